This is an optimization exercise on Yosys and OpenROAD, whose aim is a short achievable clock period and few clock cycles per item, not a production implementation. RTL that was checked went through simulation tests only; none was proved equivalent to the original. Order is by start time. A run may have started before the one above it ended, and the first run may already hold edits. Not every run is shown, and edits may drop behaviour that the tests do not exercise. For run 1, only the layout was checked, not whether the RTL still works.

==> design/flow/design.v <==
`default_nettype none
package frvac_pkg;
  localparam int unsigned POS_W          = 32;   
  localparam int unsigned DVS_W          = 9;    
  localparam int unsigned CNT_W          = $clog2(POS_W);
  localparam int unsigned BSIZE_W        = 26;
  localparam int unsigned VOFF_W         = 26;
  localparam int unsigned OP_W           = 2;
  localparam int unsigned SLOT_W         = 3;
  localparam int unsigned FRM_W          = 4;
  localparam int unsigned VCNT_W         = 20;
  localparam int unsigned NEED_W         = VCNT_W + DVS_W;
  localparam int unsigned KIB_BYTES      = 1024;
  localparam int unsigned BUFFER_KIB_DEF = 32768;
  localparam int unsigned MAX_FRAMES_DEF = 8;
  typedef enum logic [OP_W-1:0] {
    OP_FRAME  = 2'd0,
    OP_LOCK   = 2'd1,
    OP_UNLOCK = 2'd2
  } op_e;
endpackage
`default_nettype wire
`default_nettype none
module frvac_div (
  input  wire logic                         clk_i,
  input  wire logic                         rst_ni,
  input  wire logic                         start_i,
  input  wire logic [frvac_pkg::POS_W-1:0]  dividend_i,
  input  wire logic [frvac_pkg::DVS_W-1:0]  divisor_i,
  output logic                              done_o,
  output logic [frvac_pkg::POS_W-1:0]       quotient_o
);
  localparam int unsigned POS_W = frvac_pkg::POS_W;
  localparam int unsigned DVS_W = frvac_pkg::DVS_W;
  localparam int unsigned CNT_W = frvac_pkg::CNT_W;
  logic             active_q, active_d;
  logic             done_q, done_d;
  logic [CNT_W-1:0] cnt_q, cnt_d;
  logic [POS_W-1:0] quo_q, quo_d;
  logic [DVS_W:0]   rem_q, rem_d;
  logic [DVS_W-1:0] dvs_q, dvs_d;
  logic [DVS_W:0]   rem_sh;
  logic             ge;
  always_comb begin
    rem_sh   = {rem_q[DVS_W-1:0], quo_q[POS_W-1]};
    ge       = (rem_sh >= {1'b0, dvs_q});
    active_d = active_q;
    done_d   = 1'b0;
    cnt_d    = cnt_q;
    quo_d    = quo_q;
    rem_d    = rem_q;
    dvs_d    = dvs_q;
    if (start_i) begin
      active_d = 1'b1;
      cnt_d    = CNT_W'(POS_W - 1);
      quo_d    = dividend_i;
      rem_d    = '0;
      dvs_d    = divisor_i;
    end else if (active_q) begin
      quo_d = {quo_q[POS_W-2:0], ge};
      rem_d = ge ? (rem_sh - {1'b0, dvs_q}) : rem_sh;
      cnt_d = cnt_q - CNT_W'(1);
      if (cnt_q == '0) begin
        active_d = 1'b0;
        done_d   = 1'b1;
      end
    end
  end
  always_ff @(posedge clk_i or negedge rst_ni) begin
    if (!rst_ni) begin
      active_q <= 1'b0;
      done_q   <= 1'b0;
      cnt_q    <= '0;
    end else begin
      active_q <= active_d;
      done_q   <= done_d;
      cnt_q    <= cnt_d;
    end
  end
  always_ff @(posedge clk_i) begin
    quo_q <= quo_d;
    rem_q <= rem_d;
    dvs_q <= dvs_d;
  end
  assign done_o     = done_q;
  assign quotient_o = quo_q;
endmodule
`default_nettype wire
`default_nettype none
module frvac_modstep #(
  parameter int unsigned SH = 4
) (
  input  wire logic [8:0]        x_i,
  input  wire logic [15:0][12:0] m_i,
  output logic      [8:0]        y_o
);
  localparam int unsigned NJ = 1 << SH;
  logic [12:0]         v;
  logic [NJ:0]         ge;
  logic [NJ-1:0][13:0] d;
  always_comb begin
    v      = 13'(x_i) << SH;
    ge[NJ] = 1'b0;
    for (int j = 0; j < NJ; j++) begin
      d[j]  = {1'b0, v} - {1'b0, m_i[j]};
      ge[j] = ~d[j][13];
    end
    y_o = '0;
    for (int j = 0; j < NJ; j++) begin
      if (ge[j] && !ge[j+1]) y_o = y_o | d[j][8:0];
    end
  end
endmodule
module frvac_addmod (
  input  wire logic [8:0] a_i,
  input  wire logic [8:0] b_i,
  input  wire logic [8:0] s_i,
  output logic      [8:0] y_o
);
  logic [9:0]  t;
  logic [10:0] d;
  always_comb begin
    t   = {1'b0, a_i} + {1'b0, b_i};
    d   = {1'b0, t} - {2'b0, s_i};
    y_o = d[10] ? t[8:0] : d[8:0];
  end
endmodule
module frvac_csa #(
  parameter int unsigned W = 14
) (
  input  wire logic [W-1:0] a_i,
  input  wire logic [W-1:0] b_i,
  input  wire logic [W-1:0] c_i,
  output logic      [W-1:0] s_o,
  output logic      [W-1:0] c_o
);
  logic [W-1:0] maj;
  assign s_o = a_i ^ b_i ^ c_i;
  assign maj = (a_i & b_i) | (a_i & c_i) | (b_i & c_i);
  assign c_o = {maj[W-2:0], 1'b0};
endmodule
module frvac_pad (
  input  wire logic [7:0][15:0]       xh_i,
  input  wire logic [7:0][15:0][8:0]  g_i,
  input  wire logic [8:0][13:0]       mp_i,    
  output logic      [8:0][8:0]        d_o,
  output logic      [8:0]             sel_o
);
  logic [7:0][13:0] t;
  logic [13:0] s1a, c1a, s1b, c1b;
  logic [13:0] s2a, c2a, s2b, c2b;
  logic [13:0] s3, c3, s4, c4;
  logic [8:0][13:0] ks, kc, d;
  logic [9:0] nn;
  always_comb begin
    for (int n = 0; n < 8; n++) begin
      t[n] = '0;
      for (int v = 0; v < 16; v++) begin
        t[n] = t[n] | ({14{xh_i[n][v]}} & 14'(g_i[n][v]));
      end
    end
  end
  frvac_csa #(14) u_c1a (.a_i(t[0]), .b_i(t[1]), .c_i(t[2]), .s_o(s1a), .c_o(c1a));
  frvac_csa #(14) u_c1b (.a_i(t[3]), .b_i(t[4]), .c_i(t[5]), .s_o(s1b), .c_o(c1b));
  frvac_csa #(14) u_c2a (.a_i(s1a),  .b_i(c1a),  .c_i(s1b),  .s_o(s2a), .c_o(c2a));
  frvac_csa #(14) u_c2b (.a_i(c1b),  .b_i(t[6]), .c_i(t[7]), .s_o(s2b), .c_o(c2b));
  frvac_csa #(14) u_c3  (.a_i(s2a),  .b_i(c2a),  .c_i(s2b),  .s_o(s3),  .c_o(c3));
  frvac_csa #(14) u_c4  (.a_i(s3),   .b_i(c3),   .c_i(c2b),  .s_o(s4),  .c_o(c4));
  for (genvar k = 0; k < 9; k++) begin : g_k
    frvac_csa #(14) u_ck (.a_i(mp_i[k]), .b_i(~s4), .c_i(~c4), .s_o(ks[k]), .c_o(kc[k]));
    assign d[k]   = ks[k] + kc[k];
    assign d_o[k] = d[k][8:0];
  end
  always_comb begin
    nn[0] = 1'b0;
    for (int k = 0; k < 9; k++) nn[k+1] = ~d[k][13];
    for (int k = 0; k < 9; k++) sel_o[k] = nn[k+1] & ~nn[k];
  end
endmodule
module frvac_nib (
  input  wire logic [31:0]      x_i,
  output logic      [7:0][15:0] h_o
);
  always_comb begin
    for (int n = 0; n < 8; n++) begin
      for (int v = 0; v < 16; v++) h_o[n][v] = (x_i[4*n +: 4] == 4'(v));
    end
  end
endmodule
`default_nettype wire
`default_nettype none
module frame_ring_vertex_allocator_core #(
  parameter int unsigned BUFFER_KIB           = frvac_pkg::BUFFER_KIB_DEF,
  parameter int unsigned MAX_FRAMES_IN_FLIGHT = frvac_pkg::MAX_FRAMES_DEF
) (
  input  wire logic                           clk_i,
  input  wire logic                           rst_ni,
  input  wire logic                           start,
  output logic                                busy,
  input  wire logic                           cfg_we_i,
  input  wire logic [frvac_pkg::BSIZE_W-1:0]  cfg_wdata_i,
  input  wire logic [frvac_pkg::OP_W-1:0]     op_i,
  input  wire logic [frvac_pkg::SLOT_W-1:0]   frame_slot_i,
  input  wire logic [frvac_pkg::FRM_W-1:0]    frames_in_flight_i,
  input  wire logic [frvac_pkg::VCNT_W-1:0]   vertex_count_i,
  input  wire logic [frvac_pkg::DVS_W-1:0]    stride_i,
  output logic                                done_o,
  output logic                                status_o,
  output logic [frvac_pkg::POS_W-1:0]         byte_offset_o,
  output logic [frvac_pkg::VOFF_W-1:0]        vertex_offset_o,
  output logic                                wrapped_o,
  output logic [frvac_pkg::POS_W-1:0]         discard_count_o,
  output logic [frvac_pkg::POS_W-1:0]         peak_bytes_o,
  output logic [frvac_pkg::POS_W-1:0]         frame_wraps_o,
  output logic [frvac_pkg::POS_W-1:0]         frame_calls_o
);
  localparam int unsigned POS_W     = frvac_pkg::POS_W;
  localparam int unsigned DVS_W     = frvac_pkg::DVS_W;
  localparam int unsigned BSIZE_W   = frvac_pkg::BSIZE_W;
  localparam int unsigned VOFF_W    = frvac_pkg::VOFF_W;
  localparam int unsigned OP_W      = frvac_pkg::OP_W;
  localparam int unsigned SLOT_W    = frvac_pkg::SLOT_W;
  localparam int unsigned FRM_W     = frvac_pkg::FRM_W;
  localparam int unsigned VCNT_W    = frvac_pkg::VCNT_W;
  localparam int unsigned NEED_W    = frvac_pkg::NEED_W;
  localparam int unsigned KIB_BYTES = frvac_pkg::KIB_BYTES;
  localparam logic [OP_W-1:0] OP_FRAME  = frvac_pkg::OP_FRAME;
  localparam logic [OP_W-1:0] OP_LOCK   = frvac_pkg::OP_LOCK;
  localparam logic [OP_W-1:0] OP_UNLOCK = frvac_pkg::OP_UNLOCK;
  localparam logic [BSIZE_W-1:0] BSIZE_RST = BSIZE_W'(BUFFER_KIB * KIB_BYTES);
  localparam logic [FRM_W:0]     MAX_F     = (FRM_W + 1)'(MAX_FRAMES_IN_FLIGHT);
  localparam int unsigned NV = 10;      
  logic [BSIZE_W-1:0] bsize_q;
  logic [BSIZE_W-1:0] rdiv3_q, rdiv5_q, rdiv7_q;
  logic               busy_q;
  logic               d3_done, d5_done, d7_done;
  logic [POS_W-1:0]   d3_quo, d5_quo, d7_quo;
  frvac_div u_div3 (.clk_i(clk_i), .rst_ni(rst_ni), .start_i(cfg_we_i),
                    .dividend_i(POS_W'(cfg_wdata_i)), .divisor_i(DVS_W'(3)),
                    .done_o(d3_done), .quotient_o(d3_quo));
  frvac_div u_div5 (.clk_i(clk_i), .rst_ni(rst_ni), .start_i(cfg_we_i),
                    .dividend_i(POS_W'(cfg_wdata_i)), .divisor_i(DVS_W'(5)),
                    .done_o(d5_done), .quotient_o(d5_quo));
  frvac_div u_div7 (.clk_i(clk_i), .rst_ni(rst_ni), .start_i(cfg_we_i),
                    .dividend_i(POS_W'(cfg_wdata_i)), .divisor_i(DVS_W'(7)),
                    .done_o(d7_done), .quotient_o(d7_quo));
  always_ff @(posedge clk_i or negedge rst_ni) begin
    if (!rst_ni) begin
      bsize_q <= BSIZE_RST;
      rdiv3_q <= BSIZE_RST / 3;
      rdiv5_q <= BSIZE_RST / 5;
      rdiv7_q <= BSIZE_RST / 7;
      busy_q  <= 1'b0;
    end else begin
      if (cfg_we_i) begin
        bsize_q <= cfg_wdata_i;
        busy_q  <= 1'b1;
      end else if (d3_done) begin
        busy_q  <= 1'b0;
      end
      if (d3_done) rdiv3_q <= d3_quo[BSIZE_W-1:0];
      if (d5_done) rdiv5_q <= d5_quo[BSIZE_W-1:0];
      if (d7_done) rdiv7_q <= d7_quo[BSIZE_W-1:0];
    end
  end
  assign busy = busy_q;
  logic [NV-1:0] v_q;
  always_ff @(posedge clk_i or negedge rst_ni) begin
    if (!rst_ni) v_q <= '0;
    else         v_q <= {v_q[NV-2:0], start & ~busy_q};
  end
  logic [OP_W-1:0]    op0_q;
  logic [SLOT_W-1:0]  slot0_q;
  logic [FRM_W-1:0]   frm0_q;
  logic [VCNT_W-1:0]  cnt0_q;
  logic [DVS_W-1:0]   str0_q;
  always_ff @(posedge clk_i) begin
    op0_q   <= op_i;
    slot0_q <= frame_slot_i;
    frm0_q  <= frames_in_flight_i;
    cnt0_q  <= vertex_count_i;
    str0_q  <= stride_i;
  end
  logic [FRM_W:0]         f0;
  logic [BSIZE_W-1:0]     rsel0;
  logic [POS_W-1:0]       bsel0;
  logic [NEED_W-1:0]      need0;
  logic [15:0][12:0]      mul0;
  logic [31:0][DVS_W-1:0] tab0;
  logic [3:0]             tz0;
  logic [DVS_W-1:0]       odd0;
  logic [5:0]             inv0;
  always_comb begin
    f0 = ({1'b0, frm0_q} > MAX_F) ? MAX_F : {1'b0, frm0_q};
    case (f0[3:0])
      4'd1:    rsel0 = bsize_q;
      4'd2:    rsel0 = bsize_q >> 1;
      4'd3:    rsel0 = rdiv3_q;
      4'd4:    rsel0 = bsize_q >> 2;
      4'd5:    rsel0 = rdiv5_q;
      4'd6:    rsel0 = rdiv3_q >> 1;
      4'd7:    rsel0 = rdiv7_q;
      default: rsel0 = bsize_q >> 3;
    endcase
    bsel0 = POS_W'(slot0_q) * POS_W'(rsel0);
    need0 = NEED_W'(cnt0_q) * NEED_W'(str0_q);
    for (int j = 0; j < 16; j++) mul0[j] = 13'(j) * 13'(str0_q);
    tz0 = 4'd0;
    for (int i = DVS_W - 1; i >= 0; i--) begin
      if (str0_q[i]) tz0 = 4'(i);
    end
    odd0 = str0_q >> tz0;
    begin
      logic [5:0] x, o;
      o = 6'(odd0);
      x = o;
      x = x * (6'd2 - o * x);
      inv0 = x;
    end
  end
  assign tab0[0] = (str0_q == DVS_W'(1)) ? '0 : DVS_W'(1);
  for (genvar j = 1; j <= 4; j++) begin : g_t0
    frvac_modstep #(.SH(j)) u_ms (.x_i(tab0[0]), .m_i(mul0), .y_o(tab0[j]));
  end
  assign tab0[31:5] = '0;
  logic [OP_W-1:0]        op1_q;
  logic                   fnz1_q;
  logic [BSIZE_W-1:0]     rsel1_q;
  logic [POS_W-1:0]       bsel1_q;
  logic                   cz1_q;
  logic [DVS_W-1:0]       str1_q;
  logic [NEED_W-1:0]      need1_q;
  logic [15:0][12:0]      mul1_q;
  logic [4:0][DVS_W-1:0]  tab1_q;
  logic [3:0]             tz1_q;
  logic [DVS_W-1:0]       odd1_q;
  logic [5:0]             inv1_q;
  always_ff @(posedge clk_i) begin
    op1_q   <= op0_q;
    fnz1_q  <= (f0 != '0);
    rsel1_q <= rsel0;
    bsel1_q <= bsel0;
    cz1_q   <= (cnt0_q == '0);
    str1_q  <= str0_q;
    need1_q <= need0;
    mul1_q  <= mul0;
    tab1_q  <= tab0[4:0];
    tz1_q   <= tz0;
    odd1_q  <= odd0;
    inv1_q  <= inv0;
  end
  logic [BSIZE_W-1:0]     rctx_q;
  logic [POS_W-1:0]       bctx_q;
  logic                   fr1;
  logic [12:0][DVS_W-1:0] tab1;
  logic [11:0]            inv1;
  assign fr1 = v_q[1] && (op1_q == OP_FRAME) && fnz1_q;
  always_ff @(posedge clk_i or negedge rst_ni) begin
    if (!rst_ni) begin
      rctx_q <= BSIZE_RST;
      bctx_q <= '0;
    end else if (fr1) begin
      rctx_q <= rsel1_q;
      bctx_q <= bsel1_q;
    end
  end
  assign tab1[4:0] = tab1_q;
  for (genvar c = 0; c < 2; c++) begin : g_t1
    for (genvar j = 1; j <= 4; j++) begin : g_j
      frvac_modstep #(.SH(j)) u_ms (.x_i(tab1[4 + 4*c]), .m_i(mul1_q), .y_o(tab1[4 + 4*c + j]));
    end
  end
  always_comb begin
    logic [11:0] x, o, e;
    o = 12'(odd1_q);
    x = 12'(inv1_q);
    e = 12'd1 - o * x;             
    inv1 = x + {6'(x[5:0] * e[11:6]), 6'd0};
  end
  logic [OP_W-1:0]        op2_q;
  logic                   fnz2_q;
  logic                   ref2_q;
  logic [DVS_W-1:0]       str2_q;
  logic [NEED_W-1:0]      need2_q;
  logic [POS_W-1:0]       base2_q;    
  logic [POS_W-1:0]       end2_q;
  logic [15:0][12:0]      mul2_q;
  logic [12:0][DVS_W-1:0] tab2_q;
  logic [3:0]             tz2_q;
  logic [DVS_W-1:0]       odd2_q;
  logic [11:0]            inv2_q;
  always_ff @(posedge clk_i) begin
    op2_q   <= op1_q;
    fnz2_q  <= fnz1_q;
    ref2_q  <= cz1_q || (str1_q == '0) || (POS_W'(need1_q) > POS_W'(rctx_q));
    str2_q  <= str1_q;
    need2_q <= need1_q;
    base2_q <= (op1_q == OP_FRAME) ? bsel1_q : bctx_q;
    end2_q  <= bctx_q + POS_W'(rctx_q);
    mul2_q  <= mul1_q;
    tab2_q  <= tab1;
    tz2_q   <= tz1_q;
    odd2_q  <= odd1_q;
    inv2_q  <= inv1;
  end
  logic [20:0][DVS_W-1:0] tab2;
  logic [23:0]            inv2;
  assign tab2[12:0] = tab2_q;
  for (genvar c = 0; c < 2; c++) begin : g_t2
    for (genvar j = 1; j <= 4; j++) begin : g_j
      frvac_modstep #(.SH(j)) u_ms (.x_i(tab2[12 + 4*c]), .m_i(mul2_q), .y_o(tab2[12 + 4*c + j]));
    end
  end
  always_comb begin
    logic [23:0] x, o, e;
    o = 24'(odd2_q);
    x = 24'(inv2_q);
    e = 24'd1 - o * x;             
    inv2 = x + {12'(x[11:0] * e[23:12]), 12'd0};
  end
  logic [OP_W-1:0]        op3_q;
  logic                   fnz3_q;
  logic                   ref3_q;
  logic [DVS_W-1:0]       str3_q;
  logic [NEED_W-1:0]      need3_q;
  logic [POS_W-1:0]       base3_q;
  logic [POS_W-1:0]       end3_q;
  logic [15:0][12:0]      mul3_q;
  logic [20:0][DVS_W-1:0] tab3_q;
  logic [3:0]             tz3_q;
  logic [DVS_W-1:0]       odd3_q;
  logic [23:0]            inv3_q;
  always_ff @(posedge clk_i) begin
    op3_q   <= op2_q;
    fnz3_q  <= fnz2_q;
    ref3_q  <= ref2_q;
    str3_q  <= str2_q;
    need3_q <= need2_q;
    base3_q <= base2_q;
    end3_q  <= end2_q;
    mul3_q  <= mul2_q;
    tab3_q  <= tab2;
    tz3_q   <= tz2_q;
    odd3_q  <= odd2_q;
    inv3_q  <= inv2;
  end
  logic [28:0][DVS_W-1:0] tab3;
  logic [25:0]            inv3;
  assign tab3[20:0] = tab3_q;
  for (genvar c = 0; c < 2; c++) begin : g_t3
    for (genvar j = 1; j <= 4; j++) begin : g_j
      frvac_modstep #(.SH(j)) u_ms (.x_i(tab3[20 + 4*c]), .m_i(mul3_q), .y_o(tab3[20 + 4*c + j]));
    end
  end
  always_comb begin
    logic [25:0] x, o, e;
    o = 26'(odd3_q);
    x = 26'(inv3_q);
    e = 26'd1 - o * x;             
    inv3 = x + {2'(x[1:0] * e[25:24]), 24'd0};
  end
  logic [OP_W-1:0]        op4_q;
  logic                   fnz4_q;
  logic                   ref4_q;
  logic [DVS_W-1:0]       str4_q;
  logic [NEED_W-1:0]      need4_q;
  logic [POS_W-1:0]       base4_q;
  logic [POS_W-1:0]       end4_q;
  logic [15:0][12:0]      mul4_q;
  logic [28:0][DVS_W-1:0] tab4_q;
  logic [3:0]             tz4_q;
  logic [25:0]            inv4_q;
  always_ff @(posedge clk_i) begin
    op4_q   <= op3_q;
    fnz4_q  <= fnz3_q;
    ref4_q  <= ref3_q;
    str4_q  <= str3_q;
    need4_q <= need3_q;
    base4_q <= base3_q;
    end4_q  <= end3_q;
    mul4_q  <= mul3_q;
    tab4_q  <= tab3;
    tz4_q   <= tz3_q;
    inv4_q  <= inv3;
  end
  logic [31:0][DVS_W-1:0]        tab4;
  logic [7:0][15:0][DVS_W-1:0]   g4;
  assign tab4[28:0] = tab4_q;
  for (genvar j = 1; j <= 3; j++) begin : g_t4
    frvac_modstep #(.SH(j)) u_ms (.x_i(tab4[28]), .m_i(mul4_q), .y_o(tab4[28 + j]));
  end
  logic [7:0][3:0][DVS_W-1:0] glo4, ghi4;
  for (genvar n = 0; n < 8; n++) begin : g_n
    assign glo4[n][0] = '0;
    assign glo4[n][1] = tab4[4*n];
    assign glo4[n][2] = tab4[4*n + 1];
    assign ghi4[n][0] = '0;
    assign ghi4[n][1] = tab4[4*n + 2];
    assign ghi4[n][2] = tab4[4*n + 3];
    frvac_addmod u_lo (.a_i(glo4[n][1]), .b_i(glo4[n][2]), .s_i(str4_q), .y_o(glo4[n][3]));
    frvac_addmod u_hi (.a_i(ghi4[n][1]), .b_i(ghi4[n][2]), .s_i(str4_q), .y_o(ghi4[n][3]));
    for (genvar v = 0; v < 16; v++) begin : g_v
      if (v < 4) begin : g_l
        assign g4[n][v] = glo4[n][v];
      end else if (v % 4 == 0) begin : g_h
        assign g4[n][v] = ghi4[n][v / 4];
      end else begin : g_s
        frvac_addmod u_s (.a_i(glo4[n][v % 4]), .b_i(ghi4[n][v / 4]), .s_i(str4_q), .y_o(g4[n][v]));
      end
    end
  end
  logic [OP_W-1:0]              op5_q;
  logic                         fnz5_q;
  logic                         ref5_q;
  logic [DVS_W-1:0]             str5_q;
  logic [NEED_W-1:0]            need5_q;
  logic [POS_W-1:0]             base5_q;
  logic [POS_W-1:0]             end5_q;
  logic [7:0][15:0][DVS_W-1:0]  g5_q;
  logic [8:0][13:0]             mp5_q;
  logic [3:0]                   tz5_q;
  logic [25:0]                  inv5_q;
  always_ff @(posedge clk_i) begin
    op5_q   <= op4_q;
    fnz5_q  <= fnz4_q;
    ref5_q  <= ref4_q;
    str5_q  <= str4_q;
    need5_q <= need4_q;
    base5_q <= base4_q;
    end5_q  <= end4_q;
    g5_q    <= g4;
    for (int k = 0; k < 9; k++) mp5_q[k] <= 14'(mul4_q[k]) + 14'd2;
    tz5_q   <= tz4_q;
    inv5_q  <= inv4_q;
  end
  logic [7:0][15:0]     bh5;
  logic [8:0][DVS_W-1:0] bd5;
  logic [8:0]           bsel5;
  logic [POS_W-1:0]     upb5;
  frvac_nib u_bnib (.x_i(base5_q), .h_o(bh5));
  frvac_pad u_bpad (.xh_i(bh5), .g_i(g5_q), .mp_i(mp5_q), .d_o(bd5), .sel_o(bsel5));
  always_comb begin
    logic [DVS_W-1:0] pad;
    pad = '0;
    for (int k = 0; k < 9; k++) pad = pad | ({DVS_W{bsel5[k]}} & bd5[k]);
    upb5 = base5_q + POS_W'(pad);
  end
  logic                         lk6_q, ul6_q, fr6_q;
  logic [OP_W-1:0]              op6_q;
  logic                         ref6_q;
  logic [NEED_W-1:0]            need6_q;
  logic [POS_W-1:0]             base6_q;
  logic [POS_W-1:0]             upb6_q;
  logic [POS_W-1:0]             end6_q;
  logic [POS_W-1:0]             nb6_q;      
  logic [POS_W-1:0]             thr6_q;     
  logic                         nge6_q;     
  logic [7:0][15:0][DVS_W-1:0]  g6_q;
  logic [8:0][13:0]             mp6_q;
  logic [3:0]                   tz6_q;
  logic [25:0]                  inv6_q;
  always_ff @(posedge clk_i) begin
    lk6_q   <= (op5_q == OP_LOCK) && !ref5_q;
    ul6_q   <= (op5_q == OP_UNLOCK);
    fr6_q   <= (op5_q == OP_FRAME) && fnz5_q;
    op6_q   <= op5_q;
    ref6_q  <= ref5_q;
    need6_q <= need5_q;
    base6_q <= base5_q;
    upb6_q  <= upb5;
    end6_q  <= end5_q;
    nb6_q   <= POS_W'(need5_q) - base5_q;
    thr6_q  <= POS_W'(0) - POS_W'(str5_q);
    nge6_q  <= POS_W'(need5_q) > end5_q;
    g6_q    <= g5_q;
    mp6_q   <= mp5_q;
    tz6_q   <= tz5_q;
    inv6_q  <= inv5_q;
  end
  logic [POS_W-1:0]      pos_q;
  logic [7:0][15:0]      posh_q;       
  logic [8:0][DVS_W-1:0] pd;
  logic [8:0]            psel;
  logic                  ovf;
  logic [POS_W-1:0]      xn;            
  logic [22:0]           ph1;
  logic [POS_W:0]        ua, ub;
  logic [POS_W+1:0]      ta;
  logic                  u_never, a_always, a_never, b_never;
  logic [8:0]            pn_wrap;
  logic [8:0][POS_W-1:0] pn;
  logic [POS_W-1:0]      pnew, pos_d;
  logic                  wrap;
  logic [7:0][15:0]      posh_d;
  frvac_pad u_ppad (.xh_i(posh_q), .g_i(g6_q), .mp_i(mp6_q), .d_o(pd), .sel_o(psel));
  always_comb begin
    ovf = pos_q > thr6_q;                        
    xn  = pos_q + POS_W'(need6_q);
    ph1 = pos_q[31:9] + 23'd1;
    ua = {1'b1, {POS_W{1'b0}}} - {1'b0, xn};     
    ta = {2'b0, end6_q} - {2'b0, xn};            
    ub = {1'b0, end6_q} + ua;                    
    u_never  = (ua > (POS_W + 1)'(511));
    a_always = ta[POS_W+1];
    a_never  = !ta[POS_W+1] && (ta > (POS_W + 2)'(510));
    b_never  = (ub > (POS_W + 1)'(510));
    for (int k = 0; k < 9; k++) begin
      logic [9:0]  plo;
      logic        cx, w;
      plo = {1'b0, pos_q[8:0]} + {1'b0, pd[k]};
      cx  = !u_never && ({1'b0, pd[k]} >= ua[9:0]);
      if (ovf)     w = nge6_q;
      else if (cx) w = !b_never && ({1'b0, pd[k]} > ub[9:0]);
      else         w = a_always || (!a_never && ({1'b0, pd[k]} > ta[9:0]));
      pn_wrap[k] = w;
      pn[k] = w   ? upb6_q :
              ovf ? '0 :
              {plo[9] ? ph1 : pos_q[31:9], plo[8:0]};
    end
    pnew = '0;
    wrap = 1'b0;
    for (int k = 0; k < 9; k++) begin
      pnew = pnew | ({POS_W{psel[k]}} & pn[k]);
      wrap = wrap | (psel[k] & pn_wrap[k]);
    end
    if (v_q[6] && lk6_q)      pos_d = pnew;
    else if (v_q[6] && ul6_q) pos_d = xn;
    else if (v_q[6] && fr6_q) pos_d = base6_q;
    else                      pos_d = pos_q;
  end
  frvac_nib u_pnib (.x_i(pos_d), .h_o(posh_d));
  always_ff @(posedge clk_i or negedge rst_ni) begin
    if (!rst_ni) begin
      pos_q  <= '0;
      posh_q <= {8{16'h0001}};
    end else begin
      pos_q  <= pos_d;
      posh_q <= posh_d;
    end
  end
  logic [OP_W-1:0]    op7_q;
  logic               lk7_q, ref7_q, wrap7_q;
  logic [POS_W-1:0]   p7_q, nb7_q;
  logic [3:0]         tz7_q;
  logic [25:0]        inv7_q;
  always_ff @(posedge clk_i) begin
    op7_q   <= op6_q;
    lk7_q   <= lk6_q;
    ref7_q  <= ref6_q;
    wrap7_q <= wrap;
    p7_q    <= pnew;
    nb7_q   <= nb6_q;
    tz7_q   <= tz6_q;
    inv7_q  <= inv6_q;
  end
  logic [POS_W-1:0] disc_q, peak_q, fwrap_q, fcall_q;
  logic             fr7;
  logic [POS_W-1:0] use7;
  logic [POS_W-1:0] peak_n, fwrap_n, fcall_n, disc_n;
  logic [25:0]      pt7;
  assign fr7  = v_q[7] && (op7_q == OP_FRAME);
  assign use7 = p7_q + nb7_q;
  assign pt7  = 26'(p7_q >> tz7_q);
  always_comb begin
    peak_n  = peak_q;
    fwrap_n = fwrap_q;
    fcall_n = fcall_q;
    disc_n  = disc_q;
    if (v_q[7] && lk7_q) begin
      peak_n  = (use7 > peak_q) ? use7 : peak_q;
      fcall_n = fcall_q + POS_W'(1);
      if (wrap7_q) begin
        fwrap_n = fwrap_q + POS_W'(1);
        disc_n  = disc_q + POS_W'(1);
      end
    end
  end
  always_ff @(posedge clk_i or negedge rst_ni) begin
    if (!rst_ni) begin
      disc_q  <= '0;
      peak_q  <= '0;
      fwrap_q <= '0;
      fcall_q <= '0;
    end else if (fr7) begin
      peak_q  <= '0;
      fwrap_q <= '0;
      fcall_q <= '0;
    end else begin
      disc_q  <= disc_n;
      peak_q  <= peak_n;
      fwrap_q <= fwrap_n;
      fcall_q <= fcall_n;
    end
  end
  logic               st8_q, lk8_q, wrap8_q;
  logic [POS_W-1:0]   p8_q, disc8_q, peak8_q, fwrap8_q, fcall8_q;
  logic [25:0]        pp0_8_q;
  logic [16:0]        pp1_8_q;
  logic [7:0]         pp2_8_q;
  always_ff @(posedge clk_i) begin
    st8_q    <= (op7_q == OP_LOCK) && ref7_q;
    lk8_q    <= lk7_q;
    wrap8_q  <= wrap7_q;
    p8_q     <= p7_q;
    disc8_q  <= disc_n;
    peak8_q  <= peak_n;
    fwrap8_q <= fwrap_n;
    fcall8_q <= fcall_n;
    pp0_8_q  <= 26'(pt7 * 26'(inv7_q[8:0]));
    pp1_8_q  <= 17'(pt7[16:0] * 17'(inv7_q[17:9]));
    pp2_8_q  <= 8'(pt7[7:0] * inv7_q[25:18]);
  end
  logic               res_status_q, res_wrapped_q;
  logic [POS_W-1:0]   res_boff_q, res_disc_q, res_peak_q, res_fwrap_q, res_fcall_q;
  logic [VOFF_W-1:0]  res_voff_q;
  always_ff @(posedge clk_i) begin
    res_status_q  <= st8_q;
    res_wrapped_q <= lk8_q && wrap8_q;
    res_boff_q    <= lk8_q ? p8_q : '0;
    res_voff_q    <= lk8_q ? (pp0_8_q + {pp1_8_q, 9'd0} + {pp2_8_q, 18'd0}) : '0;
    res_disc_q    <= disc8_q;
    res_peak_q    <= peak8_q;
    res_fwrap_q   <= fwrap8_q;
    res_fcall_q   <= fcall8_q;
  end
  assign done_o          = v_q[9];
  assign status_o        = res_status_q;
  assign byte_offset_o   = res_boff_q;
  assign vertex_offset_o = res_voff_q;
  assign wrapped_o       = res_wrapped_q;
  assign discard_count_o = res_disc_q;
  assign peak_bytes_o    = res_peak_q;
  assign frame_wraps_o   = res_fwrap_q;
  assign frame_calls_o   = res_fcall_q;
endmodule
`default_nettype wire
==> design/flow/run.sh <==
#!/bin/bash
# synth_recipe.tcl (not shown) runs the flow's synth.tcl, then flattens the netlist and writes it again
# the make line also repeats each setting of config.mk as NAME=value (left out here)
make -C /OpenROAD-flow-scripts/flow DESIGN_CONFIG=/design/flow/config.mk WORK_HOME=/design/flow/orfs CLKGATE_MAP_FILE= SYNTH_SCRIPT=/design/flow/synth_recipe.tcl finish
==> design/flow/config.mk <==
export PLATFORM = sky130hd
export DESIGN_NAME = frame_ring_vertex_allocator_core
export DESIGN_NICKNAME = frame_ring_vertex_allocator_core
export VERILOG_FILES = /design/flow/design.v
export SDC_FILE = /design/flow/constraint.sdc
export NUM_CORES = 4
export LEC_CHECK = 0
export CAP_MARGIN = 20
export CORE_MARGIN = 2
export CORE_UTILIZATION = 40
export SETUP_SLACK_MARGIN = 3.0
export SLEW_MARGIN = 20
==> design/flow/constraint.sdc <==
create_clock -name core_clock -period 10.0 [get_ports {clk_i}]
set_input_delay 2.0000 -clock core_clock [delete_from_list [all_inputs] [get_ports {clk_i}]]
set_output_delay 2.0000 -clock core_clock [all_outputs]
set_load 0.01 [all_outputs]
==> results.cfg, run 1 <==
[status]
outcome = finished with violations
so.violations = setup timing

[layout]
nNetsFinal = 38400
final_cell_mix = dfxtp_1 (4460), ha_1 (3551), inv_1 (2662)
synthToLayoutAreaGrowth_pct = 19.4
fin_util_pct = 47.9
layout-drive-gt1-share_pct = 14.3
layout_commonest_cell = dfxtp_1

[sta]
setup_slack_ps = -128
max_slew_margin_pct = 13.6
rsz0062_at_grt = true
drv_slew = 0
final.setup.tns_ps = -499
finalCriticalPeriod_ps = 10130
final.period_utilization_pct = 101
finalSetupViolCount = 9
hold_violations = 0
max_freq_ghz = 0.0987
tightest_slew_ps = 1280
skew_ps = 112
holdWs_ps = 274

[critical_path]
crit_top_cell = fa_1
worst-r2r-cell-count = 42
cp.required_ps = 10970
cp-start-kind = flip-flop
max_stage_delay_ps = 830
end_kind = flip-flop
crit_arrival_ps = 11100
crit_type = reg -> reg
worst-path-max-fanout = 4
cpMaxStageDelayCell = a222oi_1

[die]
core-area_mm2 = 0.749
start_util_pct = 40.1
rows = 318
io-pin-count = 258
die_h_um = 871
die_x_um = 871
dieArea_mm2 = 0.758

[logic_synthesis]
yosys_warnings = 9
synth-seq-area-share_pct = 34.8
synth_cell_types = 128
synth_area_per_cell_um2 = 9.62
synth_seq_cells = 5067
async_flop_share_pct = 9.30
synth_cells = 31200
synth_edf_count = 78
synth_area_mm2 = 0.300
synth_ff_type = dfxtp_1

[clock_network]
cts_tree = done
clock_latency_ps = 1170
clk_pin_slew_worst_paths_ps = 60
cts_sinks = 5067
ctsHtreeMaxLevel = 6
cts_buffer_depth = 4
cts_hold_buf = 0
cts_inserted_buffers = 564
cts_root_buffer = clkbuf_16

[detailed_routing]
routed_wl_um = 1240000
dr.pass1.iters = 9
drcViolationCount = 0
vias_per_cell = 5.65
ant_nets = 0
drtIter0Drc = 25200
wl_per_cell_um = 28.2
vias = 249000

[placed_design]
gp_congestion = 1.02
portBuffers = 257
place_hpwl_um = 998000

[grt]
grt_max_degree = 133
grt_pass1_wl_um = 1750000
grt_pass1_vias = 243000
overflow = 0
track_usage_pct = 31.5
antenna_found_initial = 186

[run]
max-cap-violations = 0

[worst_hold_path]
min_path_cells = 0
hold_class = reg -> reg
routing by layer:
layer	track usage (%)	vias up	wire length, µm
met5	0	-	501
met4	16.3	74	77800
met3	6.52	2512	110000
met2	47.5	10800	525000
met1	42.5	122000	530000
li1	-	114000	-
final timing paths:
check / startpoint / end / slack (ps)
worst max-delay path: base5_q[0] / upb6_q[24] / -130
worst min-delay path: fcall8_q[21] / res_fcall_q[21] / 270
worst max register to register: base5_q[0] / upb6_q[24] / -130
worst min register to register: fcall8_q[21] / res_fcall_q[21] / 270
max in group asynchronous: rst_ni / posh_q[121] / 7120
min in group asynchronous: rst_ni / rdiv7_q[17] / 850
worst max-delay path: cells and delay by family, from the launching register on:
kind            cells  cell delay [ps]
compound gates     17             3770
xor+xnor            1              120
fa+ha+maj           7             3180
buf+inv             7             1080
flops               1              400
mux                 1              310
simple gates        9             1060
through the flow:
stage | setup WS, ps | cells | area [µm²]
after floorplan | -2280 | 31200 | 302000
after global placement | -758 | 42800 | 332000
after detailed placement | -880 | 42800 | 332000
after CTS | -213 | 43900 | 355000
after global routing | -471 | 44000 | 358000
final | -128 | 44100 | 359000
sequential cells by signal, summed over array words and instances (netlist names), 64 cells and up:
register  flops
posh_q      120
g6_q       1072
tab3_q      181
mp5_q        64
mul1_q       71
tab4_q      253
tab2_q      109
mul3_q       71
g5_q       1072
mp6_q        71
mul2_q       71
cell usage after synthesis (all sizes together) (476+ instances only):
cell type | count | share of area [%]
dfxtp | 4518 | 30
ha | 3617 | 15
inv | 2741 | 3.4
nand2 | 2179 | 2.7
a21oi | 2046 | 3.4
xnor2 | 1811 | 5.3
o21ai | 1557 | 2.6
nor2 | 1322 | 1.7
a21o | 1237 | 3.1
fa | 1147 | 7.6
xor2 | 761 | 2.2
clkbuf | 759 | 0.95
o21bai | 699 | 1.7
a22oi | 639 | 1.6
and2 | 623 | 1.3
nor2b | 476 | 0.99
cell families after synthesis:
| logic type | Yosys count | share of synthesized area, % |
|---|---|---|
| other cells | 1 | 0.00125 |
| buf+inv | 3640 | 4.56 |
| xor+xnor | 2575 | 7.52 |
| fa+ha+maj | 4764 | 22.7 |
| flops | 5067 | 34.8 |
| simple gates | 6640 | 10.8 |
| mux | 607 | 2.29 |
| compound gates | 7911 | 17.3 |
repair_timing:
action | 4_1_cts | 5_1_grt
endpoints found under the setup margin | 793 | 820
setup buffers | 95 | 64
pin swaps | 330 | 260
resized for setup | 629 | 454
gates cloned | 1 | 3
final cells by class:
| cell class | instances | area, µm² |
|---|---|---|
| diodes | 137 | 343 |
| inverters | 2751 | 10600 |
| repair buffers | 2680 | 22900 |
| fillers | 69600 | 391000 |
| clock buffers | 740 | 15800 |
| well taps | 9920 | 12400 |
| clock inverters | 284 | 4150 |
| multi-input cells | 22500 | 188000 |
| flip-flops and latches | 5067 | 105000 |
Power of run 1 is left out: the tool's default activity adds up to more than one toggle a clock period on the data nets, which glitch-free logic cannot reach.
==> run 2, diff against run 1 <==
==> design/flow/design.v (replaced) <==
`default_nettype none
package frvac_pkg;
  localparam int unsigned POS_W          = 32;   
  localparam int unsigned DVS_W          = 9;    
  localparam int unsigned CNT_W          = $clog2(POS_W);
  localparam int unsigned BSIZE_W        = 26;
  localparam int unsigned VOFF_W         = 26;
  localparam int unsigned OP_W           = 2;
  localparam int unsigned SLOT_W         = 3;
  localparam int unsigned FRM_W          = 4;
  localparam int unsigned VCNT_W         = 20;
  localparam int unsigned NEED_W         = VCNT_W + DVS_W;
  localparam int unsigned KIB_BYTES      = 1024;
  localparam int unsigned BUFFER_KIB_DEF = 32768;
  localparam int unsigned MAX_FRAMES_DEF = 8;
  typedef enum logic [OP_W-1:0] {
    OP_FRAME  = 2'd0,
    OP_LOCK   = 2'd1,
    OP_UNLOCK = 2'd2
  } op_e;
endpackage
`default_nettype wire
`default_nettype none
module frvac_div (
  input  wire logic                         clk_i,
  input  wire logic                         rst_ni,
  input  wire logic                         start_i,
  input  wire logic [frvac_pkg::POS_W-1:0]  dividend_i,
  input  wire logic [frvac_pkg::DVS_W-1:0]  divisor_i,
  output logic                              done_o,
  output logic [frvac_pkg::POS_W-1:0]       quotient_o
);
  localparam int unsigned POS_W = frvac_pkg::POS_W;
  localparam int unsigned DVS_W = frvac_pkg::DVS_W;
  localparam int unsigned CNT_W = frvac_pkg::CNT_W;
  logic             active_q, active_d;
  logic             done_q, done_d;
  logic [CNT_W-1:0] cnt_q, cnt_d;
  logic [POS_W-1:0] quo_q, quo_d;
  logic [DVS_W:0]   rem_q, rem_d;
  logic [DVS_W-1:0] dvs_q, dvs_d;
  logic [DVS_W:0]   rem_sh;
  logic             ge;
  always_comb begin
    rem_sh   = {rem_q[DVS_W-1:0], quo_q[POS_W-1]};
    ge       = (rem_sh >= {1'b0, dvs_q});
    active_d = active_q;
    done_d   = 1'b0;
    cnt_d    = cnt_q;
    quo_d    = quo_q;
    rem_d    = rem_q;
    dvs_d    = dvs_q;
    if (start_i) begin
      active_d = 1'b1;
      cnt_d    = CNT_W'(POS_W - 1);
      quo_d    = dividend_i;
      rem_d    = '0;
      dvs_d    = divisor_i;
    end else if (active_q) begin
      quo_d = {quo_q[POS_W-2:0], ge};
      rem_d = ge ? (rem_sh - {1'b0, dvs_q}) : rem_sh;
      cnt_d = cnt_q - CNT_W'(1);
      if (cnt_q == '0) begin
        active_d = 1'b0;
        done_d   = 1'b1;
      end
    end
  end
  always_ff @(posedge clk_i or negedge rst_ni) begin
    if (!rst_ni) begin
      active_q <= 1'b0;
      done_q   <= 1'b0;
      cnt_q    <= '0;
    end else begin
      active_q <= active_d;
      done_q   <= done_d;
      cnt_q    <= cnt_d;
    end
  end
  always_ff @(posedge clk_i) begin
    quo_q <= quo_d;
    rem_q <= rem_d;
    dvs_q <= dvs_d;
  end
  assign done_o     = done_q;
  assign quotient_o = quo_q;
endmodule
`default_nettype wire
`default_nettype none
module frvac_modstep #(
  parameter int unsigned SH = 4
) (
  input  wire logic [8:0]       x_i,
  input  wire logic [15:0][8:0] c_i,
  input  wire logic [15:0][3:0] l_i,
  output logic      [8:0]       y_o
);
  localparam int unsigned NJ = 1 << SH;
  logic [NJ:0]        ge;
  logic [NJ-1:0][9:0] d;
  logic [NJ-1:0][8:0] y;
  always_comb begin
    ge[NJ] = 1'b0;
    for (int j = 0; j < NJ; j++) begin
      d[j]  = {1'b0, x_i} - {1'b0, c_i[j << (4 - SH)]};
      ge[j] = ~d[j][9];
      y[j]  = 9'({d[j][8:0], l_i[j << (4 - SH)]} >> (4 - SH));
    end
    y_o = '0;
    for (int j = 0; j < NJ; j++) begin
      y_o = y_o | ({9{ge[j] & ~ge[j+1]}} & y[j]);
    end
  end
endmodule
module frvac_addmod (
  input  wire logic [8:0]  a_i,
  input  wire logic [8:0]  b_i,
  input  wire logic [10:0] ns_i,
  output logic      [8:0]  y_o
);
  logic [10:0] x, c, u;
  logic [9:0]  t;
  always_comb begin
    t   = {1'b0, a_i} + {1'b0, b_i};
    x   = {2'b0, a_i} ^ {2'b0, b_i} ^ ns_i;
    c   = {(({2'b0, a_i} & {2'b0, b_i}) | ({2'b0, a_i} & ns_i) | ({2'b0, b_i} & ns_i)), 1'b0};
    u   = x + c;
    y_o = u[10] ? t[8:0] : u[8:0];
  end
endmodule
module frvac_csa #(
  parameter int unsigned W = 14
) (
  input  wire logic [W-1:0] a_i,
  input  wire logic [W-1:0] b_i,
  input  wire logic [W-1:0] c_i,
  output logic      [W-1:0] s_o,
  output logic      [W-1:0] c_o
);
  logic [W-1:0] maj;
  assign s_o = a_i ^ b_i ^ c_i;
  assign maj = (a_i & b_i) | (a_i & c_i) | (b_i & c_i);
  assign c_o = {maj[W-2:0], 1'b0};
endmodule
module frvac_gtab (
  input  wire logic [3:0][8:0]  t_i,
  input  wire logic [10:0]      ns_i,
  output logic      [15:0][8:0] g_o
);
  logic [3:0][8:0] lo, hi;
  assign lo[0] = '0;
  assign lo[1] = t_i[0];
  assign lo[2] = t_i[1];
  assign hi[0] = '0;
  assign hi[1] = t_i[2];
  assign hi[2] = t_i[3];
  frvac_addmod u_lo (.a_i(t_i[0]), .b_i(t_i[1]), .ns_i(ns_i), .y_o(lo[3]));
  frvac_addmod u_hi (.a_i(t_i[2]), .b_i(t_i[3]), .ns_i(ns_i), .y_o(hi[3]));
  for (genvar v = 0; v < 16; v++) begin : g_v
    if (v < 4) begin : g_l
      assign g_o[v] = lo[v];
    end else if (v % 4 == 0) begin : g_h
      assign g_o[v] = hi[v / 4];
    end else begin : g_s
      frvac_addmod u_s (.a_i(lo[v % 4]), .b_i(hi[v / 4]), .ns_i(ns_i), .y_o(g_o[v]));
    end
  end
endmodule
module frvac_oh4 (
  input  wire logic [3:0]  x_i,
  output logic      [15:0] h_o
);
  always_comb begin
    for (int v = 0; v < 16; v++) h_o[v] = (x_i == 4'(v));
  end
endmodule
module frvac_hisum (
  input  wire logic [22:0]           x_i,
  input  wire logic [5:0][15:0][8:0] h_i,
  output logic      [13:0]           sum_o
);
  logic [23:0]      xe;
  logic [5:0][15:0] oh;
  logic [5:0][13:0] t;
  logic [13:0] s1a, c1a, s1b, c1b, s2, c2, s3, c3;
  assign xe = {1'b0, x_i};
  for (genvar j = 0; j < 6; j++) begin : g_j
    frvac_oh4 u_oh (.x_i(xe[4*j +: 4]), .h_o(oh[j]));
    always_comb begin
      t[j] = '0;
      for (int v = 0; v < 16; v++) t[j] = t[j] | ({14{oh[j][v]}} & 14'(h_i[j][v]));
    end
  end
  frvac_csa #(14) u_c1a (.a_i(t[0]), .b_i(t[1]), .c_i(t[2]), .s_o(s1a), .c_o(c1a));
  frvac_csa #(14) u_c1b (.a_i(t[3]), .b_i(t[4]), .c_i(t[5]), .s_o(s1b), .c_o(c1b));
  frvac_csa #(14) u_c2  (.a_i(s1a),  .b_i(c1a),  .c_i(s1b),  .s_o(s2),  .c_o(c2));
  frvac_csa #(14) u_c3  (.a_i(s2),   .b_i(c2),   .c_i(c1b),  .s_o(s3),  .c_o(c3));
  assign sum_o = s3 + c3;
endmodule
`default_nettype wire
`default_nettype none
module frvac_sum6 #(
  parameter int unsigned W = 14
) (
  input  wire logic [W-1:0] e0_i,
  input  wire logic [W-1:0] e1_i,
  input  wire logic [W-1:0] e2_i,
  input  wire logic [W-1:0] e3_i,
  input  wire logic [W-1:0] l0_i,
  input  wire logic [W-1:0] l1_i,
  output logic      [W-1:0] s_o
);
  logic [W-1:0] s1, c1, s2, c2, s3, c3, s4, c4;
  frvac_csa #(W) u_c1 (.a_i(e0_i), .b_i(e1_i), .c_i(e2_i), .s_o(s1), .c_o(c1));
  frvac_csa #(W) u_c2 (.a_i(s1),   .b_i(c1),   .c_i(e3_i), .s_o(s2), .c_o(c2));
  frvac_csa #(W) u_c3 (.a_i(s2),   .b_i(c2),   .c_i(l0_i), .s_o(s3), .c_o(c3));
  frvac_csa #(W) u_c4 (.a_i(s3),   .b_i(c3),   .c_i(l1_i), .s_o(s4), .c_o(c4));
  assign s_o = s4 + c4;
endmodule
`default_nettype wire
`default_nettype none
module frame_ring_vertex_allocator_core #(
  parameter int unsigned BUFFER_KIB           = frvac_pkg::BUFFER_KIB_DEF,
  parameter int unsigned MAX_FRAMES_IN_FLIGHT = frvac_pkg::MAX_FRAMES_DEF
) (
  input  wire logic                           clk_i,
  input  wire logic                           rst_ni,
  input  wire logic                           start,
  output logic                                busy,
  input  wire logic                           cfg_we_i,
  input  wire logic [frvac_pkg::BSIZE_W-1:0]  cfg_wdata_i,
  input  wire logic [frvac_pkg::OP_W-1:0]     op_i,
  input  wire logic [frvac_pkg::SLOT_W-1:0]   frame_slot_i,
  input  wire logic [frvac_pkg::FRM_W-1:0]    frames_in_flight_i,
  input  wire logic [frvac_pkg::VCNT_W-1:0]   vertex_count_i,
  input  wire logic [frvac_pkg::DVS_W-1:0]    stride_i,
  output logic                                done_o,
  output logic                                status_o,
  output logic [frvac_pkg::POS_W-1:0]         byte_offset_o,
  output logic [frvac_pkg::VOFF_W-1:0]        vertex_offset_o,
  output logic                                wrapped_o,
  output logic [frvac_pkg::POS_W-1:0]         discard_count_o,
  output logic [frvac_pkg::POS_W-1:0]         peak_bytes_o,
  output logic [frvac_pkg::POS_W-1:0]         frame_wraps_o,
  output logic [frvac_pkg::POS_W-1:0]         frame_calls_o
);
  localparam int unsigned POS_W     = frvac_pkg::POS_W;
  localparam int unsigned DVS_W     = frvac_pkg::DVS_W;
  localparam int unsigned BSIZE_W   = frvac_pkg::BSIZE_W;
  localparam int unsigned VOFF_W    = frvac_pkg::VOFF_W;
  localparam int unsigned OP_W      = frvac_pkg::OP_W;
  localparam int unsigned SLOT_W    = frvac_pkg::SLOT_W;
  localparam int unsigned FRM_W     = frvac_pkg::FRM_W;
  localparam int unsigned VCNT_W    = frvac_pkg::VCNT_W;
  localparam int unsigned NEED_W    = frvac_pkg::NEED_W;
  localparam int unsigned KIB_BYTES = frvac_pkg::KIB_BYTES;
  localparam logic [OP_W-1:0] OP_FRAME  = frvac_pkg::OP_FRAME;
  localparam logic [OP_W-1:0] OP_LOCK   = frvac_pkg::OP_LOCK;
  localparam logic [OP_W-1:0] OP_UNLOCK = frvac_pkg::OP_UNLOCK;
  localparam logic [BSIZE_W-1:0] BSIZE_RST = BSIZE_W'(BUFFER_KIB * KIB_BYTES);
  localparam logic [FRM_W:0]     MAX_F     = (FRM_W + 1)'(MAX_FRAMES_IN_FLIGHT);
  localparam int unsigned NV = 12;      
  localparam int unsigned NK = 10;      
  logic [BSIZE_W-1:0] bsize_q;
  logic [BSIZE_W-1:0] rdiv3_q, rdiv5_q, rdiv7_q;
  logic               busy_q;
  logic               d3_done, d5_done, d7_done;
  logic [POS_W-1:0]   d3_quo, d5_quo, d7_quo;
  frvac_div u_div3 (.clk_i(clk_i), .rst_ni(rst_ni), .start_i(cfg_we_i),
                    .dividend_i(POS_W'(cfg_wdata_i)), .divisor_i(DVS_W'(3)),
                    .done_o(d3_done), .quotient_o(d3_quo));
  frvac_div u_div5 (.clk_i(clk_i), .rst_ni(rst_ni), .start_i(cfg_we_i),
                    .dividend_i(POS_W'(cfg_wdata_i)), .divisor_i(DVS_W'(5)),
                    .done_o(d5_done), .quotient_o(d5_quo));
  frvac_div u_div7 (.clk_i(clk_i), .rst_ni(rst_ni), .start_i(cfg_we_i),
                    .dividend_i(POS_W'(cfg_wdata_i)), .divisor_i(DVS_W'(7)),
                    .done_o(d7_done), .quotient_o(d7_quo));
  always_ff @(posedge clk_i or negedge rst_ni) begin
    if (!rst_ni) begin
      bsize_q <= BSIZE_RST;
      rdiv3_q <= BSIZE_RST / 3;
      rdiv5_q <= BSIZE_RST / 5;
      rdiv7_q <= BSIZE_RST / 7;
      busy_q  <= 1'b0;
    end else begin
      if (cfg_we_i) begin
        bsize_q <= cfg_wdata_i;
        busy_q  <= 1'b1;
      end else if (d3_done) begin
        busy_q  <= 1'b0;
      end
      if (d3_done) rdiv3_q <= d3_quo[BSIZE_W-1:0];
      if (d5_done) rdiv5_q <= d5_quo[BSIZE_W-1:0];
      if (d7_done) rdiv7_q <= d7_quo[BSIZE_W-1:0];
    end
  end
  assign busy = busy_q;
  logic [NV-1:0] v_q;
  always_ff @(posedge clk_i or negedge rst_ni) begin
    if (!rst_ni) v_q <= '0;
    else         v_q <= {v_q[NV-2:0], start & ~busy_q};
  end
  logic [OP_W-1:0]    op0_q;
  logic [SLOT_W-1:0]  slot0_q;
  logic [FRM_W-1:0]   frm0_q;
  logic [VCNT_W-1:0]  cnt0_q;
  logic [DVS_W-1:0]   str0_q;
  logic [15:0][8:0]   cth0_q;      
  logic [15:0][3:0]   clw0_q;      
  always_ff @(posedge clk_i) begin
    op0_q   <= op_i;
    slot0_q <= frame_slot_i;
    frm0_q  <= frames_in_flight_i;
    cnt0_q  <= vertex_count_i;
    str0_q  <= stride_i;
    for (int j = 0; j < 16; j++) begin
      cth0_q[j] <= 9'((13'(j) * 13'(stride_i) + 13'd15) >> 4);
      clw0_q[j] <= 4'(4'd0 - 4'(4'(j) * 4'(stride_i)));
    end
  end
  logic [FRM_W:0]         f0;
  logic [BSIZE_W-1:0]     rsel0;
  logic [POS_W-1:0]       bsel0;
  logic [8:0][DVS_W-1:0]  tab0;
  logic [3:0]             tz0;
  logic [DVS_W-1:0]       odd0;
  logic [5:0]             x6_0;
  always_comb begin
    f0 = ({1'b0, frm0_q} > MAX_F) ? MAX_F : {1'b0, frm0_q};
    case (f0[3:0])
      4'd1:    rsel0 = bsize_q;
      4'd2:    rsel0 = bsize_q >> 1;
      4'd3:    rsel0 = rdiv3_q;
      4'd4:    rsel0 = bsize_q >> 2;
      4'd5:    rsel0 = rdiv5_q;
      4'd6:    rsel0 = rdiv3_q >> 1;
      4'd7:    rsel0 = rdiv7_q;
      default: rsel0 = bsize_q >> 3;
    endcase
    bsel0 = POS_W'(slot0_q) * POS_W'(rsel0);
    tz0 = 4'd0;
    for (int i = DVS_W - 1; i >= 0; i--) begin
      if (str0_q[i]) tz0 = 4'(i);
    end
    odd0 = str0_q >> tz0;
    begin
      logic [5:0] o;
      o = 6'(odd0);
      x6_0 = o * (6'd2 - o * o);
    end
  end
  assign tab0[0] = (str0_q == DVS_W'(1)) ? '0 : DVS_W'(1);
  for (genvar c = 0; c < 2; c++) begin : g_t0
    for (genvar j = 1; j <= 4; j++) begin : g_j
      frvac_modstep #(.SH(j)) u_ms (.x_i(tab0[4*c]), .c_i(cth0_q), .l_i(clw0_q), .y_o(tab0[4*c + j]));
    end
  end
  logic [OP_W-1:0]        op1_q;
  logic                   fnz1_q;
  logic [BSIZE_W-1:0]     rsel1_q;
  logic [POS_W-1:0]       bsel1_q;
  logic                   cz1_q;
  logic [DVS_W-1:0]       str1_q;
  logic [NEED_W-1:0]      need1_q;
  logic [15:0][8:0]       cth1_q;
  logic [15:0][3:0]       clw1_q;
  logic [8:0][DVS_W-1:0]  tab1_q;
  logic [3:0]             tz1_q;
  logic [DVS_W-1:0]       odd1_q;
  logic [5:0]             x6_1_q;
  always_ff @(posedge clk_i) begin
    op1_q   <= op0_q;
    fnz1_q  <= (f0 != '0);
    rsel1_q <= rsel0;
    bsel1_q <= bsel0;
    cz1_q   <= (cnt0_q == '0);
    str1_q  <= str0_q;
    need1_q <= NEED_W'(cnt0_q) * NEED_W'(str0_q);
    cth1_q  <= cth0_q;
    clw1_q  <= clw0_q;
    tab1_q  <= tab0;
    tz1_q   <= tz0;
    odd1_q  <= odd0;
    x6_1_q  <= x6_0;
  end
  logic [BSIZE_W-1:0]     rctx_q;
  logic [POS_W-1:0]       bctx_q;
  logic                   fr1;
  logic [16:0][DVS_W-1:0] tab1;
  logic [11:0]            x12_1;
  assign fr1 = v_q[1] && (op1_q == OP_FRAME) && fnz1_q;
  always_ff @(posedge clk_i or negedge rst_ni) begin
    if (!rst_ni) begin
      rctx_q <= BSIZE_RST;
      bctx_q <= '0;
    end else if (fr1) begin
      rctx_q <= rsel1_q;
      bctx_q <= bsel1_q;
    end
  end
  assign tab1[8:0] = tab1_q;
  for (genvar c = 0; c < 2; c++) begin : g_t1
    for (genvar j = 1; j <= 4; j++) begin : g_j
      frvac_modstep #(.SH(j)) u_ms (.x_i(tab1[8 + 4*c]), .c_i(cth1_q), .l_i(clw1_q), .y_o(tab1[8 + 4*c + j]));
    end
  end
  always_comb begin
    logic [11:0] e;
    e = 12'd1 - 12'(odd1_q) * 12'(x6_1_q);       
    x12_1 = {6'(x6_1_q * e[11:6]), 6'd0} + 12'(x6_1_q);
  end
  logic [OP_W-1:0]        op2_q;
  logic                   fnz2_q;
  logic                   ref2_q;
  logic [DVS_W-1:0]       str2_q;
  logic [NEED_W-1:0]      need2_q;
  logic [POS_W-1:0]       base2_q;    
  logic [POS_W-1:0]       end2_q;
  logic [15:0][8:0]       cth2_q;
  logic [15:0][3:0]       clw2_q;
  logic [16:0][DVS_W-1:0] tab2_q;
  logic [3:0]             tz2_q;
  logic [DVS_W-1:0]       odd2_q;
  logic [11:0]            x12_2_q;
  always_ff @(posedge clk_i) begin
    op2_q   <= op1_q;
    fnz2_q  <= fnz1_q;
    ref2_q  <= cz1_q || (str1_q == '0) || (POS_W'(need1_q) > POS_W'(rctx_q));
    str2_q  <= str1_q;
    need2_q <= need1_q;
    base2_q <= (op1_q == OP_FRAME) ? bsel1_q : bctx_q;
    end2_q  <= bctx_q + POS_W'(rctx_q);
    cth2_q  <= cth1_q;
    clw2_q  <= clw1_q;
    tab2_q  <= tab1;
    tz2_q   <= tz1_q;
    odd2_q  <= odd1_q;
    x12_2_q <= x12_1;
  end
  logic [24:0][DVS_W-1:0] tab2;
  assign tab2[16:0] = tab2_q;
  for (genvar c = 0; c < 2; c++) begin : g_t2
    for (genvar j = 1; j <= 4; j++) begin : g_j
      frvac_modstep #(.SH(j)) u_ms (.x_i(tab2[16 + 4*c]), .c_i(cth2_q), .l_i(clw2_q), .y_o(tab2[16 + 4*c + j]));
    end
  end
  logic [OP_W-1:0]        op3_q;
  logic                   fnz3_q;
  logic                   ref3_q;
  logic [DVS_W-1:0]       str3_q;
  logic [NEED_W-1:0]      need3_q;
  logic [POS_W-1:0]       base3_q;
  logic [POS_W-1:0]       end3_q;
  logic [15:0][8:0]       cth3_q;
  logic [15:0][3:0]       clw3_q;
  logic [24:0][DVS_W-1:0] tab3_q;
  logic [3:0]             tz3_q;
  logic [DVS_W-1:0]       odd3_q;
  logic [11:0]            x12_3_q;
  logic [11:0]            e24_3_q;
  always_ff @(posedge clk_i) begin
    op3_q   <= op2_q;
    fnz3_q  <= fnz2_q;
    ref3_q  <= ref2_q;
    str3_q  <= str2_q;
    need3_q <= need2_q;
    base3_q <= base2_q;
    end3_q  <= end2_q;
    cth3_q  <= cth2_q;
    clw3_q  <= clw2_q;
    tab3_q  <= tab2;
    tz3_q   <= tz2_q;
    odd3_q  <= odd2_q;
    x12_3_q <= x12_2_q;
    e24_3_q <= 12'((24'd1 - 24'(odd2_q) * 24'(x12_2_q)) >> 12);
  end
  logic [32:0][DVS_W-1:0] tab3;
  assign tab3[24:0] = tab3_q;
  for (genvar c = 0; c < 2; c++) begin : g_t3
    for (genvar j = 1; j <= 4; j++) begin : g_j
      frvac_modstep #(.SH(j)) u_ms (.x_i(tab3[24 + 4*c]), .c_i(cth3_q), .l_i(clw3_q), .y_o(tab3[24 + 4*c + j]));
    end
  end
  logic [OP_W-1:0]        op4_q;
  logic                   fnz4_q;
  logic                   ref4_q;
  logic [DVS_W-1:0]       str4_q;
  logic [10:0]            ns4_q;      
  logic [NEED_W-1:0]      need4_q;
  logic [POS_W-1:0]       base4_q;
  logic [POS_W-1:0]       end4_q;
  logic [31:0][DVS_W-1:0] tab4_q;
  logic [3:0]             tz4_q;
  logic [DVS_W-1:0]       odd4_q;
  logic [23:0]            x24_4_q;
  always_ff @(posedge clk_i) begin
    op4_q   <= op3_q;
    fnz4_q  <= fnz3_q;
    ref4_q  <= ref3_q;
    str4_q  <= str3_q;
    ns4_q   <= 11'd0 - 11'(str3_q);
    need4_q <= need3_q;
    base4_q <= base3_q;
    end4_q  <= end3_q;
    tab4_q  <= tab3[31:0];
    tz4_q   <= tz3_q;
    odd4_q  <= odd3_q;
    x24_4_q <= {12'(x12_3_q * e24_3_q), 12'd0} + 24'(x12_3_q);
  end
  logic [1:0][15:0][DVS_W-1:0] lo4;     
  logic [5:0][15:0][DVS_W-1:0] hi4;     
  logic [35:0][DVS_W-1:0]      tabx4;
  assign tabx4 = {36'd0, tab4_q};       
  for (genvar j = 0; j < 2; j++) begin : g_lo
    frvac_gtab u_g (.t_i(tabx4[4*j +: 4]), .ns_i(ns4_q), .g_o(lo4[j]));
  end
  for (genvar j = 0; j < 6; j++) begin : g_hi
    frvac_gtab u_g (.t_i(tabx4[9 + 4*j +: 4]), .ns_i(ns4_q), .g_o(hi4[j]));
  end
  logic [OP_W-1:0]              op5_q;
  logic                         fnz5_q;
  logic                         ref5_q;
  logic [DVS_W-1:0]             str5_q;
  logic [NEED_W-1:0]            need5_q;
  logic [POS_W-1:0]             base5_q;
  logic [POS_W-1:0]             end5_q;
  logic [1:0][15:0][DVS_W-1:0]  lo5_q;
  logic [DVS_W-1:0]             t8_5_q;
  logic [5:0][15:0][DVS_W-1:0]  hi5_q;
  logic [3:0]                   tz5_q;
  logic [DVS_W-1:0]             odd5_q;
  logic [23:0]                  x24_5_q;
  always_ff @(posedge clk_i) begin
    op5_q   <= op4_q;
    fnz5_q  <= fnz4_q;
    ref5_q  <= ref4_q;
    str5_q  <= str4_q;
    need5_q <= need4_q;
    base5_q <= base4_q;
    end5_q  <= end4_q;
    lo5_q   <= lo4;
    t8_5_q  <= tab4_q[8];
    hi5_q   <= hi4;
    tz5_q   <= tz4_q;
    odd5_q  <= odd4_q;
    x24_5_q <= x24_4_q;
  end
  logic [13:0] bhs5;
  logic [13:0] bsum5;
  frvac_hisum u_bhs (.x_i(base5_q[31:9]), .h_i(hi5_q), .sum_o(bhs5));
  always_comb begin
    logic [13:0] b0, b1, b2;
    b0 = '0;
    b1 = '0;
    for (int v = 0; v < 16; v++) begin
      if (base5_q[3:0] == 4'(v)) b0 = 14'(lo5_q[0][v]);
      if (base5_q[7:4] == 4'(v)) b1 = 14'(lo5_q[1][v]);
    end
    b2 = base5_q[8] ? 14'(t8_5_q) : '0;
    bsum5 = bhs5 + b0 + b1 + b2;
  end
  logic [OP_W-1:0]              op6_q;
  logic                         fnz6_q;
  logic                         ref6_q;
  logic [DVS_W-1:0]             str6_q;
  logic [NEED_W-1:0]            need6_q;
  logic [POS_W-1:0]             base6_q;
  logic [POS_W-1:0]             end6_q;
  logic [NK-1:0][13:0]          mul6_q;
  logic [1:0][15:0][DVS_W-1:0]  lo6_q;
  logic [DVS_W-1:0]             t8_6_q;
  logic [5:0][15:0][DVS_W-1:0]  hi6_q;
  logic [13:0]                  bsum6_q;
  logic [3:0]                   tz6_q;
  logic [DVS_W-1:0]             odd6_q;
  logic [23:0]                  x24_6_q;
  always_ff @(posedge clk_i) begin
    op6_q   <= op5_q;
    fnz6_q  <= fnz5_q;
    ref6_q  <= ref5_q;
    str6_q  <= str5_q;
    need6_q <= need5_q;
    base6_q <= base5_q;
    end6_q  <= end5_q;
    for (int k = 0; k < NK; k++) mul6_q[k] <= 14'(k) * 14'(str5_q);
    lo6_q   <= lo5_q;
    t8_6_q  <= t8_5_q;
    hi6_q   <= hi5_q;
    bsum6_q <= bsum5;
    tz6_q   <= tz5_q;
    odd6_q  <= odd5_q;
    x24_6_q <= x24_5_q;
  end
  logic [POS_W-1:0]    upb6;
  logic [NK-1:0][14:0] bd6;
  logic [NK:0]         bnn6;
  logic [DVS_W-1:0]    bpad6;
  logic [25:0]         inv6;
  always_comb begin
    bnn6[0] = 1'b0;
    for (int k = 0; k < NK; k++) begin
      bd6[k]    = {1'b0, mul6_q[k]} - {1'b0, bsum6_q};
      bnn6[k+1] = ~bd6[k][14];
    end
    bpad6 = '0;
    for (int k = 0; k < NK; k++) bpad6 = bpad6 | ({DVS_W{bnn6[k+1] & ~bnn6[k]}} & bd6[k][8:0]);
    upb6 = base6_q + POS_W'(bpad6);
  end
  always_comb begin
    logic [1:0] e;
    e = 2'((26'd1 - 26'(odd6_q) * 26'(x24_6_q)) >> 24);
    inv6 = {2'(x24_6_q[1:0] * e), 24'd0} + 26'(x24_6_q);
  end
  logic                         lk7_q, ul7_q, fr7_q;
  logic [OP_W-1:0]              op7_q;
  logic                         ref7_q;
  logic [NEED_W-1:0]            need7_q;
  logic [POS_W-1:0]             base7_q;
  logic [POS_W-1:0]             upb7_q;
  logic [POS_W-1:0]             end7_q;
  logic [POS_W-1:0]             nb7_q;      
  logic [POS_W-1:0]             thr7_q;     
  logic                         nge7_q;     
  logic [33:0]                  en7_q;      
  logic [33:0]                  nu7_q;      
  logic [33:0]                  eu7_q;      
  logic [1:0][15:0][DVS_W-1:0]  lo7_q;
  logic [DVS_W-1:0]             t8_7_q;
  logic [NK-1:0][13:0]          mp7_q;      
  logic [3:0]                   tz7_q;
  logic [25:0]                  inv7_q;
  always_ff @(posedge clk_i) begin
    lk7_q   <= (op6_q == OP_LOCK) && !ref6_q;
    ul7_q   <= (op6_q == OP_UNLOCK);
    fr7_q   <= (op6_q == OP_FRAME) && fnz6_q;
    op7_q   <= op6_q;
    ref7_q  <= ref6_q;
    need7_q <= need6_q;
    base7_q <= base6_q;
    upb7_q  <= upb6;
    end7_q  <= end6_q;
    nb7_q   <= POS_W'(need6_q) - base6_q;
    thr7_q  <= POS_W'(0) - POS_W'(str6_q);
    nge7_q  <= POS_W'(need6_q) > end6_q;
    en7_q   <= {2'b0, end6_q} - 34'(need6_q);
    nu7_q   <= {2'b01, {POS_W{1'b0}}} - 34'(need6_q);
    eu7_q   <= {2'b0, end6_q} + {2'b01, {POS_W{1'b0}}} - 34'(need6_q);
    lo7_q   <= lo6_q;
    t8_7_q  <= t8_6_q;
    for (int k = 0; k < NK; k++) mp7_q[k] <= mul6_q[k] + 14'd4;
    tz7_q   <= tz6_q;
    inv7_q  <= inv6;
  end
  logic [POS_W-1:0]      pos_q;
  logic [1:0][15:0]      poh_q;        
  logic [13:0]           shi_q;        
  logic                  ovf;
  logic [POS_W-1:0]      xn;           
  logic [22:0]           ph1;
  logic                  xc;
  logic [33:0]           ta, ua, ub, ta0, ta1, ua0, ua1, ub0, ub1;
  logic                  u_never, a_always, a_never, b_never;
  logic [NK-1:0][13:0]   fk;
  logic [13:0]           t0, t1;
  logic [NK-1:0][13:0]   ks, kc, d;
  logic [NK:0]           nn;
  logic [NK-1:0]         psel;
  logic [NK-1:0]         pn_wrap;
  logic [NK-1:0][POS_W-1:0] pn;
  logic [NK-1:0][13:0]   shn;
  logic [13:0]           s_ph, s_ph1, s_upb, s_xn, s_base;
  logic [POS_W-1:0]      pnew, pos_d;
  logic [13:0]           shnew, shi_d;
  logic                  wrap;
  logic [1:0][15:0]      poh_d;
  frvac_hisum u_hs_ph   (.x_i(pos_q[31:9]),   .h_i(hi6_q), .sum_o(s_ph));
  frvac_hisum u_hs_ph1  (.x_i(ph1),           .h_i(hi6_q), .sum_o(s_ph1));
  frvac_hisum u_hs_upb  (.x_i(upb7_q[31:9]),  .h_i(hi6_q), .sum_o(s_upb));
  frvac_hisum u_hs_xn   (.x_i(xn[31:9]),      .h_i(hi6_q), .sum_o(s_xn));
  frvac_hisum u_hs_base (.x_i(base7_q[31:9]), .h_i(hi6_q), .sum_o(s_base));
  always_comb begin
    ovf = pos_q > thr7_q;                        
    {xc, xn} = {1'b0, pos_q} + (POS_W + 1)'(need7_q);
    ph1 = pos_q[31:9] + 23'd1;
    ta0 = en7_q - {2'b0, pos_q};
    ta1 = en7_q + {2'b01, {POS_W{1'b0}}} - {2'b0, pos_q};
    ua0 = nu7_q - {2'b0, pos_q};
    ua1 = nu7_q + {2'b01, {POS_W{1'b0}}} - {2'b0, pos_q};
    ub0 = eu7_q - {2'b0, pos_q};
    ub1 = eu7_q + {2'b01, {POS_W{1'b0}}} - {2'b0, pos_q};
    ta  = xc ? ta1 : ta0;
    ua  = xc ? ua1 : ua0;
    ub  = xc ? ub1 : ub0;
    u_never  = xc ? (ua1 > 34'd511) : (ua0 > 34'd511);
    a_always = xc ? ta1[33] : ta0[33];
    a_never  = xc ? (!ta1[33] && (ta1 > 34'd510)) : (!ta0[33] && (ta0 > 34'd510));
    b_never  = xc ? (ub1 > 34'd510) : (ub0 > 34'd510);
    for (int k = 0; k < NK; k++) begin
      fk[k] = mp7_q[k] + ~shi_q + ~(pos_q[8] ? 14'(t8_7_q) : 14'd0);
    end
    t0 = '0;
    t1 = '0;
    for (int v = 0; v < 16; v++) begin
      t0 = t0 | ({14{poh_q[0][v]}} & 14'(lo7_q[0][v]));
      t1 = t1 | ({14{poh_q[1][v]}} & 14'(lo7_q[1][v]));
    end
    for (int k = 0; k < NK; k++) begin
      ks[k] = fk[k] ^ ~t0 ^ ~t1;
      kc[k] = {((fk[k] & ~t0) | (fk[k] & ~t1) | (~t0 & ~t1)), 1'b0};
      d[k]  = ks[k] + kc[k];
    end
    nn[0] = 1'b0;
    for (int k = 0; k < NK; k++) nn[k+1] = ~d[k][13];
    for (int k = 0; k < NK; k++) psel[k] = nn[k+1] & ~nn[k];
    for (int k = 0; k < NK; k++) begin
      logic [9:0]  plo;
      logic        cx, w;
      plo = {1'b0, pos_q[8:0]} + {1'b0, d[k][8:0]};
      cx  = !u_never && ({1'b0, d[k][8:0]} >= ua[9:0]);
      if (ovf)     w = nge7_q;
      else if (cx) w = !b_never && ({1'b0, d[k][8:0]} > ub[9:0]);
      else         w = a_always || (!a_never && ({1'b0, d[k][8:0]} > ta[9:0]));
      pn_wrap[k] = w;
      pn[k]  = w   ? upb7_q :
               ovf ? '0 :
               {plo[9] ? ph1 : pos_q[31:9], plo[8:0]};
      shn[k] = w   ? s_upb :
               ovf ? 14'd0 :
               plo[9] ? s_ph1 : s_ph;
    end
    pnew  = '0;
    shnew = '0;
    wrap  = 1'b0;
    for (int k = 0; k < NK; k++) begin
      pnew  = pnew  | ({POS_W{psel[k]}} & pn[k]);
      shnew = shnew | ({14{psel[k]}} & shn[k]);
      wrap  = wrap  | (psel[k] & pn_wrap[k]);
    end
    if (v_q[7] && lk7_q) begin
      pos_d = pnew;
      shi_d = shnew;
    end else if (v_q[7] && ul7_q) begin
      pos_d = xn;
      shi_d = s_xn;
    end else if (v_q[7] && fr7_q) begin
      pos_d = base7_q;
      shi_d = s_base;
    end else begin
      pos_d = pos_q;
      shi_d = s_ph;
    end
  end
  frvac_oh4 u_oh0 (.x_i(pos_d[3:0]), .h_o(poh_d[0]));
  frvac_oh4 u_oh1 (.x_i(pos_d[7:4]), .h_o(poh_d[1]));
  always_ff @(posedge clk_i or negedge rst_ni) begin
    if (!rst_ni) begin
      pos_q <= '0;
      poh_q <= {2{16'h0001}};
      shi_q <= '0;
    end else begin
      pos_q <= pos_d;
      poh_q <= poh_d;
      shi_q <= shi_d;
    end
  end
  logic [OP_W-1:0]    op8_q;
  logic               lk8_q, ref8_q, wrap8_q;
  logic [POS_W-1:0]   p8_q, nb8_q;
  logic [3:0]         tz8_q;
  logic [25:0]        inv8_q;
  always_ff @(posedge clk_i) begin
    op8_q   <= op7_q;
    lk8_q   <= lk7_q;
    ref8_q  <= ref7_q;
    wrap8_q <= wrap;
    p8_q    <= pnew;
    nb8_q   <= nb7_q;
    tz8_q   <= tz7_q;
    inv8_q  <= inv7_q;
  end
  logic [POS_W-1:0] disc_q, peak_q, fwrap_q, fcall_q;
  logic             fr8;
  logic [POS_W-1:0] use8;
  logic [POS_W-1:0] peak_n, fwrap_n, fcall_n, disc_n;
  assign fr8  = v_q[8] && (op8_q == OP_FRAME);
  assign use8 = p8_q + nb8_q;
  always_comb begin
    peak_n  = peak_q;
    fwrap_n = fwrap_q;
    fcall_n = fcall_q;
    disc_n  = disc_q;
    if (v_q[8] && lk8_q) begin
      peak_n  = (use8 > peak_q) ? use8 : peak_q;
      fcall_n = fcall_q + POS_W'(1);
      if (wrap8_q) begin
        fwrap_n = fwrap_q + POS_W'(1);
        disc_n  = disc_q + POS_W'(1);
      end
    end
  end
  always_ff @(posedge clk_i or negedge rst_ni) begin
    if (!rst_ni) begin
      disc_q  <= '0;
      peak_q  <= '0;
      fwrap_q <= '0;
      fcall_q <= '0;
    end else if (fr8) begin
      peak_q  <= '0;
      fwrap_q <= '0;
      fcall_q <= '0;
    end else begin
      disc_q  <= disc_n;
      peak_q  <= peak_n;
      fwrap_q <= fwrap_n;
      fcall_q <= fcall_n;
    end
  end
  logic               st9_q, lk9_q, wrap9_q;
  logic [POS_W-1:0]   p9_q, disc9_q, peak9_q, fwrap9_q, fcall9_q;
  logic [25:0]        pt9_q;
  logic [25:0]        inv9_q;
  always_ff @(posedge clk_i) begin
    st9_q    <= (op8_q == OP_LOCK) && ref8_q;
    lk9_q    <= lk8_q;
    wrap9_q  <= wrap8_q;
    p9_q     <= p8_q;
    pt9_q    <= 26'(p8_q >> tz8_q);
    inv9_q   <= inv8_q;
    disc9_q  <= disc_n;
    peak9_q  <= peak_n;
    fwrap9_q <= fwrap_n;
    fcall9_q <= fcall_n;
  end
  logic               st10_q, lk10_q, wrap10_q;
  logic [POS_W-1:0]   p10_q, disc10_q, peak10_q, fwrap10_q, fcall10_q;
  logic [25:0]        pp0_10_q;
  logic [16:0]        pp1_10_q;
  logic [7:0]         pp2_10_q;
  always_ff @(posedge clk_i) begin
    st10_q    <= st9_q;
    lk10_q    <= lk9_q;
    wrap10_q  <= wrap9_q;
    p10_q     <= p9_q;
    disc10_q  <= disc9_q;
    peak10_q  <= peak9_q;
    fwrap10_q <= fwrap9_q;
    fcall10_q <= fcall9_q;
    pp0_10_q  <= 26'(pt9_q * 26'(inv9_q[8:0]));
    pp1_10_q  <= 17'(pt9_q[16:0] * 17'(inv9_q[17:9]));
    pp2_10_q  <= 8'(pt9_q[7:0] * inv9_q[25:18]);
  end
  logic               res_status_q, res_wrapped_q;
  logic [POS_W-1:0]   res_boff_q, res_disc_q, res_peak_q, res_fwrap_q, res_fcall_q;
  logic [VOFF_W-1:0]  res_voff_q;
  always_ff @(posedge clk_i) begin
    res_status_q  <= st10_q;
    res_wrapped_q <= lk10_q && wrap10_q;
    res_boff_q    <= lk10_q ? p10_q : '0;
    res_voff_q    <= lk10_q ? (pp0_10_q + {pp1_10_q, 9'd0} + {pp2_10_q, 18'd0}) : '0;
    res_disc_q    <= disc10_q;
    res_peak_q    <= peak10_q;
    res_fwrap_q   <= fwrap10_q;
    res_fcall_q   <= fcall10_q;
  end
  assign done_o          = v_q[NV-1];
  assign status_o        = res_status_q;
  assign byte_offset_o   = res_boff_q;
  assign vertex_offset_o = res_voff_q;
  assign wrapped_o       = res_wrapped_q;
  assign discard_count_o = res_disc_q;
  assign peak_bytes_o    = res_peak_q;
  assign frame_wraps_o   = res_fwrap_q;
  assign frame_calls_o   = res_fcall_q;
endmodule
`default_nettype wire
--- a/design/flow/config.mk
+++ b/design/flow/config.mk
@@ -8,5 +8,5 @@
 export CAP_MARGIN = 20
 export CORE_MARGIN = 2
-export CORE_UTILIZATION = 40
-export SETUP_SLACK_MARGIN = 3.0
+export CORE_UTILIZATION = 30
+export PLACE_DENSITY = 0.45
 export SLEW_MARGIN = 20
==> run 2 against run 1 <==
Compared with the run above:
- hold slack got worse by 17 ps
- area after synthesis rose by 24%
- design area rose by 20%
- the run now finishes clean
- flip-flop and latch count rose by 939
- count of clock-buffer cells in the layout rose by 182
- sequential share of layout area fell by 0.56 points
- clock skew rose by 35 ps
- register-to-register slack improved by 470 ps
==> results.cfg, run 2 <==
[grt]
grt_pass1_vias = 305000
track_usage_pct = 29.4
overflow = 0
use_met3_pct = 5.04
antenna_found_initial = 233
grt_max_degree = 133
met2_usage_pct = 45.5
grt.met1_usage_pct = 38.9
grt_pass1_wl_um = 2560000
top_usage_layer = met2

[die]
core-area_mm2 = 1.23
io-pin-count = 258
die_h_um = 1120
start_util_pct = 30.1
rows = 408
die_x_um = 1120
dieArea_mm2 = 1.25

[critical_path]
cpMaxStageDelayCell = nor4_4
max_stage_delay_ps = 790
cp.required_ps = 11090
crit_type = reg -> reg
crit_arrival_ps = 10750
cp-start-kind = flip-flop
end_kind = flip-flop
worst-path-max-fanout = 24

[layout]
n_fill_cell = 125000
nNetsFinal = 46300
final_cell_mix = dfxtp_1 (5457), inv_1 (4349), ha_1 (3890)
multi_input_area_mm2 = 0.229
fin_util_pct = 34.8
layout_commonest_cell = dfxtp_1
reg.largest.list = hi5_q x738, hi6_q x738, tab4_q x280
post-route-cell-area_mm2 = 0.430
synthToLayoutAreaGrowth_pct = 15.8
regArea_mm2 = 0.123
layout-drive-gt1-share_pct = 9.64

[placed_design]
portBuffers = 257
place_area_mm2 = 0.404
place_hpwl_um = 1540000
gp_congestion = 1.02

[clock_network]
cts_root_buffer = clkbuf_16
cts_buffer_depth = 5
cts_inserted_buffers = 708
clk_pin_slew_worst_paths_ps = 60
ctsHtreeMaxLevel = 6
post_cts_buffers = 0
cts_tree = done
cts_sinks = 6006
clock_latency_ps = 1260

[sta]
max_slew_margin_pct = 15.1
max_freq_ghz = 0.104
final.period_utilization_pct = 96.6
drv_slew = 0
final.setup.tns_ps = 0
finalCriticalPeriod_ps = 9660
tightest_slew_ps = 1270
hold_violations = 0
rsz0062_at_grt = false
skew_ps = 146
finalSetupViolCount = 0
holdWs_ps = 257

[logic_synthesis]
synth_ff_type = dfxtp_1
synth_area_per_cell_um2 = 9.62
synth_area_mm2 = 0.371
synth-seq-area-share_pct = 33.1
yosys_warnings = 9
synth_common_cells = dfxtp_1 (5533), inv_1 (4358), ha_1 (3891)
synth_area_leaders = dfxtp_1 (30%), ha_1 (13%), fa_1 (11%), inv_1 (4.4%), xnor2_1 (4.4%)
synth_seq_cells = 6006
yosysMostFrequentCell = dfxtp_1
synth_edf_count = 78
async_flop_share_pct = 6.58
synth_top_area_share_pct = 29.8
synth_cell_types = 127
synth_cells = 38600
synth_largest_area_cell = dfxtp_1

[detailed_routing]
dr.pass1.iters = 10
routed_wl_um = 1890000
wl_per_cell_um = 33.0
vias = 308000
drcViolationCount = 0
vias_per_cell = 5.37
ant_nets = 0
drtIter0Drc = 30700

[run]
max-cap-violations = 0

[status]
outcome = finished clean

[worst_hold_path]
hold_class = reg -> reg
-- run 2: stage by stage --
step	std cells	setup WS, ps
final	57300	339
after global routing	57300	38.6
after CTS	57200	480
after detailed placement	55900	501
after global placement	55900	142
after floorplan	38600	707
-- run 2: kinds of logic (layout without fill, tap and decap cells) --
kind of cell	count (synthesis)	count (layout)	share of synthesized area [%]
simple gates	8085	8085	10.4
flops	6006	6006	33.1
fa+ha+maj	6023	6023	24.6
other cells	2	200	0.00202
mux	1181	1181	3.70
xor+xnor	2555	2555	6.03
compound gates	9263	9263	16.5
buf+inv	5482	7636	5.55
-- run 2: worst paths after layout --
| path | startpoint | endpoint | slack [ps] | cells past startpoint |
|---|---|---|---|---|
| max | pos_q[8] | pos_q[18] | 340 | 33 |
| min | fcall9_q[27] | fcall10_q[27] | 260 | 0 |
| max reg2reg | pos_q[8] | pos_q[18] | 340 | 33 |
| min reg2reg | fcall9_q[27] | fcall10_q[27] | 260 | 0 |
| max in group asynchronous | rst_ni | u_div7.done_q | 6920 | 3 |
| min in group asynchronous | rst_ni | poh_q[6] | 850 | 1 |
-- run 2: cell type report --
cell class	instances	share of cell area, %
clock buffer	922	4.62
multi-input combinational	27100	53.1
sequential	6006	28.6
tap	16400	4.77
timing repair buffer	1940	3.65
antenna	174	0.101
inverter	4385	3.83
clock inverter	389	1.23
-- run 2: worst max-delay path: cells and delay by family, from the launching register on --
family | cells | cell delay, ps
compound gates | 12 | 3090
fa+ha+maj | 6 | 2550
buf+inv | 4 | 1060
flops | 1 | 360
simple gates | 11 | 2370
-- run 2: what timing repair did --
item                       CTS  global route
setup endpoints to repair    0             1
gates resized for setup      0             1
hold buffers                 0             0
-- run 2: metal layers --
metal	part of all wire [%]	wire [µm]
met5	0.019	355
met4	6.9	131000
met3	6.6	126000
met2	43	820000
met1	43	817000
Testbench counts for the RTL of run 2, summed over its fixed seeds: cycles 3,113, items 3,017.
Power of run 2 is left out for the same reason.

-- re-timing with driven ports --
The flow's constraints put no driver on any port. The routed layouts listed below were extracted and timed again, unchanged, in two steps.
Step 1 (the two cells are an assumption about what drives the block):
set clk [get_ports {clk_i}]
set_driving_cell -lib_cell sky130_fd_sc_hd__clkbuf_16 $clk
set_driving_cell -lib_cell sky130_fd_sc_hd__buf_2 [delete_from_list [all_inputs] $clk]
Step 2 times the ports against the registers' clock, not the clock port: input delays grow and output delays shrink by t, the midpoint of the rising clock arrivals with the driver on.
a / b / c = ideal / step 1 / step 2; a / b = the first two.
run	t (ns)	setup WS [ns]	clock arrival spread, ns	worst data-port slew with drivers (ns)
run 1	1.268	-0.128 / -0.128 / -0.128	0.126 / 0.126	0.15
run 2	1.366	0.339 / 0.339 / 0.339	0.161 / 0.162	0.15
